This design comes from an exercise in tuning for small area on the open sky130 flow, not from production work. Only simulation tests tie the RTL to the original design; equivalence was not proved. Runs are listed by start time; runs that overlapped did not see each other's results, and the first one shown may already differ from the original design. The series may have gaps, and a smaller design here may also do less where the tests do not look. No activity file was given, so power comes from the tool's default toggle rates.

===== config.mk =====
export PLATFORM = sky130hd
export DESIGN_NAME = ringSwitch
export DESIGN_NICKNAME = ringSwitch
export VERILOG_FILES = /design/flow/design.v
export SDC_FILE = /design/flow/constraint.sdc
export NUM_CORES = 4
export LEC_CHECK = 0
export CAP_MARGIN = 20
export CORE_MARGIN = 2
export CORE_UTILIZATION = 40
export SLEW_MARGIN = 20

===== design.v =====
package ringPkg;
	localparam int NodeCount = 7;
	localparam int NodeIdWidth = 3;
	localparam int PayloadWidth = 32;
	localparam int DataWidth = NodeIdWidth + PayloadWidth;
	localparam int UtilWidth = 8;
	localparam int UtilWindow = 256;
	typedef logic [NodeIdWidth-1:0] nodeId_t;
	typedef logic [DataWidth-1:0] flit_t;
endpackage
`timescale 1ns/1ps
module slotFifo #(
	parameter int Depth = 8
) (
	input  logic           clk,
	input  logic           reset,
	input  logic           push,
	input  logic           pop,
	input  ringPkg::flit_t pushData,
	output ringPkg::flit_t popData,
	output logic           notEmpty,
	output logic           hasRoom
);
	localparam int PtrWidth = (Depth > 1) ? $clog2(Depth) : 1;
	localparam int CountWidth = $clog2(Depth + 1);
	ringPkg::flit_t mem [Depth];
	logic [PtrWidth-1:0] wrPtr;
	logic [PtrWidth-1:0] rdPtr;
	logic [CountWidth-1:0] count;
	logic doPush;
	logic doPop;
	assign notEmpty = (count != '0);
	assign hasRoom = (int'(count) <= Depth - 2);
	assign doPush = push && (int'(count) < Depth);
	assign doPop = pop && notEmpty;
	assign popData = mem[rdPtr];
	always_ff @(posedge clk) begin
		if (doPush) begin
			mem[wrPtr] <= pushData;
		end
	end
	always_ff @(posedge clk) begin
		if (reset) begin
			wrPtr <= '0;
			rdPtr <= '0;
			count <= '0;
		end else begin
			if (doPush) begin
				wrPtr <= (wrPtr == PtrWidth'(Depth - 1)) ? '0 : wrPtr + 1'b1;
			end
			if (doPop) begin
				rdPtr <= (rdPtr == PtrWidth'(Depth - 1)) ? '0 : rdPtr + 1'b1;
			end
			case ({doPush, doPop})
				2'b10:   count <= count + 1'b1;
				2'b01:   count <= count - 1'b1;
				default: count <= count;
			endcase
		end
	end
endmodule
`timescale 1ns/1ps
module routeCompute #(
	parameter int SrcId = 0
) (
	input  ringPkg::nodeId_t exitNode,
	output logic             toEject,
	output logic             toClockwise
);
	localparam int HalfRing = (ringPkg::NodeCount - 1) / 2;
	int hops;
	always_comb begin
		hops = 0;
		for (int e = 0; e < (1 << ringPkg::NodeIdWidth); e++) begin
			if (int'(exitNode) == e) begin
				hops = (e + ringPkg::NodeCount - SrcId) % ringPkg::NodeCount;
			end
		end
	end
	assign toEject = (hops == 0);
	assign toClockwise = (hops >= 1) && (hops <= HalfRing);
endmodule
`timescale 1ns/1ps
module utilCounter (
	input  logic                            clk,
	input  logic                            reset,
	input  logic                            countEvent,
	output logic [ringPkg::UtilWidth-1:0]   util
);
	localparam int WindowWidth = $clog2(ringPkg::UtilWindow);
	localparam logic [ringPkg::UtilWidth-1:0] CountMax = '1;
	logic [WindowWidth-1:0] windowCnt;
	logic [ringPkg::UtilWidth-1:0] eventCnt;
	logic [ringPkg::UtilWidth-1:0] eventNext;
	logic windowEnd;
	assign windowEnd = (windowCnt == WindowWidth'(ringPkg::UtilWindow - 1));
	assign eventNext = (countEvent && (eventCnt != CountMax)) ? eventCnt + 1'b1 : eventCnt;
	always_ff @(posedge clk) begin
		if (reset) begin
			windowCnt <= '0;
			eventCnt <= '0;
			util <= '0;
		end else begin
			windowCnt <= windowEnd ? '0 : windowCnt + 1'b1;
			if (windowEnd) begin
				util <= eventNext;
				eventCnt <= '0;
			end else begin
				eventCnt <= eventNext;
			end
		end
	end
endmodule
`timescale 1ns/1ps
module ringRouter #(
	parameter int SrcId = 0,
	parameter int InterNodeFifoDepth = 8,
	parameter int IntraNodeFifoDepth = 2
) (
	input  logic                          clk,
	input  logic                          reset,
	input  ringPkg::flit_t                inject,
	input  logic                          injectReceive,
	input  ringPkg::flit_t                ClockwiseIn,
	input  ringPkg::flit_t                CounterClockwiseIn,
	input  logic                          ClockwiseReceive,
	input  logic                          CounterClockwiseReceive,
	input  logic                          ClockwiseNextSlotAvail,
	input  logic                          CounterClockwiseNextSlotAvail,
	input  logic                          EjectSlotAvail,
	output ringPkg::flit_t                ClockwiseOut,
	output ringPkg::flit_t                CounterClockwiseOut,
	output ringPkg::flit_t                eject,
	output logic                          ClockwiseSend,
	output logic                          CounterClockwiseSend,
	output logic                          ejectSend,
	output logic                          ClockwiseSlotAvail,
	output logic                          CounterClockwiseSlotAvail,
	output logic                          InjectSlotAvail,
	output logic [ringPkg::UtilWidth-1:0] ClockwiseUtil,
	output logic [ringPkg::UtilWidth-1:0] CounterClockwiseUtil,
	output logic [ringPkg::UtilWidth-1:0] InjectUtil
);
	localparam ringPkg::nodeId_t MyId = ringPkg::nodeId_t'(SrcId);
	localparam int ExitLsb = ringPkg::PayloadWidth;
	ringPkg::flit_t injData, cwData, ccwData;
	logic injNotEmpty, cwNotEmpty, ccwNotEmpty;
	logic injPop, cwPop, ccwPop;
	logic injToEject, injToClockwise;
	logic injEject, injCw, injCcw;
	logic cwEject, cwTransit, ccwEject, ccwTransit;
	logic cwTakeTransit, cwTakeInject, ccwTakeTransit, ccwTakeInject;
	logic [2:0] ejectReq, ejectGrant;
	logic [1:0] lastGrant;
	slotFifo #(.Depth(IntraNodeFifoDepth)) uInjectFifo (
		.clk(clk), .reset(reset), .push(injectReceive), .pop(injPop),
		.pushData(inject), .popData(injData),
		.notEmpty(injNotEmpty), .hasRoom(InjectSlotAvail)
	);
	slotFifo #(.Depth(InterNodeFifoDepth)) uClockwiseFifo (
		.clk(clk), .reset(reset), .push(ClockwiseReceive), .pop(cwPop),
		.pushData(ClockwiseIn), .popData(cwData),
		.notEmpty(cwNotEmpty), .hasRoom(ClockwiseSlotAvail)
	);
	slotFifo #(.Depth(InterNodeFifoDepth)) uCounterClockwiseFifo (
		.clk(clk), .reset(reset), .push(CounterClockwiseReceive), .pop(ccwPop),
		.pushData(CounterClockwiseIn), .popData(ccwData),
		.notEmpty(ccwNotEmpty), .hasRoom(CounterClockwiseSlotAvail)
	);
	routeCompute #(.SrcId(SrcId)) uRoute (
		.exitNode(injData[ExitLsb +: ringPkg::NodeIdWidth]),
		.toEject(injToEject),
		.toClockwise(injToClockwise)
	);
	assign injEject = injNotEmpty && injToEject;
	assign injCw = injNotEmpty && !injToEject && injToClockwise;
	assign injCcw = injNotEmpty && !injToEject && !injToClockwise;
	assign cwEject = cwNotEmpty && (cwData[ExitLsb +: ringPkg::NodeIdWidth] == MyId);
	assign cwTransit = cwNotEmpty && !cwEject;
	assign ccwEject = ccwNotEmpty && (ccwData[ExitLsb +: ringPkg::NodeIdWidth] == MyId);
	assign ccwTransit = ccwNotEmpty && !ccwEject;
	assign cwTakeTransit = cwTransit && ClockwiseNextSlotAvail;
	assign cwTakeInject = injCw && !cwTransit && ClockwiseNextSlotAvail;
	assign ccwTakeTransit = ccwTransit && CounterClockwiseNextSlotAvail;
	assign ccwTakeInject = injCcw && !ccwTransit && CounterClockwiseNextSlotAvail;
	assign ejectReq = {injEject, ccwEject, cwEject} & {3{EjectSlotAvail}};
	always_comb begin
		int idx;
		logic found;
		ejectGrant = '0;
		idx = 0;
		found = 1'b0;
		for (int lg = 0; lg < 4; lg++) begin
			if (int'(lastGrant) == lg) begin
				for (int i = 1; i <= 3; i++) begin
					idx = (lg + i) % 3;
					if (!found && ejectReq[idx]) begin
						ejectGrant[idx] = 1'b1;
						found = 1'b1;
					end
				end
			end
		end
	end
	assign cwPop = ejectGrant[0] || cwTakeTransit;
	assign ccwPop = ejectGrant[1] || ccwTakeTransit;
	assign injPop = ejectGrant[2] || cwTakeInject || ccwTakeInject;
	always_ff @(posedge clk) begin
		if (reset) begin
			ClockwiseSend <= 1'b0;
			CounterClockwiseSend <= 1'b0;
			ejectSend <= 1'b0;
			lastGrant <= 2'd2;
		end else begin
			ClockwiseSend <= cwTakeTransit || cwTakeInject;
			CounterClockwiseSend <= ccwTakeTransit || ccwTakeInject;
			ejectSend <= |ejectGrant;
			if (|ejectGrant) begin
				lastGrant <= ejectGrant[0] ? 2'd0 : (ejectGrant[1] ? 2'd1 : 2'd2);
			end
		end
	end
	always_ff @(posedge clk) begin
		if (cwTakeTransit) begin
			ClockwiseOut <= cwData;
		end else if (cwTakeInject) begin
			ClockwiseOut <= injData;
		end
		if (ccwTakeTransit) begin
			CounterClockwiseOut <= ccwData;
		end else if (ccwTakeInject) begin
			CounterClockwiseOut <= injData;
		end
		if (ejectGrant[0]) begin
			eject <= cwData;
		end else if (ejectGrant[1]) begin
			eject <= ccwData;
		end else if (ejectGrant[2]) begin
			eject <= injData;
		end
	end
	utilCounter uClockwiseUtil (
		.clk(clk), .reset(reset), .countEvent(ClockwiseSend), .util(ClockwiseUtil)
	);
	utilCounter uCounterClockwiseUtil (
		.clk(clk), .reset(reset), .countEvent(CounterClockwiseSend),
		.util(CounterClockwiseUtil)
	);
	utilCounter uInjectUtil (
		.clk(clk), .reset(reset), .countEvent(injectReceive), .util(InjectUtil)
	);
endmodule
`timescale 1ns/1ps
module ringSwitch #(
	parameter int InterNodeFifoDepth = 8,
	parameter int IntraNodeFifoDepth = 2
) (
	input  logic                                             clk,
	input  logic                                             reset,
	input  logic [ringPkg::NodeCount*ringPkg::DataWidth-1:0] inject,
	input  logic [ringPkg::NodeCount-1:0]                    injectReceive,
	input  logic [ringPkg::NodeCount-1:0]                    EjectSlotAvail,
	output logic [ringPkg::NodeCount*ringPkg::DataWidth-1:0] eject,
	output logic [ringPkg::NodeCount-1:0]                    ejectSend,
	output logic [ringPkg::NodeCount-1:0]                    InjectSlotAvail,
	output logic [ringPkg::NodeCount*ringPkg::UtilWidth-1:0] ClockwiseUtil,
	output logic [ringPkg::NodeCount*ringPkg::UtilWidth-1:0] CounterClockwiseUtil,
	output logic [ringPkg::NodeCount*ringPkg::UtilWidth-1:0] InjectUtil
);
	ringPkg::flit_t clockwiseData [ringPkg::NodeCount];
	ringPkg::flit_t counterData [ringPkg::NodeCount];
	logic clockwiseSend [ringPkg::NodeCount];
	logic counterSend [ringPkg::NodeCount];
	logic clockwiseAvail [ringPkg::NodeCount];
	logic counterAvail [ringPkg::NodeCount];
	for (genvar n = 0; n < ringPkg::NodeCount; n++) begin : gNode
		localparam int Prev = (n + ringPkg::NodeCount - 1) % ringPkg::NodeCount;
		localparam int Next = (n + 1) % ringPkg::NodeCount;
		ringRouter #(
			.SrcId(n),
			.InterNodeFifoDepth(InterNodeFifoDepth),
			.IntraNodeFifoDepth(IntraNodeFifoDepth)
		) uRouter (
			.clk(clk),
			.reset(reset),
			.inject(inject[n*ringPkg::DataWidth +: ringPkg::DataWidth]),
			.injectReceive(injectReceive[n]),
			.ClockwiseIn(clockwiseData[Prev]),
			.ClockwiseReceive(clockwiseSend[Prev]),
			.CounterClockwiseIn(counterData[Next]),
			.CounterClockwiseReceive(counterSend[Next]),
			.ClockwiseNextSlotAvail(clockwiseAvail[Next]),
			.CounterClockwiseNextSlotAvail(counterAvail[Prev]),
			.EjectSlotAvail(EjectSlotAvail[n]),
			.ClockwiseOut(clockwiseData[n]),
			.CounterClockwiseOut(counterData[n]),
			.eject(eject[n*ringPkg::DataWidth +: ringPkg::DataWidth]),
			.ClockwiseSend(clockwiseSend[n]),
			.CounterClockwiseSend(counterSend[n]),
			.ejectSend(ejectSend[n]),
			.ClockwiseSlotAvail(clockwiseAvail[n]),
			.CounterClockwiseSlotAvail(counterAvail[n]),
			.InjectSlotAvail(InjectSlotAvail[n]),
			.ClockwiseUtil(ClockwiseUtil[n*ringPkg::UtilWidth +: ringPkg::UtilWidth]),
			.CounterClockwiseUtil(CounterClockwiseUtil[n*ringPkg::UtilWidth +: ringPkg::UtilWidth]),
			.InjectUtil(InjectUtil[n*ringPkg::UtilWidth +: ringPkg::UtilWidth])
		);
	end
endmodule

===== constraint.sdc =====
create_clock -name core_clock -period 8.0 [get_ports {clk}]
set_input_delay 1.6000 -clock core_clock [delete_from_list [all_inputs] [get_ports {clk}]]
set_output_delay 1.6000 -clock core_clock [all_outputs]
set_load 0.01 [all_outputs]

===== run.sh =====
#!/bin/bash
# synth_recipe.tcl (not shown) runs the flow's synth.tcl, then flattens the netlist and writes it again
# the make line also repeats each setting of config.mk as NAME=value (left out here)
make -C /OpenROAD-flow-scripts/flow DESIGN_CONFIG=/design/flow/config.mk WORK_HOME=/design/flow/orfs CLKGATE_MAP_FILE= SYNTH_SCRIPT=/design/flow/synth_recipe.tcl finish

==> results of run 1 <==
[metrics by stage]
step	worst slack, ns	util (%)	cells
after floorplan	3.27	-	12400
after global placement	2.62	43.2	20200
after detailed placement	2.58	43.2	20200
after CTS	2.63	46.7	21300
after global routing	2.54	46.7	21300
final	2.79	46.7	21300
[kinds of logic after synthesis]
logic type	after synthesis	synth area share [%]
compound gates	1083	3.02
xor+xnor	336	1.29
flops	5901	74.6
simple gates	2139	4.56
fa+ha+maj	163	0.914
mux	2027	14.4
buf+inv	716	1.26
[cell usage after synthesis, types with 8 or more instances]
library cell / count / share of area [%]
o221ai_1: 135 / 0.52
nor3b_1: 14 / 0.046
xnor2_1: 120 / 0.46
a211oi_1: 146 / 0.48
buf_1: 128 / 0.21
nand4_1: 71 / 0.20
dfxtp_1: 756 / 6.7
o22a_1: 32 / 0.12
nand3_1: 139 / 0.31
clkbuf_1: 394 / 0.65
nand2_1: 204 / 0.34
or2_2: 19 / 0.052
buf_4: 17 / 0.056
nor3_1: 185 / 0.41
and4_1: 12 / 0.046
mux2_2: 103 / 0.51
nor2b_1: 193 / 0.53
a21o_1: 17 / 0.056
nor4_1: 30 / 0.083
nor2_1: 920 / 1.5
o21a_1: 20 / 0.066
and2_1: 101 / 0.28
or3_1: 30 / 0.083
buf_2: 79 / 0.17
edfxtp_1: 5145 / 68
a21oi_1: 383 / 0.84
a31oi_1: 27 / 0.074
ha_1: 150 / 0.83
o22ai_1: 8 / 0.022
nand3b_1: 21 / 0.069
o21ai_0: 243 / 0.53
mux4_2: 984 / 9.7
nand2b_1: 92 / 0.25
mux2i_1: 938 / 4.1
xor2_1: 216 / 0.83
and3_1: 68 / 0.19
inv_1: 92 / 0.15
[power groups by stage]
stage          Sequential (W)  Combinational (W)  Clock [W]
6_report               0.0476             0.0266     0.0279
3_5_place_dp           0.0483             0.0266          0
4_1_cts                0.0477             0.0268     0.0284
2_1_floorplan          0.0453             0.0156          0
3_3_place_gp           0.0481             0.0265          0
5_1_grt                0.0483             0.0279     0.0296
[routing by layer]
metal	vias to the layer above	share of wire (%)
li1	50900	-
met1	61600	42
met2	4606	47
met3	901	7.7
met4	22	3.8
met5	-	0.022
[worst paths after layout]
check | slack (ns) | to | depth (start not counted) | start
max | 2.79 | gNode[1].uRouter.uCounterClockwiseFifo.count[3]$_SDFFE_PP0P_ | 15 | register
min | 0.46 | gNode[0].uRouter.uClockwiseUtil.windowCnt[0]$_SDFF_PP0_ | 1 | gNode[0].uRouter.uClockwiseUtil.windowCnt[0]$_SDFF_PP0_
max reg2reg | 2.79 | gNode[1].uRouter.uCounterClockwiseFifo.count[3]$_SDFFE_PP0P_ | 15 | register
min reg2reg | 0.46 | gNode[0].uRouter.uClockwiseUtil.windowCnt[0]$_SDFF_PP0_ | 1 | gNode[0].uRouter.uClockwiseUtil.windowCnt[0]$_SDFF_PP0_
[cell type report]
cell class / count / area (um2)
timing repair buffer: 945 / 8930
antenna: 15 / 37.5
clock inverter: 271 / 3070
clock buffer: 840 / 16800
multi-input combinational: 5748 / 55900
tap: 7506 / 9390
inverter: 97 / 369
sequential: 5901 / 170000
fill: 47300 / 301000
[registers in the layout (all words and copies together) (netlist names), 245 cells and up, named ones only]
name                                     cells
gNode.uRouter.uClockwiseFifo.mem          1960
gNode.uRouter.CounterClockwiseOut          245
gNode.uRouter.eject                        245
gNode.uRouter.uCounterClockwiseFifo.mem   1960
gNode.uRouter.uInjectFifo.mem              490
gNode.uRouter.ClockwiseOut                 245
==> results.toml, run 1 <==
[grt]
grtUsageMet1_pct = 29.8
grt.busiest_layer = "met2"
grt_max_degree = 132
grtUsageMet3_pct = 4.09
grt_use_met2_pct = 33.4
grt_use_total_pct = 21.2
grt_pass1_vias = 114000
grt.overflow.total = 0
grt_antenna_before_repair = 63
grt_first_pass_wirelength_um = 873000

[clock_network]
cts-resized-gates = 0
numCtsBuffers = 613
ctsRootBufferMaster = "clkbuf_16"
clock_sinks = 5901
post-cts-setup-buffers = 0
h-tree-depth = 6
tritoncts = "built"
clkLatencyLatePin_ns = 1.09
max-clock-path-buffers = 4
hold_buffers = 0
path_clk_slew_ns = 0.06

[pwr]
power_frac_seq_pct = 46.6
power.internal_w = 0.0674
power_w = 0.102
power.switching_w = 0.0348
ir_drop_uv = 280
cellPowerDensity_mw_per_mm2 = 387
comb_power_share_pct = 26.1
leakagePower_nw = 84.1
p_sw_share_pct = 34.0
clockPowerShare_pct = 27.4

[timing]
relSlewSlack_pct = 18.9
setup_violations = 0
final_hold_viol_count = 0
clock_skew_ns = 0.0662
worstMarginPinSlew_ns = 1.18
rsz0062_at_grt = "no"
max_freq_mhz = 192
whs_ns = 0.460
fin_crit_sh_pct = 65.1
drv_slew = 0
fin_crit_ns = 5.21
setup-tns-final_ns = 0

[die]
initial_core_util_pct = 40.2
core_region_area_mm2 = 0.566
die_y_um = 758
row_count = 276
die_area_mm2 = 0.575
dieWidth_um = 758
io_pins = 688

[place]
gp_congestion = 0.885
numPortBuffers = 687
place_area_mm2 = 0.244
dpl.hpwl_um = 415000

[critical_path]
crit_buf_inv = 1
required_ns = 9.00
critical-path-slowest-cell = "o31ai_1"
cp.arrival_ns = 6.21
critPathTopFamily = "compound AO/OA/AOI/OAI gates"
cp_max_fo = 35
slowest_delay_ns = 0.97
cp-end-kind = "register"
crit_type = "reg -> reg"
crit_path_start_kind = "register"
worst_path_most_repeated_cell = "ha_1"
worstPathCellList = "mux2i_1 -> inv_1 -> ha_1 -> nor3_1 -> nand3_1 -> nand3_1 -> a21boi_0 -> o31ai_1 -> ha_1 -> ha_1 -> a21o_1 -> a21oi_1 -> xnor2_1 -> or3_1 -> a21oi_1"

[route]
drc = 0
viasPerCell = 5.54
drt_iter0_markers = 12900
wl_per_cell_um = 29.4
wl_um = 628000
vias = 118000
ant_nets = 0
dr.pass1.iters = 8

[logic_synthesis]
syn_area_mm2 = 0.227
synth_edf_count = 5145
yosys_warnings = 24
synth.distinct_cells = 90
ys_ff_latch = 5901
synth.avg_cell_area_um2 = 18.4
syn_inst = 12400
ys_async_sr_fraction_pct = 0
ys_seq_area_share_pct = 74.6
synthFlopType = "edfxtp_1"

[layout]
final_common_cell = "edfxtp_1"
fin_area_mm2 = 0.264
layout_common_cells = "edfxtp_1 (5145), mux4_2 (984), mux2i_1 (932)"
nets = 13700
area_growth_pct = 16.2
drive_above_1_share_pct = 17.9

[job]
maxCapViolCount = 0

[min_path]
min_path_type = "reg -> reg"

[outcome]
status = "complete, no violations"
==> inputs of run 2 (changes only) <==
==> design.v (replaced) <==
package ringPkg;
	localparam int NodeCount = 7;
	localparam int NodeIdWidth = 3;
	localparam int PayloadWidth = 32;
	localparam int DataWidth = NodeIdWidth + PayloadWidth;
	localparam int UtilWidth = 8;
	localparam int UtilWindow = 256;
	typedef logic [NodeIdWidth-1:0] nodeId_t;
	typedef logic [DataWidth-1:0] flit_t;
endpackage
`timescale 1ns/1ps
module slotFifo #(
	parameter int Depth = 8,
	parameter int Width = 34
) (
	input  logic             clk,
	input  logic             reset,
	input  logic             write,
	input  logic [Width-1:0] writeData,
	input  logic             arrive,
	input  logic             pop,
	output logic [Width-1:0] popData,
	output logic             notEmpty,
	output logic             hasRoom
);
	localparam int PtrWidth = $clog2(Depth);
	localparam int CountWidth = $clog2(Depth + 1);
	logic [Width-1:0] mem [Depth];
	logic [PtrWidth-1:0] wrPtr;
	logic [PtrWidth-1:0] rdPtr;
	logic [CountWidth-1:0] count;
	assign notEmpty = (count != '0);
	assign hasRoom = (int'(count) <= Depth - 2);
	always_comb begin
		popData = '0;
		for (int i = 0; i < Depth; i++) begin
			popData = popData | (mem[i] & {Width{rdPtr == PtrWidth'(i)}});
		end
	end
	always_ff @(posedge clk) begin
		if (write) begin
			mem[wrPtr] <= writeData;
		end
	end
	always_ff @(posedge clk) begin
		if (reset) begin
			wrPtr <= '0;
			rdPtr <= '0;
			count <= '0;
		end else begin
			if (write) begin
				wrPtr <= wrPtr + 1'b1;
			end
			if (pop) begin
				rdPtr <= rdPtr + 1'b1;
			end
			case ({arrive, pop})
				2'b10:   count <= count + 1'b1;
				2'b01:   count <= count - 1'b1;
				default: count <= count;
			endcase
		end
	end
endmodule
`timescale 1ns/1ps
module routeCompute #(
	parameter int SrcId = 0
) (
	input  ringPkg::nodeId_t exitNode,
	output logic             toEject,
	output logic             toClockwise,
	output logic [1:0]       hopsLeft
);
	localparam int HalfRing = (ringPkg::NodeCount - 1) / 2;
	int hops;
	always_comb begin
		hops = 0;
		for (int e = 0; e < (1 << ringPkg::NodeIdWidth); e++) begin
			if (int'(exitNode) == e) begin
				hops = (e + ringPkg::NodeCount - SrcId) % ringPkg::NodeCount;
			end
		end
	end
	assign toEject = (hops == 0);
	assign toClockwise = (hops >= 1) && (hops <= HalfRing);
	always_comb begin
		if (exitNode == 3'd7) begin
			hopsLeft = 2'd3;
		end else if (toClockwise) begin
			hopsLeft = 2'(hops - 1);
		end else begin
			hopsLeft = 2'(ringPkg::NodeCount - 1 - hops);
		end
	end
endmodule
`timescale 1ns/1ps
module utilCounter (
	input  logic                            clk,
	input  logic                            reset,
	input  logic                            windowEnd,
	input  logic                            countEvent,
	output logic [ringPkg::UtilWidth-1:0]   util
);
	localparam logic [ringPkg::UtilWidth-1:0] CountMax = '1;
	logic [ringPkg::UtilWidth-1:0] eventCnt;
	logic [ringPkg::UtilWidth-1:0] eventNext;
	assign eventNext = (countEvent && (eventCnt != CountMax)) ? eventCnt + 1'b1 : eventCnt;
	always_ff @(posedge clk) begin
		if (reset) begin
			eventCnt <= '0;
			util <= '0;
		end else begin
			if (windowEnd) begin
				util <= eventNext;
				eventCnt <= '0;
			end else begin
				eventCnt <= eventNext;
			end
		end
	end
endmodule
`timescale 1ns/1ps
module ringRouter #(
	parameter int SrcId = 0,
	parameter int InterNodeFifoDepth = 8
) (
	input  logic                          clk,
	input  logic                          reset,
	input  logic                          windowEnd,
	input  ringPkg::flit_t                inject,
	input  logic                          injectReceive,
	input  logic [33:0]                   ClockwiseIn,
	input  logic                          ClockwiseWrite,
	input  logic                          ClockwiseReceive,
	input  logic [33:0]                   CounterClockwiseIn,
	input  logic                          CounterClockwiseWrite,
	input  logic                          CounterClockwiseReceive,
	input  logic                          ClockwiseNextSlotAvail,
	input  logic                          CounterClockwiseNextSlotAvail,
	input  logic                          EjectSlotAvail,
	output logic [33:0]                   ClockwiseOut,
	output logic                          ClockwiseWriteOut,
	output logic [33:0]                   CounterClockwiseOut,
	output logic                          CounterClockwiseWriteOut,
	output ringPkg::flit_t                eject,
	output logic                          ClockwiseSend,
	output logic                          CounterClockwiseSend,
	output logic                          ejectSend,
	output logic                          ClockwiseSlotAvail,
	output logic                          CounterClockwiseSlotAvail,
	output logic                          InjectSlotAvail,
	output logic [ringPkg::UtilWidth-1:0] ClockwiseUtil,
	output logic [ringPkg::UtilWidth-1:0] CounterClockwiseUtil,
	output logic [ringPkg::UtilWidth-1:0] InjectUtil
);
	localparam int ExitLsb = ringPkg::PayloadWidth;
	localparam int PW = ringPkg::PayloadWidth;
	ringPkg::flit_t injData;
	logic injValid;
	logic [33:0] cwData, ccwData;
	logic cwNotEmpty, ccwNotEmpty;
	logic cwPop, ccwPop, injPop;
	logic injToEject, injToClockwise;
	logic [1:0] injHops;
	logic injEject, injCw, injCcw;
	logic cwEject, cwTransit, ccwEject, ccwTransit;
	logic cwTakeTransit, cwTakeInject, ccwTakeTransit, ccwTakeInject;
	logic [1:0] cwHopsNext, ccwHopsNext;
	logic [2:0] ejectReq, ejectGrant;
	logic [1:0] lastGrant;
	logic [PW-1:0] ejectPayload;
	logic ejectExit7;
	assign InjectSlotAvail = !injValid;
	always_ff @(posedge clk) begin
		if (injectReceive && !injValid) begin
			injData <= inject;
		end
	end
	always_ff @(posedge clk) begin
		if (reset) begin
			injValid <= 1'b0;
		end else begin
			injValid <= injectReceive || (injValid && !injPop);
		end
	end
	slotFifo #(.Depth(InterNodeFifoDepth), .Width(34)) uClockwiseFifo (
		.clk(clk), .reset(reset), .write(ClockwiseWrite), .writeData(ClockwiseIn),
		.arrive(ClockwiseReceive), .pop(cwPop), .popData(cwData),
		.notEmpty(cwNotEmpty), .hasRoom(ClockwiseSlotAvail)
	);
	slotFifo #(.Depth(InterNodeFifoDepth), .Width(34)) uCounterClockwiseFifo (
		.clk(clk), .reset(reset), .write(CounterClockwiseWrite), .writeData(CounterClockwiseIn),
		.arrive(CounterClockwiseReceive), .pop(ccwPop), .popData(ccwData),
		.notEmpty(ccwNotEmpty), .hasRoom(CounterClockwiseSlotAvail)
	);
	routeCompute #(.SrcId(SrcId)) uRoute (
		.exitNode(injData[ExitLsb +: ringPkg::NodeIdWidth]),
		.toEject(injToEject),
		.toClockwise(injToClockwise),
		.hopsLeft(injHops)
	);
	assign injEject = injValid && injToEject;
	assign injCw = injValid && !injToEject && injToClockwise;
	assign injCcw = injValid && !injToEject && !injToClockwise;
	assign cwEject = cwNotEmpty && (cwData[PW +: 2] == 2'd0);
	assign cwTransit = cwNotEmpty && !cwEject;
	assign ccwEject = ccwNotEmpty && (ccwData[PW +: 2] == 2'd0);
	assign ccwTransit = ccwNotEmpty && !ccwEject;
	assign cwTakeTransit = cwTransit && ClockwiseNextSlotAvail;
	assign cwTakeInject = injCw && !cwTransit && ClockwiseNextSlotAvail;
	assign ccwTakeTransit = ccwTransit && CounterClockwiseNextSlotAvail;
	assign ccwTakeInject = injCcw && !ccwTransit && CounterClockwiseNextSlotAvail;
	assign cwHopsNext = (cwData[PW +: 2] == 2'd3) ? 2'd3 : cwData[PW +: 2] - 2'd1;
	assign ccwHopsNext = (ccwData[PW +: 2] == 2'd3) ? 2'd3 : ccwData[PW +: 2] - 2'd1;
	assign ClockwiseWriteOut = cwTakeTransit || cwTakeInject;
	assign CounterClockwiseWriteOut = ccwTakeTransit || ccwTakeInject;
	assign ClockwiseOut = cwTransit ? {cwHopsNext, cwData[PW-1:0]} : {injHops, injData[PW-1:0]};
	assign CounterClockwiseOut = ccwTransit ? {ccwHopsNext, ccwData[PW-1:0]} : {injHops, injData[PW-1:0]};
	assign ejectReq = {injEject, ccwEject, cwEject} & {3{EjectSlotAvail}};
	always_comb begin
		ejectGrant = '0;
		case (lastGrant)
			2'd0: begin
				if (ejectReq[1]) ejectGrant[1] = 1'b1;
				else if (ejectReq[2]) ejectGrant[2] = 1'b1;
				else if (ejectReq[0]) ejectGrant[0] = 1'b1;
			end
			2'd1: begin
				if (ejectReq[2]) ejectGrant[2] = 1'b1;
				else if (ejectReq[0]) ejectGrant[0] = 1'b1;
				else if (ejectReq[1]) ejectGrant[1] = 1'b1;
			end
			2'd2: begin
				if (ejectReq[0]) ejectGrant[0] = 1'b1;
				else if (ejectReq[1]) ejectGrant[1] = 1'b1;
				else if (ejectReq[2]) ejectGrant[2] = 1'b1;
			end
			default: begin
				if (ejectReq[1]) ejectGrant[1] = 1'b1;
				else if (ejectReq[2]) ejectGrant[2] = 1'b1;
				else if (ejectReq[0]) ejectGrant[0] = 1'b1;
			end
		endcase
	end
	assign cwPop = ejectGrant[0] || cwTakeTransit;
	assign ccwPop = ejectGrant[1] || ccwTakeTransit;
	assign injPop = ejectGrant[2] || cwTakeInject || ccwTakeInject;
	always_ff @(posedge clk) begin
		if (reset) begin
			ClockwiseSend <= 1'b0;
			CounterClockwiseSend <= 1'b0;
			ejectSend <= 1'b0;
			lastGrant <= 2'd2;
		end else begin
			ClockwiseSend <= ClockwiseWriteOut;
			CounterClockwiseSend <= CounterClockwiseWriteOut;
			ejectSend <= |ejectGrant;
			if (|ejectGrant) begin
				lastGrant <= ejectGrant[0] ? 2'd0 : (ejectGrant[1] ? 2'd1 : 2'd2);
			end
		end
	end
	always_ff @(posedge clk) begin
		if (ejectGrant[0]) begin
			ejectPayload <= cwData[PW-1:0];
		end else if (ejectGrant[1]) begin
			ejectPayload <= ccwData[PW-1:0];
		end else if (ejectGrant[2]) begin
			ejectPayload <= injData[PW-1:0];
		end
	end
	if (SrcId == 0) begin : gExit7
		always_ff @(posedge clk) begin
			if (|ejectGrant) begin
				ejectExit7 <= ejectGrant[2] && !ejectGrant[0] && !ejectGrant[1] &&
					injData[ExitLsb +: ringPkg::NodeIdWidth] == 3'd7;
			end
		end
		assign eject = {{ringPkg::NodeIdWidth{ejectExit7}}, ejectPayload};
	end else begin : gExitN
		assign ejectExit7 = 1'b0;
		assign eject = {ringPkg::nodeId_t'(SrcId), ejectPayload};
	end
	utilCounter uClockwiseUtil (
		.clk(clk), .reset(reset), .windowEnd(windowEnd), .countEvent(ClockwiseSend),
		.util(ClockwiseUtil)
	);
	utilCounter uCounterClockwiseUtil (
		.clk(clk), .reset(reset), .windowEnd(windowEnd), .countEvent(CounterClockwiseSend),
		.util(CounterClockwiseUtil)
	);
	utilCounter uInjectUtil (
		.clk(clk), .reset(reset), .windowEnd(windowEnd), .countEvent(injectReceive),
		.util(InjectUtil)
	);
endmodule
`timescale 1ns/1ps
module ringSwitch #(
	parameter int InterNodeFifoDepth = 8,
	parameter int IntraNodeFifoDepth = 2
) (
	input  logic                                             clk,
	input  logic                                             reset,
	input  logic [ringPkg::NodeCount*ringPkg::DataWidth-1:0] inject,
	input  logic [ringPkg::NodeCount-1:0]                    injectReceive,
	input  logic [ringPkg::NodeCount-1:0]                    EjectSlotAvail,
	output logic [ringPkg::NodeCount*ringPkg::DataWidth-1:0] eject,
	output logic [ringPkg::NodeCount-1:0]                    ejectSend,
	output logic [ringPkg::NodeCount-1:0]                    InjectSlotAvail,
	output logic [ringPkg::NodeCount*ringPkg::UtilWidth-1:0] ClockwiseUtil,
	output logic [ringPkg::NodeCount*ringPkg::UtilWidth-1:0] CounterClockwiseUtil,
	output logic [ringPkg::NodeCount*ringPkg::UtilWidth-1:0] InjectUtil
);
	localparam int WindowWidth = $clog2(ringPkg::UtilWindow);
	logic [33:0] clockwiseData [ringPkg::NodeCount];
	logic [33:0] counterData [ringPkg::NodeCount];
	logic clockwiseWrite [ringPkg::NodeCount];
	logic counterWrite [ringPkg::NodeCount];
	logic clockwiseSend [ringPkg::NodeCount];
	logic counterSend [ringPkg::NodeCount];
	logic clockwiseAvail [ringPkg::NodeCount];
	logic counterAvail [ringPkg::NodeCount];
	logic [WindowWidth-1:0] windowCnt;
	logic windowEnd;
	assign windowEnd = (windowCnt == WindowWidth'(ringPkg::UtilWindow - 1));
	always_ff @(posedge clk) begin
		if (reset) begin
			windowCnt <= '0;
		end else begin
			windowCnt <= windowCnt + 1'b1;
		end
	end
	for (genvar n = 0; n < ringPkg::NodeCount; n++) begin : gNode
		localparam int Prev = (n + ringPkg::NodeCount - 1) % ringPkg::NodeCount;
		localparam int Next = (n + 1) % ringPkg::NodeCount;
		ringRouter #(
			.SrcId(n),
			.InterNodeFifoDepth(InterNodeFifoDepth)
		) uRouter (
			.clk(clk),
			.reset(reset),
			.windowEnd(windowEnd),
			.inject(inject[n*ringPkg::DataWidth +: ringPkg::DataWidth]),
			.injectReceive(injectReceive[n]),
			.ClockwiseIn(clockwiseData[Prev]),
			.ClockwiseWrite(clockwiseWrite[Prev]),
			.ClockwiseReceive(clockwiseSend[Prev]),
			.CounterClockwiseIn(counterData[Next]),
			.CounterClockwiseWrite(counterWrite[Next]),
			.CounterClockwiseReceive(counterSend[Next]),
			.ClockwiseNextSlotAvail(clockwiseAvail[Next]),
			.CounterClockwiseNextSlotAvail(counterAvail[Prev]),
			.EjectSlotAvail(EjectSlotAvail[n]),
			.ClockwiseOut(clockwiseData[n]),
			.ClockwiseWriteOut(clockwiseWrite[n]),
			.CounterClockwiseOut(counterData[n]),
			.CounterClockwiseWriteOut(counterWrite[n]),
			.eject(eject[n*ringPkg::DataWidth +: ringPkg::DataWidth]),
			.ClockwiseSend(clockwiseSend[n]),
			.CounterClockwiseSend(counterSend[n]),
			.ejectSend(ejectSend[n]),
			.ClockwiseSlotAvail(clockwiseAvail[n]),
			.CounterClockwiseSlotAvail(counterAvail[n]),
			.InjectSlotAvail(InjectSlotAvail[n]),
			.ClockwiseUtil(ClockwiseUtil[n*ringPkg::UtilWidth +: ringPkg::UtilWidth]),
			.CounterClockwiseUtil(CounterClockwiseUtil[n*ringPkg::UtilWidth +: ringPkg::UtilWidth]),
			.InjectUtil(InjectUtil[n*ringPkg::UtilWidth +: ringPkg::UtilWidth])
		);
	end
endmodule
==> results.toml, run 2 <==
[timing]
worstMarginPinSlew_ns = 1.23
drv_slew = 0
fin_crit_ns = 5.76
rsz0062_at_grt = "no"
fin_crit_sh_pct = 71.9
final_hold_viol_count = 0
max_freq_mhz = 174
setup-tns-final_ns = 0
relSlewSlack_pct = 17.7
clock_skew_ns = 0.0809
setup_violations = 0
whs_ns = 0.452

[place]
gp_congestion = 0.905
dpl.hpwl_um = 368000
numPortBuffers = 669
placed_cells = 18300

[critical_path]
r2r_start = "gNode[2].uRouter.uCounterClockwiseFifo.rdPtr[0]$_SDFFE_PP0N_"
reg2reg_to = "gNode[2].uRouter.uClockwiseFifo.count[2]$_SDFFE_PP0P_"
critPathCapture = "gNode[2].uRouter.uClockwiseFifo.count[2]$_SDFFE_PP0P_"
r2r_slack_ns = 2.24
required_ns = 8.99
r2r_cells = 19
crit_path_start_kind = "register"
cp.arrival_ns = 6.74
cp_max_fo = 42
cp-startpoint = "gNode[2].uRouter.uCounterClockwiseFifo.rdPtr[0]$_SDFFE_PP0N_"
crit_type = "reg -> reg"
cp-end-kind = "register"

[logic_synthesis]
ys_seq_area_share_pct = 75.3
ys_ff_latch = 4804
synth.avg_cell_area_um2 = 15.6
syn_inst = 11800
ys_async_sr_fraction_pct = 0
yosysMostFrequentCell = "edfxtp_1"
synthTopCellsByCount = "edfxtp_1 (4278), a222oi_1 (1190), nand2_1 (1154)"
synth_edf_count = 4278
synthFlopType = "edfxtp_1"
synth.distinct_cells = 98
netlist.top_cell.by_area = "edfxtp_1"
synth_area_leaders = "edfxtp_1 (70%), a222oi_1 (6.5%), dfxtp_1 (5.7%), nand2_1 (2.3%), o21ai_0 (1.7%)"
yosys_warnings = 25
syn_area_mm2 = 0.185
synth.top_cell.area_share_pct = 69.6

[pwr]
clockPowerShare_pct = 23.3
p_sw_share_pct = 37.9
leakagePower_nw = 72.6
ir_drop_uv = 291
power.internal_w = 0.0597
power_frac_seq_pct = 40.1
power.switching_w = 0.0364
cellPowerDensity_mw_per_mm2 = 444
comb_power_share_pct = 36.6

[clock_network]
max-clock-path-buffers = 4
ctsRootBufferMaster = "clkbuf_16"
post-cts-setup-buffers = 0
cts-resized-gates = 0
path_clk_slew_ns = 0.06
clock_sinks = 4804
clkLatencyLatePin_ns = 1.08
numCtsBuffers = 481
tritoncts = "built"
hold_buffers = 0
h-tree-depth = 5

[layout]
final_cells = 19200
final_util_pct = 47.1
drive_above_1_share_pct = 11.5
layout_common_cells = "edfxtp_1 (4278), a222oi_1 (1190), nand2_1 (1152)"
final_common_cell = "edfxtp_1"
area_growth_pct = 17.2
nets = 13100
largestRegisters = "gNode.uRouter.uClockwiseFifo.mem x1904, gNode.uRouter.uCounterClockwiseFifo.mem x1904, gNode.uRouter.injData x245"

[route]
met2_length_um = 258000
viasPerCell = 5.96
wl_per_cell_um = 29.3
drt-met1-wl_um = 227000
route.met3.wl_um = 53600
vias = 114000
wl_um = 561000
drc = 0
dr.pass1.iters = 13
drt_iter0_markers = 18300
top_layer = "met5"
ant_nets = 0

[die]
row_count = 249
die_y_um = 683
dieWidth_um = 683
initial_core_util_pct = 40.1
io_pins = 688
die_area_mm2 = 0.467
core_region_area_mm2 = 0.460

[min_path]
min_path_type = "reg -> reg"

[grt]
grt_first_pass_wirelength_um = 788000
grt_use_total_pct = 23.0
grt_antenna_before_repair = 36
grt.overflow.total = 0
grt_max_degree = 96
grt_pass1_vias = 107000

[job]
maxCapViolCount = 0

[outcome]
status = "complete, no violations"
-- run 2: changes by cell type after synthesis, moves of 135 or more --
| cell | before | now |
|---|---|---|
| a211oi_1 | 146 | 11 |
| a221o_1 | 2 | 270 |
| mux2i_1 | 938 | 314 |
| dfxtp_1 | 756 | 526 |
| nor2b_1 | 193 | 26 |
| inv_1 | 92 | 257 |
| o21ai_0 | 243 | 643 |
| a222oi_1 | 0 | 1190 |
| a21oi_1 | 383 | 221 |
| nand2_1 | 204 | 1154 |
| mux4_2 | 984 | 0 |
| nor2_1 | 920 | 541 |
| clkbuf_1 | 394 | 684 |
| edfxtp_1 | 5145 | 4278 |
-- run 2: logic make-up after synthesis --
family          count (synthesis)  share of synthesized area (%)
simple gates                 2278                           5.39
other cells                     2                        0.00407
fa+ha+maj                     219                           1.48
flops                        4804                           75.3
compound gates               2818                           12.5
xor+xnor                      213                           1.01
mux                           338                           1.85
buf+inv                      1145                           2.46
-- run 2: cell type report --
| class | instances | area [um2] |
|---|---|---|
| clock buffer | 616 | 12900 |
| timing repair buffer | 1159 | 10500 |
| inverter | 272 | 1020 |
| clock inverter | 272 | 2730 |
| tap | 6149 | 7690 |
| multi-input combinational | 5884 | 42500 |
| fill | 39500 | 243000 |
| antenna | 14 | 35.0 |
| sequential | 4804 | 139000 |
-- run 2: worst min-delay path by stage --
stage                                                                     start                                                           to  slack (ns)  cells past startpoint
floorplan                                               windowCnt[0]$_SDFF_PP0_                                      windowCnt[0]$_SDFF_PP0_        0.42                      1
global placement    gNode[1].uRouter.uCounterClockwiseUtil.util[6]$_SDFFE_PP0P_  gNode[1].uRouter.uCounterClockwiseUtil.util[6]$_SDFFE_PP0P_        0.43                      2
detailed placement                                      windowCnt[0]$_SDFF_PP0_                                      windowCnt[0]$_SDFF_PP0_        0.44                      1
CTS                                                     windowCnt[0]$_SDFF_PP0_                                      windowCnt[0]$_SDFF_PP0_        0.45                      1
global route        gNode[0].uRouter.uCounterClockwiseUtil.util[7]$_SDFFE_PP0P_  gNode[0].uRouter.uCounterClockwiseUtil.util[7]$_SDFFE_PP0P_        0.47                      2
finish              gNode[0].uRouter.uCounterClockwiseUtil.util[5]$_SDFFE_PP0P_  gNode[0].uRouter.uCounterClockwiseUtil.util[5]$_SDFFE_PP0P_        0.45                      2
-- run 2: power groups by stage --
stage,registers (W),clock network [W],logic [W]
6_report,0.0386,0.0224,0.0352
3_3_place_gp,0.0390,0,0.0341
2_1_floorplan,0.0386,0,0.0178
3_5_place_dp,0.0390,0,0.0346
4_1_cts,0.0386,0.0227,0.0347
5_1_grt,0.0388,0.0236,0.0371
-- run 2: worst max-delay path: stages (launching register included) --
cell      delay [ns]
dfxtp_1         0.43
inv_1           0.12
ha_2            0.52
buf_4           0.40
a222oi_1        0.25
mux2i_1         0.15
a221o_1         0.33
inv_1           0.07
ha_1            0.34
nand2_1         0.22
o2111a_2        0.51
a211oi_1        0.78
inv_1           0.16
ha_1            0.29
xor2_1          0.16
ha_1            0.20
a21oi_1         0.15
xor2_1          0.09
or3_1           0.31
a21oi_1         0.14
-- run 2: per-layer routing --
layer  GRT usage [%]  up-vias
met5               0        -
met4            8.86        6
met3            4.01      888
met2            36.0     5893
met1            32.1    58000
li1                -    49500
-- run 2: metrics by stage --
| step | power, W | setup WS [ns] | cell area [um2] |
|---|---|---|---|
| after floorplan | 0.0564 | 1.10 | 185000 |
| after global placement | 0.0731 | 2.01 | 200000 |
| after detailed placement | 0.0736 | 1.94 | 201000 |
| after CTS | 0.0959 | 1.84 | 216000 |
| after global routing | 0.0995 | 1.86 | 216000 |
| final | 0.0961 | 2.24 | 216000 |
==> inputs of run 3 (changes only) <==
--- a/design.v
+++ b/design.v
@@ -11,50 +11,53 @@
 `timescale 1ns/1ps
 module slotFifo #(
 	parameter int Depth = 8,
-	parameter int Width = 34
+	parameter int Width = 34,
+	parameter int HeadWidth = 2
 ) (
-	input  logic             clk,
-	input  logic             reset,
-	input  logic             write,
-	input  logic [Width-1:0] writeData,
-	input  logic             arrive,
-	input  logic             pop,
-	output logic [Width-1:0] popData,
-	output logic             notEmpty,
-	output logic             hasRoom
+	input  logic                 clk,
+	input  logic                 reset,
+	input  logic                 push,
+	input  logic                 pop,
+	input  logic [Width-1:0]     pushData,
+	output logic [Width-1:0]     lastData,
+	output logic [HeadWidth-1:0] headData,
+	output logic                 notEmpty,
+	output logic                 hasRoom
 );
 	localparam int PtrWidth = $clog2(Depth);
 	localparam int CountWidth = $clog2(Depth + 1);
 	logic [Width-1:0] mem [Depth];
 	logic [PtrWidth-1:0] wrPtr;
-	logic [PtrWidth-1:0] rdPtr;
+	logic [Depth-1:0] rdSel;
 	logic [CountWidth-1:0] count;
 	assign notEmpty = (count != '0);
 	assign hasRoom = (int'(count) <= Depth - 2);
 	always_comb begin
-		popData = '0;
+		headData = '0;
+		lastData = '0;
 		for (int i = 0; i < Depth; i++) begin
-			popData = popData | (mem[i] & {Width{rdPtr == PtrWidth'(i)}});
+			headData = headData | (mem[i][Width-1 -: HeadWidth] & {HeadWidth{rdSel[i]}});
+			lastData = lastData | (mem[i] & {Width{rdSel[(i + 1) % Depth]}});
 		end
 	end
 	always_ff @(posedge clk) begin
-		if (write) begin
-			mem[wrPtr] <= writeData;
+		if (push) begin
+			mem[wrPtr] <= pushData;
 		end
 	end
 	always_ff @(posedge clk) begin
 		if (reset) begin
 			wrPtr <= '0;
-			rdPtr <= '0;
+			rdSel <= Depth'(1);
 			count <= '0;
 		end else begin
-			if (write) begin
+			if (push) begin
 				wrPtr <= wrPtr + 1'b1;
 			end
 			if (pop) begin
-				rdPtr <= rdPtr + 1'b1;
+				rdSel <= {rdSel[Depth-2:0], rdSel[Depth-1]};
 			end
-			case ({arrive, pop})
+			case ({push, pop})
 				2'b10:   count <= count + 1'b1;
 				2'b01:   count <= count - 1'b1;
 				default: count <= count;
@@ -101,21 +104,23 @@
 	input  logic                            countEvent,
 	output logic [ringPkg::UtilWidth-1:0]   util
 );
-	localparam logic [ringPkg::UtilWidth-1:0] CountMax = '1;
-	logic [ringPkg::UtilWidth-1:0] eventCnt;
-	logic [ringPkg::UtilWidth-1:0] eventNext;
-	assign eventNext = (countEvent && (eventCnt != CountMax)) ? eventCnt + 1'b1 : eventCnt;
+	localparam int W = ringPkg::UtilWidth;
+	logic [W-1:0] eventCnt;
+	logic [W-1:0] eventNext;
+	logic [W:0] carry;
+	logic clear;
+	always_comb begin
+		carry[0] = countEvent && !(&eventCnt);
+		for (int i = 0; i < W; i++) begin
+			eventNext[i] = eventCnt[i] ^ carry[i];
+			carry[i+1] = carry[i] & eventCnt[i];
+		end
+	end
+	assign clear = reset || windowEnd;
 	always_ff @(posedge clk) begin
-		if (reset) begin
-			eventCnt <= '0;
-			util <= '0;
-		end else begin
-			if (windowEnd) begin
-				util <= eventNext;
-				eventCnt <= '0;
-			end else begin
-				eventCnt <= eventNext;
-			end
+		eventCnt <= eventNext & {W{!clear}};
+		if (clear) begin
+			util <= eventNext & {W{!reset}};
 		end
 	end
 endmodule
@@ -130,18 +135,14 @@
 	input  ringPkg::flit_t                inject,
 	input  logic                          injectReceive,
 	input  logic [33:0]                   ClockwiseIn,
-	input  logic                          ClockwiseWrite,
-	input  logic                          ClockwiseReceive,
 	input  logic [33:0]                   CounterClockwiseIn,
-	input  logic                          CounterClockwiseWrite,
+	input  logic                          ClockwiseReceive,
 	input  logic                          CounterClockwiseReceive,
 	input  logic                          ClockwiseNextSlotAvail,
 	input  logic                          CounterClockwiseNextSlotAvail,
 	input  logic                          EjectSlotAvail,
 	output logic [33:0]                   ClockwiseOut,
-	output logic                          ClockwiseWriteOut,
 	output logic [33:0]                   CounterClockwiseOut,
-	output logic                          CounterClockwiseWriteOut,
 	output ringPkg::flit_t                eject,
 	output logic                          ClockwiseSend,
 	output logic                          CounterClockwiseSend,
@@ -157,7 +158,8 @@
 	localparam int PW = ringPkg::PayloadWidth;
 	ringPkg::flit_t injData;
 	logic injValid;
-	logic [33:0] cwData, ccwData;
+	logic [33:0] cwLast, ccwLast;
+	logic [1:0] cwHead, ccwHead;
 	logic cwNotEmpty, ccwNotEmpty;
 	logic cwPop, ccwPop, injPop;
 	logic injToEject, injToClockwise;
@@ -165,14 +167,13 @@
 	logic injEject, injCw, injCcw;
 	logic cwEject, cwTransit, ccwEject, ccwTransit;
 	logic cwTakeTransit, cwTakeInject, ccwTakeTransit, ccwTakeInject;
+	logic cwSentTransit, ccwSentTransit;
 	logic [1:0] cwHopsNext, ccwHopsNext;
 	logic [2:0] ejectReq, ejectGrant;
 	logic [1:0] lastGrant;
-	logic [PW-1:0] ejectPayload;
-	logic ejectExit7;
 	assign InjectSlotAvail = !injValid;
 	always_ff @(posedge clk) begin
-		if (injectReceive && !injValid) begin
+		if (!injValid) begin
 			injData <= inject;
 		end
 	end
@@ -183,14 +184,14 @@
 			injValid <= injectReceive || (injValid && !injPop);
 		end
 	end
-	slotFifo #(.Depth(InterNodeFifoDepth), .Width(34)) uClockwiseFifo (
-		.clk(clk), .reset(reset), .write(ClockwiseWrite), .writeData(ClockwiseIn),
-		.arrive(ClockwiseReceive), .pop(cwPop), .popData(cwData),
+	slotFifo #(.Depth(InterNodeFifoDepth), .Width(34), .HeadWidth(2)) uClockwiseFifo (
+		.clk(clk), .reset(reset), .push(ClockwiseReceive), .pop(cwPop),
+		.pushData(ClockwiseIn), .lastData(cwLast), .headData(cwHead),
 		.notEmpty(cwNotEmpty), .hasRoom(ClockwiseSlotAvail)
 	);
-	slotFifo #(.Depth(InterNodeFifoDepth), .Width(34)) uCounterClockwiseFifo (
-		.clk(clk), .reset(reset), .write(CounterClockwiseWrite), .writeData(CounterClockwiseIn),
-		.arrive(CounterClockwiseReceive), .pop(ccwPop), .popData(ccwData),
+	slotFifo #(.Depth(InterNodeFifoDepth), .Width(34), .HeadWidth(2)) uCounterClockwiseFifo (
+		.clk(clk), .reset(reset), .push(CounterClockwiseReceive), .pop(ccwPop),
+		.pushData(CounterClockwiseIn), .lastData(ccwLast), .headData(ccwHead),
 		.notEmpty(ccwNotEmpty), .hasRoom(CounterClockwiseSlotAvail)
 	);
 	routeCompute #(.SrcId(SrcId)) uRoute (
@@ -202,29 +203,18 @@
 	assign injEject = injValid && injToEject;
 	assign injCw = injValid && !injToEject && injToClockwise;
 	assign injCcw = injValid && !injToEject && !injToClockwise;
-	assign cwEject = cwNotEmpty && (cwData[PW +: 2] == 2'd0);
+	assign cwEject = cwNotEmpty && (cwHead == 2'd0);
 	assign cwTransit = cwNotEmpty && !cwEject;
-	assign ccwEject = ccwNotEmpty && (ccwData[PW +: 2] == 2'd0);
+	assign ccwEject = ccwNotEmpty && (ccwHead == 2'd0);
 	assign ccwTransit = ccwNotEmpty && !ccwEject;
 	assign cwTakeTransit = cwTransit && ClockwiseNextSlotAvail;
 	assign cwTakeInject = injCw && !cwTransit && ClockwiseNextSlotAvail;
 	assign ccwTakeTransit = ccwTransit && CounterClockwiseNextSlotAvail;
 	assign ccwTakeInject = injCcw && !ccwTransit && CounterClockwiseNextSlotAvail;
-	assign cwHopsNext = (cwData[PW +: 2] == 2'd3) ? 2'd3 : cwData[PW +: 2] - 2'd1;
-	assign ccwHopsNext = (ccwData[PW +: 2] == 2'd3) ? 2'd3 : ccwData[PW +: 2] - 2'd1;
-	assign ClockwiseWriteOut = cwTakeTransit || cwTakeInject;
-	assign CounterClockwiseWriteOut = ccwTakeTransit || ccwTakeInject;
-	assign ClockwiseOut = cwTransit ? {cwHopsNext, cwData[PW-1:0]} : {injHops, injData[PW-1:0]};
-	assign CounterClockwiseOut = ccwTransit ? {ccwHopsNext, ccwData[PW-1:0]} : {injHops, injData[PW-1:0]};
 	assign ejectReq = {injEject, ccwEject, cwEject} & {3{EjectSlotAvail}};
 	always_comb begin
 		ejectGrant = '0;
 		case (lastGrant)
-			2'd0: begin
-				if (ejectReq[1]) ejectGrant[1] = 1'b1;
-				else if (ejectReq[2]) ejectGrant[2] = 1'b1;
-				else if (ejectReq[0]) ejectGrant[0] = 1'b1;
-			end
 			2'd1: begin
 				if (ejectReq[2]) ejectGrant[2] = 1'b1;
 				else if (ejectReq[0]) ejectGrant[0] = 1'b1;
@@ -252,8 +242,8 @@
 			ejectSend <= 1'b0;
 			lastGrant <= 2'd2;
 		end else begin
-			ClockwiseSend <= ClockwiseWriteOut;
-			CounterClockwiseSend <= CounterClockwiseWriteOut;
+			ClockwiseSend <= cwTakeTransit || cwTakeInject;
+			CounterClockwiseSend <= ccwTakeTransit || ccwTakeInject;
 			ejectSend <= |ejectGrant;
 			if (|ejectGrant) begin
 				lastGrant <= ejectGrant[0] ? 2'd0 : (ejectGrant[1] ? 2'd1 : 2'd2);
@@ -261,25 +251,26 @@
 		end
 	end
 	always_ff @(posedge clk) begin
-		if (ejectGrant[0]) begin
-			ejectPayload <= cwData[PW-1:0];
-		end else if (ejectGrant[1]) begin
-			ejectPayload <= ccwData[PW-1:0];
-		end else if (ejectGrant[2]) begin
-			ejectPayload <= injData[PW-1:0];
-		end
+		cwSentTransit <= cwTransit;
+		ccwSentTransit <= ccwTransit;
+	end
+	assign cwHopsNext = (cwLast[PW +: 2] == 2'd3) ? 2'd3 : cwLast[PW +: 2] - 2'd1;
+	assign ccwHopsNext = (ccwLast[PW +: 2] == 2'd3) ? 2'd3 : ccwLast[PW +: 2] - 2'd1;
+	assign ClockwiseOut = cwSentTransit ? {cwHopsNext, cwLast[PW-1:0]} : {injHops, injData[PW-1:0]};
+	assign CounterClockwiseOut = ccwSentTransit ? {ccwHopsNext, ccwLast[PW-1:0]} :
+		{injHops, injData[PW-1:0]};
+	always_comb begin
+		case (lastGrant)
+			2'd0:    eject[PW-1:0] = cwLast[PW-1:0];
+			2'd1:    eject[PW-1:0] = ccwLast[PW-1:0];
+			default: eject[PW-1:0] = injData[PW-1:0];
+		endcase
 	end
 	if (SrcId == 0) begin : gExit7
-		always_ff @(posedge clk) begin
-			if (|ejectGrant) begin
-				ejectExit7 <= ejectGrant[2] && !ejectGrant[0] && !ejectGrant[1] &&
-					injData[ExitLsb +: ringPkg::NodeIdWidth] == 3'd7;
-			end
-		end
-		assign eject = {{ringPkg::NodeIdWidth{ejectExit7}}, ejectPayload};
+		assign eject[ExitLsb +: ringPkg::NodeIdWidth] = (lastGrant == 2'd2) ?
+			injData[ExitLsb +: ringPkg::NodeIdWidth] : ringPkg::nodeId_t'(0);
 	end else begin : gExitN
-		assign ejectExit7 = 1'b0;
-		assign eject = {ringPkg::nodeId_t'(SrcId), ejectPayload};
+		assign eject[ExitLsb +: ringPkg::NodeIdWidth] = ringPkg::nodeId_t'(SrcId);
 	end
 	utilCounter uClockwiseUtil (
 		.clk(clk), .reset(reset), .windowEnd(windowEnd), .countEvent(ClockwiseSend),
@@ -314,8 +305,6 @@
 	localparam int WindowWidth = $clog2(ringPkg::UtilWindow);
 	logic [33:0] clockwiseData [ringPkg::NodeCount];
 	logic [33:0] counterData [ringPkg::NodeCount];
-	logic clockwiseWrite [ringPkg::NodeCount];
-	logic counterWrite [ringPkg::NodeCount];
 	logic clockwiseSend [ringPkg::NodeCount];
 	logic counterSend [ringPkg::NodeCount];
 	logic clockwiseAvail [ringPkg::NodeCount];
@@ -343,18 +332,14 @@
 			.inject(inject[n*ringPkg::DataWidth +: ringPkg::DataWidth]),
 			.injectReceive(injectReceive[n]),
 			.ClockwiseIn(clockwiseData[Prev]),
-			.ClockwiseWrite(clockwiseWrite[Prev]),
 			.ClockwiseReceive(clockwiseSend[Prev]),
 			.CounterClockwiseIn(counterData[Next]),
-			.CounterClockwiseWrite(counterWrite[Next]),
 			.CounterClockwiseReceive(counterSend[Next]),
 			.ClockwiseNextSlotAvail(clockwiseAvail[Next]),
 			.CounterClockwiseNextSlotAvail(counterAvail[Prev]),
 			.EjectSlotAvail(EjectSlotAvail[n]),
 			.ClockwiseOut(clockwiseData[n]),
-			.ClockwiseWriteOut(clockwiseWrite[n]),
 			.CounterClockwiseOut(counterData[n]),
-			.CounterClockwiseWriteOut(counterWrite[n]),
 			.eject(eject[n*ringPkg::DataWidth +: ringPkg::DataWidth]),
 			.ClockwiseSend(clockwiseSend[n]),
 			.CounterClockwiseSend(counterSend[n]),
==> flow/run.sh (new file) <==
#!/bin/bash
# Own layout flow: the standard flow (standard.sh, unchanged synthesis),
# with smaller port buffers and a clock tree without dummy loads, built
# from clkbuf_8 leaf clusters. Each tool's output goes to a log file here.
set -euo pipefail
export BUFFER_PORTS_ARGS="-buffer_cell sky130_fd_sc_hd__buf_1"
export CTS_ARGS="-sink_clustering_enable -repair_clock_nets -dont_use_dummy_load -buf_list sky130_fd_sc_hd__clkbuf_8 -sink_clustering_size 12 -sink_clustering_max_diameter 60"
bash standard.sh > standard.log 2>&1 || { tail -50 standard.log; exit 1; }
tail -5 standard.log
==> standard.sh (new file) <==
#!/bin/bash
# synth_recipe.tcl (not shown) runs the flow's synth.tcl, then flattens the netlist and writes it again
# the make line also repeats each setting of config.mk as NAME=value (left out here)
make -C /OpenROAD-flow-scripts/flow DESIGN_CONFIG=/design/flow/config.mk WORK_HOME=/design/flow/orfs CLKGATE_MAP_FILE= SYNTH_SCRIPT=/design/flow/synth_recipe.tcl "${@:-finish}"
--- a/config.mk
+++ b/config.mk
@@ -7,5 +7,5 @@
 export LEC_CHECK = 0
 export CAP_MARGIN = 20
 export CORE_MARGIN = 2
-export CORE_UTILIZATION = 40
+export CORE_UTILIZATION = 55
 export SLEW_MARGIN = 20
removed: run.sh
==> results.toml, run 3 <==
[logic_synthesis]
yosysMostFrequentCell = "edfxtp_1"
ys_async_sr_fraction_pct = 0
netlist.top_cell.by_area = "edfxtp_1"
synthTopCellsByCount = "edfxtp_1 (4221), a22oi_1 (1933), nor2_1 (792)"
synth_edf_count = 4221
yosys_warnings = 30
synth_area_leaders = "edfxtp_1 (71%), a22oi_1 (8.1%), dfxtp_1 (5.0%), and4_1 (2.0%), ha_1 (1.8%)"
syn_area_mm2 = 0.179
synth.top_cell.area_share_pct = 70.9
ys_seq_area_share_pct = 75.9
synthFlopType = "edfxtp_1"
synth.distinct_cells = 93
synth.avg_cell_area_um2 = 15.9
ys_ff_latch = 4663
syn_inst = 11300

[layout]
largestRegisters = "gNode.uRouter.uClockwiseFifo.mem x1904, gNode.uRouter.uCounterClockwiseFifo.mem x1904, gNode.uRouter.injData x245"
final_common_cell = "edfxtp_1"
n_fill_cell = 24500
nets = 12500
final_util_pct = 59.6
layout_common_cells = "edfxtp_1 (4221), a22oi_1 (1933), nor2_1 (701)"
drive_above_1_share_pct = 8.78
area_growth_pct = 8.00

[place]
place_ws_ns = 3.14
dpl.hpwl_um = 338000
numPortBuffers = 669
gp_congestion = 0.954

[route]
viasPerCell = 6.62
wl_um = 532000
drc = 0
ant_nets = 0
drt_iter0_markers = 13400
dr.pass1.iters = 6
vias = 108000
wl_per_cell_um = 32.6

[clock_network]
cts-resized-gates = 0
hold_buffers = 0
post-cts-setup-buffers = 0
numCtsBuffers = 443
clock_sinks = 4663
max-clock-path-buffers = 4
clkLatencyLatePin_ns = 1.16
h-tree-depth = 5
tritoncts = "built"
ctsRootBufferMaster = "clkbuf_8"
path_clk_slew_ns = 0.08

[timing]
drv_slew = 0
max_freq_mhz = 186
setup_violations = 0
fin_ws_ns = 2.63
relSlewSlack_pct = 14.5
setup-tns-final_ns = 0
clock_skew_ns = 0.0931
fin_crit_sh_pct = 67.1
fin_crit_ns = 5.37
rsz0062_at_grt = "no"
worstMarginPinSlew_ns = 1.28
final_hold_viol_count = 0

[outcome]
status = "complete, no violations"

[pwr]
ir_drop_uv = 251
leakagePower_nw = 61.0
cellPowerDensity_mw_per_mm2 = 312

[grt]
grt_max_degree = 146
grt.overflow.total = 0
grt_use_total_pct = 31.4
grt_pass1_vias = 101000
grt_first_pass_wirelength_um = 747000
grt_antenna_before_repair = 34

[die]
row_count = 209
die_y_um = 574
initial_core_util_pct = 55.2
dieWidth_um = 574
io_pins = 688
die_area_mm2 = 0.329
core_region_area_mm2 = 0.324

[job]
maxCapViolCount = 0

[critical_path]
cp_max_fo = 23
cp-end-kind = "primary output"
crit_type = "reg -> out"
crit_path_start_kind = "register"
required_ns = 6.40
cp.arrival_ns = 3.77

[min_path]
min_path_type = "reg -> reg"
run 3: cell count changes after synthesis, sizes merged, moves of 128 or more:
cell and delta:
a21oi +283, a221o -263, a222oi -1190, a22oi +1923
and4 +391, clkbuf -224, inv -150, mux2i -195
nand2 -766, nor2 +251, nor2b +285, o21ai -510
o221ai +128
run 3: report_power, final:
group / internal, W / switching [W] / total [W]
Sequential: 0.0307 / 0.000876 / 0.0316
Combinational: 0.00394 / 0.0123 / 0.0163
Clock: 0.00490 / 0.00745 / 0.0124
Total: 0.0395 / 0.0207 / 0.0602
run 3: metrics by stage:
stage	area [um2]	power [W]	cells	hold slack (ns)
final	193000	0.0602	16300	0.437
after global routing	193000	0.0623	16300	0.465
after CTS	193000	0.0602	16300	0.447
after detailed placement	187000	0.0481	15800	0.433
after global placement	187000	0.0476	15800	0.417
after floorplan	179000	0.0405	11300	0.402
run 3: routing by layer:
layer | global-route usage, % | vias up | part of all wire (%)
li1 | - | 45900 | -
met1 | 45.2 | 55300 | 40
met2 | 47.8 | 5883 | 46
met3 | 5.15 | 883 | 9.7
met4 | 13.4 | 12 | 4.8
met5 | 0 | - | 0.016
run 3: path summary, 6_finish.rpt:
path,start,endpoint,slack (ns),cells after the start
worst min-delay path,windowCnt[0]$_SDFF_PP0_,windowCnt[0]$_SDFF_PP0_,0.44,1
worst min register to register,windowCnt[0]$_SDFF_PP0_,windowCnt[0]$_SDFF_PP0_,0.44,1
worst max-delay path,gNode[2].uRouter.uCounterClockwiseFifo.rdSel[0]$_SDFFE_PP1N_,eject[98],2.63,5
worst max register to register,gNode[4].uRouter.uCounterClockwiseFifo.rdSel[1]$_SDFFE_PP0N_,gNode[4].uRouter.uCounterClockwiseFifo.count[3]$_SDFFE_PP0P_,3.57,12
run 3: critical path, stage by stage (launching register included):
cell	delay, ns
dfxtp_1	0.80
buf_4	0.46
a22oi_1	0.11
and4_1	0.29
o221ai_1	0.74
buf_1	0.22
run 3: cells by family after synthesis:
kind of cell / after synthesis / synth area share [%]
AO/OA/AOI/OAI: 2938 / 11.7
other: 2 / 0.00420
multiplexers: 189 / 1.11
buffers and inverters: 847 / 2.03
flip-flops: 4663 / 75.9
XOR/XNOR: 90 / 0.441
adder cells (fa/ha/maj): 268 / 1.94
AND/OR/NAND/NOR: 2272 / 6.89
run 3: layout make-up:
class                   instances  area [um2]  area share (%)
diodes                         19        47.5          0.0246
inverters                     116         437           0.226
well taps                    4325        5410            2.80
multi-input cells            5775       40500            21.0
repair buffers                973        4850            2.51
clock buffers                 443        6100            3.16
flip-flops and latches       4663      136000            70.3
==> inputs of run 4 (changes only) <==
--- a/config.mk
+++ b/config.mk
@@ -7,5 +7,5 @@
 export LEC_CHECK = 0
 export CAP_MARGIN = 20
 export CORE_MARGIN = 2
-export CORE_UTILIZATION = 55
+export CORE_UTILIZATION = 62
 export SLEW_MARGIN = 20
==> results.toml, run 4 <==
[route]
ant_nets = 0
vias = 108000
wl_um = 517000
wl_per_cell_um = 32.8
dr.pass1.iters = 9
drt_iter0_markers = 14700
drc = 0
viasPerCell = 6.85

[logic_synthesis]
synth.distinct_cells = 93
synthFlopType = "edfxtp_1"
yosys_warnings = 30
netlist.top_cell.by_area = "edfxtp_1"
synth.top_cell.area_share_pct = 70.9
ys_seq_area_share_pct = 75.9
syn_area_mm2 = 0.179
yosysMostFrequentCell = "edfxtp_1"
synth.avg_cell_area_um2 = 15.9
ys_async_sr_fraction_pct = 0
synth_area_leaders = "edfxtp_1 (71%), a22oi_1 (8.1%), dfxtp_1 (5.0%), and4_1 (2.0%), ha_1 (1.8%)"
ys_ff_latch = 4663
synthTopCellsByCount = "edfxtp_1 (4221), a22oi_1 (1933), nor2_1 (792)"
synth_edf_count = 4221
syn_inst = 11300

[clock_network]
clock_sinks = 4663
h-tree-depth = 5
tritoncts = "built"
clkLatencyLatePin_ns = 1.13
post-cts-setup-buffers = 0
cts-resized-gates = 0
path_clk_slew_ns = 0.08
numCtsBuffers = 433
hold_buffers = 0
ctsRootBufferMaster = "clkbuf_8"
max-clock-path-buffers = 4

[timing]
drv_slew = 0
relSlewSlack_pct = 15.8
setup-tns-final_ns = 0
clock_skew_ns = 0.0678
rsz0062_at_grt = "no"
setup_violations = 0
max_freq_mhz = 180
fin_crit_sh_pct = 69.6
worstMarginPinSlew_ns = 1.26
final_hold_viol_count = 0
fin_crit_ns = 5.57

[pwr]
ir_drop_uv = 274
leakagePower_nw = 60.8
cellPowerDensity_mw_per_mm2 = 312

[die]
io_pins = 688
die_area_mm2 = 0.292
die_y_um = 541
row_count = 197
core_region_area_mm2 = 0.287
dieWidth_um = 541
initial_core_util_pct = 62.2

[grt]
grt_use_met2_pct = 52.5
grt.busiest_layer = "met2"
grt_antenna_before_repair = 31
grt_use_total_pct = 34.5
grt.overflow.total = 0
grtUsageMet1_pct = 49.3
grtUsageMet3_pct = 5.93
grt_first_pass_wirelength_um = 727000
grt_max_degree = 144
grt_pass1_vias = 102000

[critical_path]
reg2reg_to = "gNode[2].uRouter.uCounterClockwiseFifo.count[3]$_SDFFE_PP0P_"
r2r_start = "gNode[2].uRouter.uCounterClockwiseFifo.rdSel[6]$_SDFFE_PP0N_"
cp-end-kind = "primary output"
critPathCapture = "eject[60]"
r2r_cells = 13
cp-startpoint = "gNode[1].uRouter.lastGrant[1]$_SDFFE_PP1P_"
cp.arrival_ns = 3.97
required_ns = 6.40
cp_max_fo = 32
crit_type = "reg -> out"
r2r_slack_ns = 3.58
crit_path_start_kind = "register"

[place]
numPortBuffers = 669
placed_cells = 15300
dpl.hpwl_um = 332000
gp_congestion = 0.959

[layout]
drive_above_1_share_pct = 8.55
final_cells = 15800
layout_common_cells = "edfxtp_1 (4221), a22oi_1 (1933), nor2_1 (701)"
largestRegisters = "gNode.uRouter.uClockwiseFifo.mem x1904, gNode.uRouter.uCounterClockwiseFifo.mem x1904, gNode.uRouter.injData x245"
area_growth_pct = 7.47
final_common_cell = "edfxtp_1"
nets = 12500

[min_path]
min_path_type = "reg -> reg"
hold_depth = 1

[outcome]
status = "complete, no violations"

[job]
maxCapViolCount = 0
## run 4: cell count changes in the layout (fill, tap and decap cells not counted), sizes merged
cell	change
buf	-10
inv	-2
clkbuf	-11
diode	+1
clkinv	+2
## run 4: cell families after synthesis
logic type,count (synthesis),share of synthesized area (%)
flip-flops,4663,75.9
AO/OA/AOI/OAI,2938,11.7
AND/OR/NAND/NOR,2272,6.89
buffers and inverters,847,2.03
adder cells (fa/ha/maj),268,1.94
multiplexers,189,1.11
XOR/XNOR,90,0.441
other,2,0.00420
## run 4: worst min-delay path by stage
stage	start	to	slack, ns
2_1_floorplan	windowCnt[0]$_SDFF_PP0_	windowCnt[0]$_SDFF_PP0_	0.40
3_3_place_gp	windowCnt[0]$_SDFF_PP0_	windowCnt[0]$_SDFF_PP0_	0.41
3_5_place_dp	windowCnt[0]$_SDFF_PP0_	windowCnt[0]$_SDFF_PP0_	0.42
4_1_cts	windowCnt[0]$_SDFF_PP0_	windowCnt[0]$_SDFF_PP0_	0.45
5_1_grt	windowCnt[0]$_SDFF_PP0_	windowCnt[0]$_SDFF_PP0_	0.49
6_report	windowCnt[0]$_SDFF_PP0_	windowCnt[0]$_SDFF_PP0_	0.45
## run 4: per-stage QoR
step | util [%] | power (W) | hold WS [ns] | cell area, um2 | setup WS (ns)
after floorplan | - | 0.0405 | 0.402 | 179000 | 0.325
final | 66.8 | 0.0599 | 0.447 | 192000 | 2.43
after CTS | 66.7 | 0.0596 | 0.450 | 192000 | 2.56
after detailed placement | 64.7 | 0.0478 | 0.421 | 186000 | 3.09
after global routing | 66.8 | 0.0618 | 0.486 | 192000 | 2.35
after global placement | 64.7 | 0.0473 | 0.415 | 186000 | 3.07
## run 4: cell type report
type / instances / area (um2)
antenna: 20 / 50.0
clock buffer: 433 / 5960
fill: 20000 / 95400
inverter: 116 / 437
multi-input combinational: 5775 / 40500
sequential: 4663 / 136000
tap: 3781 / 4730
timing repair buffer: 962 / 4750
## run 4: power by group
| part | switching (W) | internal [W] | leakage [nW] |
|---|---|---|---|
| Combinational | 0.0121 | 0.00391 | 15.7 |
| Clock | 0.00734 | 0.00479 | 3.11 |
| Sequential | 0.000960 | 0.0307 | 42.0 |
## run 4: worst max-delay path, stage by stage (launching register included)
cell and delay, ns:
dfxtp_1 0.33, inv_1 0.08, ha_1 0.28, clkinv_1 0.92, o221ai_1 1.03, buf_1 0.23
## run 4: routing by layer
metal  part of all wire [%]  up-vias  routed length (um)
met3                     10      961               53600
met5                 0.0025        -                  13
li1                       -    45900                   -
met2                     46     6547              236000
met4                    5.2        2               27100
met1                     39    54600              200000
==> inputs of run 5 (changes only) <==
==> flow/run.sh (replaced) <==
#!/bin/bash
# Own layout flow: the standard flow (standard.sh, unchanged synthesis),
# with small port buffers, the resizer kept to small drive strengths after
# synthesis, and a clock tree without dummy loads built from clkbuf_8 leaf
# clusters. Each tool's output goes to a log file here (standard.log, and
# ORFS's per-step logs under orfs/logs).
set -euo pipefail
here="$(pwd)"
export BUFFER_PORTS_ARGS="-buffer_cell sky130_fd_sc_hd__buf_1"
export CTS_ARGS="-sink_clustering_enable -repair_clock_nets -dont_use_dummy_load -buf_list sky130_fd_sc_hd__clkbuf_8 -sink_clustering_size 12 -sink_clustering_max_diameter 60"
for step in GLOBAL_PLACE RESIZE REPAIR_TIMING_POST_PLACE CTS GLOBAL_ROUTE; do
  export PRE_${step}_TCL="$here/flow/dontuse.tcl"
done
bash standard.sh > standard.log 2>&1 || { tail -50 standard.log; exit 1; }
tail -5 standard.log
==> flow/dontuse.tcl (new file) <==
set big {}
foreach lc [get_lib_cells sky130_fd_sc_hd__*] {
  set n [get_name $lc]
  if {[string match *clkbuf* $n]} continue
  if {[regexp {_(4|6|8|12|16)$} $n]} { lappend big $n }
}
set_dont_use $big
puts "dontuse.tcl: [llength $big] cells of drive 4 and up set dont_use"
--- a/config.mk
+++ b/config.mk
@@ -7,5 +7,5 @@
 export LEC_CHECK = 0
 export CAP_MARGIN = 20
 export CORE_MARGIN = 2
-export CORE_UTILIZATION = 62
+export CORE_UTILIZATION = 60
 export SLEW_MARGIN = 20
==> results.toml, run 5 <==
[clock_network]
hold_buffers = 0
ctsRootBufferMaster = "clkbuf_8"
numCtsBuffers = 435
cts-resized-gates = 0
max-clock-path-buffers = 4
clkLatencyLatePin_ns = 1.13
clock_sinks = 4663
h-tree-depth = 5
tritoncts = "built"
post-cts-setup-buffers = 0
path_clk_slew_ns = 0.08

[layout]
multi_input_area_mm2 = 0.0401
largestRegisters = "gNode.uRouter.uClockwiseFifo.mem x1904, gNode.uRouter.uCounterClockwiseFifo.mem x1904, gNode.uRouter.injData x245"
nets = 12500
area_growth_pct = 7.04
fin_area_mm2 = 0.191
ff_latch_area_mm2 = 0.136
drive_above_1_share_pct = 8.29
final_util_pct = 64.5
final_common_cell = "edfxtp_1"
n_fill_cell = 21300
layout_common_cells = "edfxtp_1 (4221), a22oi_1 (1933), buf_1 (765)"

[timing]
drv_slew = 0
max_freq_mhz = 173
whs_ns = 0.449
relSlewSlack_pct = 13.0
fin_crit_ns = 5.77
fin_crit_sh_pct = 72.1
setup-tns-final_ns = 0
rsz0062_at_grt = "no"
setup_violations = 0
worstMarginPinSlew_ns = 1.30
final_hold_viol_count = 0
clock_skew_ns = 0.0880

[logic_synthesis]
yosysMostFrequentCell = "edfxtp_1"
synthTopCellsByCount = "edfxtp_1 (4221), a22oi_1 (1933), nor2_1 (792)"
synth.top_cell.area_share_pct = 70.9
ys_ff_latch = 4663
synth_edf_count = 4221
syn_inst = 11300
ys_async_sr_fraction_pct = 0
synthFlopType = "edfxtp_1"
synth_area_leaders = "edfxtp_1 (71%), a22oi_1 (8.1%), dfxtp_1 (5.0%), and4_1 (2.0%), ha_1 (1.8%)"
ys_seq_area_share_pct = 75.9
netlist.top_cell.by_area = "edfxtp_1"
syn_area_mm2 = 0.179
synth.distinct_cells = 93
synth.avg_cell_area_um2 = 15.9
yosys_warnings = 30

[pwr]
power.switching_w = 0.0206
p_sw_share_pct = 34.4
leakagePower_nw = 60.7
power_frac_seq_pct = 53.4
ir_drop_uv = 222
cellPowerDensity_mw_per_mm2 = 313
power.internal_w = 0.0393
clockPowerShare_pct = 20.3
comb_power_share_pct = 26.3

[critical_path]
cp_max_fo = 20
required_ns = 6.40
crit_path_start_kind = "register"
crit_buf_inv = 2
slowest_delay_ns = 1.00
crit_type = "reg -> out"
worstPathCellList = "buf_2 -> a22oi_1 -> and4_1 -> o221ai_1 -> buf_1"
critPathTopFamily = "flip-flops"
critical-path-slowest-cell = "dfxtp_1"
cp.arrival_ns = 4.17
cp-end-kind = "primary output"
cp-startpoint = "gNode[2].uRouter.uClockwiseFifo.rdSel[3]$_SDFFE_PP0N_"
r2r_start = "gNode[2].uRouter.uClockwiseFifo.rdSel[2]$_SDFFE_PP0N_"

[min_path]
worstHoldStart = "windowCnt[0]$_SDFF_PP0_"
min_path_type = "reg -> reg"

[grt]
grt_pass1_vias = 103000
grt.overflow.total = 0
grt_antenna_before_repair = 29
grt_first_pass_wirelength_um = 745000
grt_max_degree = 51
grt_use_total_pct = 34.4

[route]
drt_iter0_markers = 14700
dr.pass1.iters = 6
drc = 0
viasPerCell = 6.79
vias = 108000
ant_nets = 0
wl_per_cell_um = 33.1
wl_um = 529000

[die]
io_pins = 688
core_region_area_mm2 = 0.297
dieWidth_um = 550
die_area_mm2 = 0.302
die_y_um = 550
row_count = 200
initial_core_util_pct = 60.3

[place]
gp_congestion = 0.972
numPortBuffers = 669
dpl.hpwl_um = 353000
place_area_mm2 = 0.185

[outcome]
status = "complete, no violations"

[job]
maxCapViolCount = 0
## run 5: final timing paths
path	end	slack, ns	cells after the start
max	eject[96]	2.23	5
min	windowCnt[0]$_SDFF_PP0_	0.45	1
max reg2reg	gNode[2].uRouter.uCounterClockwiseFifo.count[3]$_SDFFE_PP0P_	3.34	13
min reg2reg	windowCnt[0]$_SDFF_PP0_	0.45	1
## run 5: routing by layer
metal	wire, um	global-route usage (%)	part of all wire, %
met1	206000	49.0	39
met2	242000	52.6	46
met3	53500	5.66	10
met4	26900	15.6	5.1
met5	52	0	0.0098
## run 5: area by class of cell
type	count	share of cell area (%)
Antenna cell	19	0.0249
Clock buffer	435	3.13
Multi-Input combinational cell	5775	20.9
Timing Repair Buffer	1021	2.18
Sequential cell	4663	70.9
Inverter	116	0.228
Tap cell	3939	2.58
## run 5: per-stage QoR
stage	instances	setup slack, ns	power, W
after global routing	16000	2.11	0.0619
after detailed placement	15500	3.14	0.0479
final	16000	2.23	0.0599
after CTS	15900	2.23	0.0598
after global placement	15500	3.03	0.0474
after floorplan	11300	0.325	0.0405
## run 5: logic make-up after synthesis
kind of cell / count (synthesis) / share of synthesized area, %
AOI/OAI and AO/OA: 2938 / 11.7
xor gates and xnor gates: 90 / 0.441
adders and majority gates: 268 / 1.94
buffers and inverters: 847 / 2.03
DFF: 4663 / 75.9
muxes: 189 / 1.11
other: 2 / 0.00420
and+or+nand+nor: 2272 / 6.89
## run 5: power by group through the flow
stage | clock, W | combinational [W] | sequential [W]
floorplan | 0 | 0.00877 | 0.0317
global placement | 0 | 0.0150 | 0.0325
detailed placement | 0 | 0.0154 | 0.0325
CTS | 0.0124 | 0.0154 | 0.0320
global route | 0.0132 | 0.0165 | 0.0322
finish | 0.0122 | 0.0157 | 0.0320
## run 5: worst reg2reg max path, delay by kind of cell (launching register included)
kind / cells / cell delay (ns)
AOI/OAI and AO/OA: 5 / 1.55
and+or+nand+nor: 3 / 1.33
buffers and inverters: 2 / 0.55
adders and majority gates: 2 / 0.55
DFF: 1 / 0.54
xor gates and xnor gates: 1 / 0.09
==> inputs of run 6 (changes only) <==
--- a/flow/run.sh
+++ b/flow/run.sh
@@ -7,7 +7,7 @@
 set -euo pipefail
 here="$(pwd)"
 export BUFFER_PORTS_ARGS="-buffer_cell sky130_fd_sc_hd__buf_1"
-export CTS_ARGS="-sink_clustering_enable -repair_clock_nets -dont_use_dummy_load -buf_list sky130_fd_sc_hd__clkbuf_8 -sink_clustering_size 12 -sink_clustering_max_diameter 60"
+export CTS_ARGS="-sink_clustering_enable -repair_clock_nets -dont_use_dummy_load -buf_list sky130_fd_sc_hd__clkbuf_8 -sink_clustering_size 16 -sink_clustering_max_diameter 60"
 for step in GLOBAL_PLACE RESIZE REPAIR_TIMING_POST_PLACE CTS GLOBAL_ROUTE; do
   export PRE_${step}_TCL="$here/flow/dontuse.tcl"
 done
==> results.toml, run 6 <==
[outcome]
status = "complete, no violations"

[critical_path]
r2r_slack_ns = 3.35
cp-end-kind = "primary output"
crit_type = "reg -> out"
required_ns = 6.40
cp_max_fo = 20
critPathCapture = "eject[96]"
reg2reg_to = "gNode[2].uRouter.uCounterClockwiseFifo.count[3]$_SDFFE_PP0P_"
r2r_start = "gNode[2].uRouter.uClockwiseFifo.rdSel[2]$_SDFFE_PP0N_"
cp-startpoint = "gNode[2].uRouter.uClockwiseFifo.rdSel[3]$_SDFFE_PP0N_"
cp.arrival_ns = 4.12
crit_path_start_kind = "register"
r2r_cells = 13

[route]
dr.pass1.iters = 7
ant_nets = 0
wl_per_cell_um = 33.2
drt_iter0_markers = 14700
viasPerCell = 6.81
drc = 0
vias = 108000
wl_um = 527000

[clock_network]
path_clk_slew_ns = 0.10
h-tree-depth = 5
hold_buffers = 0
post-cts-setup-buffers = 0
clkLatencyLatePin_ns = 1.11
max-clock-path-buffers = 4
tritoncts = "built"
ctsRootBufferMaster = "clkbuf_8"
cts-resized-gates = 0
clock_sinks = 4663
numCtsBuffers = 354

[logic_synthesis]
yosysMostFrequentCell = "edfxtp_1"
synth.top_cell.area_share_pct = 70.9
yosys_warnings = 30
synthFlopType = "edfxtp_1"
synthTopCellsByCount = "edfxtp_1 (4221), a22oi_1 (1933), nor2_1 (792)"
ys_async_sr_fraction_pct = 0
ys_seq_area_share_pct = 75.9
syn_inst = 11300
syn_area_mm2 = 0.179
synth_edf_count = 4221
synth.avg_cell_area_um2 = 15.9
netlist.top_cell.by_area = "edfxtp_1"
synth.distinct_cells = 93
ys_ff_latch = 4663
synth_area_leaders = "edfxtp_1 (71%), a22oi_1 (8.1%), dfxtp_1 (5.0%), and4_1 (2.0%), ha_1 (1.8%)"

[layout]
layout_common_cells = "edfxtp_1 (4221), a22oi_1 (1933), buf_1 (765)"
ff_latch_area_mm2 = 0.136
final_common_cell = "edfxtp_1"
final_cells = 15900
n_fill_cell = 21300
multi_input_area_mm2 = 0.0401
drive_above_1_share_pct = 7.68
largestRegisters = "gNode.uRouter.uClockwiseFifo.mem x1904, gNode.uRouter.uCounterClockwiseFifo.mem x1904, gNode.uRouter.injData x245"
fin_area_mm2 = 0.190
nets = 12500
area_growth_pct = 6.42

[timing]
worstMarginPinSlew_ns = 1.30
fin_crit_ns = 5.72
clock_skew_ns = 0.0967
final_hold_viol_count = 0
fin_crit_sh_pct = 71.5
setup_violations = 0
rsz0062_at_grt = "no"
drv_slew = 0
setup-tns-final_ns = 0
relSlewSlack_pct = 13.4
max_freq_mhz = 175

[pwr]
power_w = 0.0589
leakagePower_nw = 60.1
ir_drop_uv = 212
cellPowerDensity_mw_per_mm2 = 310

[grt]
grt_antenna_before_repair = 29
grt_max_degree = 51
grt_first_pass_wirelength_um = 741000
grt.overflow.total = 0
grt_use_total_pct = 34.2
grt_pass1_vias = 102000

[min_path]
min_path_type = "reg -> reg"
worstHoldStart = "windowCnt[0]$_SDFF_PP0_"

[place]
dpl.hpwl_um = 353000
place_area_mm2 = 0.185
placed_cells = 15500
gp_congestion = 0.972
numPortBuffers = 669

[die]
die_area_mm2 = 0.302
die_y_um = 550
row_count = 200
core_region_area_mm2 = 0.297
io_pins = 688
initial_core_util_pct = 60.3
dieWidth_um = 550

[job]
maxCapViolCount = 0
run 6: cell counts after synthesis:
Identical to the previous run, type by type.
run 6: logic make-up (layout without fill, tap and decap cells):
| logic type | Yosys count | in the layout | share of synthesized area (%) |
|---|---|---|---|
| other cells | 2 | 37 | 0.00420 |
| flops | 4663 | 4663 | 75.9 |
| buf+inv | 847 | 1490 | 2.03 |
| xor+xnor | 90 | 90 | 0.441 |
| simple gates | 2272 | 2272 | 6.89 |
| compound gates | 2938 | 2938 | 11.7 |
| mux | 189 | 189 | 1.11 |
| fa+ha+maj | 268 | 268 | 1.94 |
run 6: power by group:
group,internal (W),total [W],leakage [nW],switching [W]
Combinational,0.00377,0.0158,15.6,0.0120
Clock,0.00396,0.0111,2.55,0.00714
Sequential,0.0307,0.0320,42.0,0.00128
Total,0.0385,0.0589,60.1,0.0204
run 6: area by class of cell:
| cell class | instances | area share (%) |
|---|---|---|
| Sequential cell | 4663 | 71.3 |
| Multi-Input combinational cell | 5775 | 21.1 |
| Tap cell | 3939 | 2.59 |
| Clock buffer | 354 | 2.56 |
| Timing Repair Buffer | 1020 | 2.19 |
| Inverter | 116 | 0.230 |
| Antenna cell | 19 | 0.0250 |
run 6: worst min-delay path by stage:
stage	end	slack [ns]	cells after the start
after floorplan	windowCnt[0]$_SDFF_PP0_	0.40	1
after global placement	windowCnt[0]$_SDFF_PP0_	0.42	1
after detailed placement	windowCnt[0]$_SDFF_PP0_	0.42	1
after CTS	windowCnt[0]$_SDFF_PP0_	0.44	1
after global routing	windowCnt[0]$_SDFF_PP0_	0.47	1
final	windowCnt[0]$_SDFF_PP0_	0.45	1
run 6: routing by layer:
metal  track usage, %  part of all wire (%)  vias to the layer above
li1                 -                     -                    45900
met1             49.1                    39                    55200
met2             52.1                    46                     6234
met3             5.22                    10                      920
met4             16.3                   5.4                        2
met5                0                0.0025                        -
run 6: worst max-delay path: stages (launching register included):
cell	delay, ns
dfxtp_1	1.02
buf_2	0.61
a22oi_1	0.18
and4_1	0.28
o221ai_1	0.75
buf_1	0.23
run 6: stage by stage:
step | hold WS [ns] | util (%) | worst slack, ns
after floorplan | 0.402 | - | 0.325
after global placement | 0.420 | 62.4 | 3.03
after detailed placement | 0.420 | 62.4 | 3.14
after CTS | 0.445 | 64.0 | 2.23
after global routing | 0.466 | 64.1 | 2.13
final | 0.448 | 64.1 | 2.28
==> inputs of run 7 (changes only) <==
--- a/design.v
+++ b/design.v
@@ -26,6 +26,7 @@
 );
 	localparam int PtrWidth = $clog2(Depth);
 	localparam int CountWidth = $clog2(Depth + 1);
+	localparam logic [Width-1:0] InvMask = {{HeadWidth{1'b0}}, {(Width-HeadWidth){1'b1}}};
 	logic [Width-1:0] mem [Depth];
 	logic [PtrWidth-1:0] wrPtr;
 	logic [Depth-1:0] rdSel;
@@ -36,13 +37,14 @@
 		headData = '0;
 		lastData = '0;
 		for (int i = 0; i < Depth; i++) begin
-			headData = headData | (mem[i][Width-1 -: HeadWidth] & {HeadWidth{rdSel[i]}});
-			lastData = lastData | (mem[i] & {Width{rdSel[(i + 1) % Depth]}});
+			headData = headData | ((mem[i][Width-1 -: HeadWidth] ^ InvMask[Width-1 -: HeadWidth]) &
+				{HeadWidth{rdSel[i]}});
+			lastData = lastData | ((mem[i] ^ InvMask) & {Width{rdSel[(i + 1) % Depth]}});
 		end
 	end
 	always_ff @(posedge clk) begin
 		if (push) begin
-			mem[wrPtr] <= pushData;
+			mem[wrPtr] <= pushData ^ InvMask;
 		end
 	end
 	always_ff @(posedge clk) begin
==> results.toml, run 7 <==
[outcome]
status = "complete, no violations"

[layout]
layout_common_cells = "edfxtp_1 (4221), o22ai_1 (1793), buf_1 (805)"
nets = 12400
final_common_cell = "edfxtp_1"
largestRegisters = "gNode.uRouter.uClockwiseFifo.mem x1904, gNode.uRouter.uCounterClockwiseFifo.mem x1904, gNode.uRouter.injData x245"
area_growth_pct = 7.02
final_cells = 15800
drive_above_1_share_pct = 7.36

[die]
die_y_um = 546
row_count = 199
io_pins = 688
initial_core_util_pct = 60.2
core_region_area_mm2 = 0.293
die_area_mm2 = 0.298
dieWidth_um = 546

[place]
numPortBuffers = 669
placed_cells = 15400
place_ws_ns = 3.01
gp_congestion = 0.927
dpl.hpwl_um = 350000

[logic_synthesis]
synth_area_leaders = "edfxtp_1 (72%), o22ai_1 (6.4%), dfxtp_1 (5.0%), mux2i_1 (3.2%), or4_1 (2.0%)"
synth_edf_count = 4221
synth_compound_area_share_pct = 9.29
yosys.area_share.simple_pct = 6.27
synth.avg_cell_area_um2 = 16.0
synth_mux_area_share_pct = 3.29
synthFlopType = "edfxtp_1"
syn_area_mm2 = 0.176
synth.top_cell.area_share_pct = 71.9
netlist.top_cell.by_area = "edfxtp_1"
syn_inst = 11000
yosysMostFrequentCell = "edfxtp_1"
synthAdderAreaFrac_pct = 1.96
synth_comb_area_leader = "compound AO/OA/AOI/OAI gates"
synth.distinct_cells = 85
synthTopCellsByCount = "edfxtp_1 (4221), o22ai_1 (1793), nand2_1 (602)"
ys_seq_area_share_pct = 76.9
yosys_warnings = 30
ys_async_sr_fraction_pct = 0
ys_ff_latch = 4663
synth_xor_area_share_pct = 0.447

[timing]
final_hold_viol_count = 0
setup_violations = 0
drv_slew = 0
max_freq_mhz = 169
clock_skew_ns = 0.126
relSlewSlack_pct = 15.7
rsz0062_at_grt = "no"
worstMarginPinSlew_ns = 1.23
fin_crit_sh_pct = 74.1
fin_crit_ns = 5.93
fin_ws_ns = 2.07
setup-tns-final_ns = 0

[pwr]
clockPowerShare_pct = 19.0
ir_drop_uv = 185
cellPowerDensity_mw_per_mm2 = 310
p_sw_share_pct = 34.2
power_w = 0.0586
power.internal_w = 0.0386
power_frac_seq_pct = 54.1
leakagePower_nw = 62.0
comb_power_share_pct = 26.9
power.switching_w = 0.0200

[critical_path]
cp-end-kind = "primary output"
critical-path-slowest-cell = "inv_1"
crit_type = "reg -> out"
crit_buf_inv = 3
cp_max_fo = 20
worstPathCellList = "inv_1 -> buf_1 -> o22ai_1 -> or4_1 -> a22oi_1 -> nand2_1 -> buf_1"
required_ns = 6.40
crit_path_start_kind = "register"
worst_path_most_repeated_cell = "buf_1"
critPathTopFamily = "buffers and inverters"
cp.arrival_ns = 4.33
slowest_delay_ns = 0.75

[route]
vias = 107000
ant_nets = 0
dr.pass1.iters = 6
wl_um = 520000
drt_iter0_markers = 14800
wl_per_cell_um = 32.9
viasPerCell = 6.78
drc = 0

[clock_network]
clkLatencyLatePin_ns = 1.14
hold_buffers = 0
post-cts-setup-buffers = 0
h-tree-depth = 5
tritoncts = "built"
path_clk_slew_ns = 0.10
clock_sinks = 4663
ctsRootBufferMaster = "clkbuf_8"
max-clock-path-buffers = 4
cts-resized-gates = 0
numCtsBuffers = 350

[grt]
grtUsageMet3_pct = 7.32
grt_antenna_before_repair = 41
grt_use_met2_pct = 51.0
grt_pass1_vias = 101000
grtUsageMet1_pct = 49.4
grt_use_total_pct = 34.1
grt.busiest_layer = "met2"
grt.overflow.total = 0
grt_max_degree = 45
grt_first_pass_wirelength_um = 734000

[job]
maxCapViolCount = 0

[min_path]
min_path_type = "reg -> reg"
[run 7: power groups by stage]
stage               Sequential [W]  Combinational, W  Clock [W]
CTS                         0.0317            0.0155     0.0112
detailed placement          0.0322            0.0154          0
finish                      0.0317            0.0158     0.0111
floorplan                   0.0316           0.00881          0
global placement            0.0321            0.0150          0
global route                0.0318            0.0167     0.0120
[run 7: worst reg2reg max path: stages (launching register included)]
cell       delay (ns)
edfxtp_1         0.53
inv_1            0.16
nor3b_1          0.29
a21oi_1          0.12
ha_1             0.27
o2111ai_1        0.22
a211oi_1         0.19
o31ai_2          0.86
ha_1             0.36
ha_1             0.24
a21o_1           0.17
a21oi_1          0.18
xnor2_1          0.11
or3_1            0.31
a21oi_1          0.13
[run 7: path summary, 6_finish.rpt]
| check | from | endpoint | slack (ns) | cells after the start |
|---|---|---|---|---|
| worst max-delay path | gNode[5].uRouter.uClockwiseFifo.rdSel[1]$_SDFFE_PP0N_ | eject[191] | 2.07 | 7 |
| worst min-delay path | windowCnt[0]$_SDFF_PP0_ | windowCnt[0]$_SDFF_PP0_ | 0.45 | 1 |
| worst max register to register | gNode[3].uRouter.injData[32]$_DFFE_PN_ | gNode[3].uRouter.uCounterClockwiseFifo.count[3]$_SDFFE_PP0P_ | 3.68 | 14 |
| worst min register to register | windowCnt[0]$_SDFF_PP0_ | windowCnt[0]$_SDFF_PP0_ | 0.45 | 1 |
[run 7: stage by stage]
stage,instance area (um2),utilization (%),hold slack (ns)
detailed placement,184000,62.6,0.438
global placement,183000,62.5,0.429
global route,189000,64.4,0.489
finish,189000,64.4,0.447
floorplan,176000,-,0.418
CTS,188000,64.3,0.452
[run 7: kinds of logic (layout without fill, tap and decap cells)]
kind of cell	after synthesis	in the layout
AO/OA/AOI/OAI	2552	2552
XOR/XNOR	90	90
adder cells (fa/ha/maj)	268	268
buffers and inverters	812	1591
flip-flops	4663	4663
multiplexers	577	577
other	2	40
AND/OR/NAND/NOR	2070	2070
[run 7: metal layers]
layer / up-vias / wire length (um)
met3: 861 / 59400
met4: 18 / 22500
li1: 45300 / -
met1: 54300 / 204000
met2: 6390 / 233000
met5: - / 95
[run 7: cell type report]
type	count	area, um2
sequential	4663	136000
fill	20900	104000
multi-input combinational	5575	38300
tap	3919	4900
clock buffer	350	4820
timing repair buffer	1018	4140
inverter	223	843
antenna	22	55.1
==> inputs of run 8 (changes only) <==
--- a/design.v
+++ b/design.v
@@ -261,13 +261,8 @@
 	assign ClockwiseOut = cwSentTransit ? {cwHopsNext, cwLast[PW-1:0]} : {injHops, injData[PW-1:0]};
 	assign CounterClockwiseOut = ccwSentTransit ? {ccwHopsNext, ccwLast[PW-1:0]} :
 		{injHops, injData[PW-1:0]};
-	always_comb begin
-		case (lastGrant)
-			2'd0:    eject[PW-1:0] = cwLast[PW-1:0];
-			2'd1:    eject[PW-1:0] = ccwLast[PW-1:0];
-			default: eject[PW-1:0] = injData[PW-1:0];
-		endcase
-	end
+	assign eject[PW-1:0] = (cwLast[PW-1:0] & {PW{lastGrant == 2'd0}}) |
+		(ccwLast[PW-1:0] & {PW{lastGrant == 2'd1}}) | (injData[PW-1:0] & {PW{lastGrant[1]}});
 	if (SrcId == 0) begin : gExit7
 		assign eject[ExitLsb +: ringPkg::NodeIdWidth] = (lastGrant == 2'd2) ?
 			injData[ExitLsb +: ringPkg::NodeIdWidth] : ringPkg::nodeId_t'(0);
==> results.toml, run 8 <==
[logic_synthesis]
synthFlopType = "edfxtp_1"
ys_async_sr_fraction_pct = 0
syn_inst = 10800
synth.top_cell.area_share_pct = 72.0
synth_area_leaders = "edfxtp_1 (72%), o22ai_1 (6.4%), dfxtp_1 (5.0%), mux2i_1 (3.2%), or4_1 (2.0%)"
synthTopCellsByCount = "edfxtp_1 (4221), o22ai_1 (1795), mux2i_1 (570)"
synth.avg_cell_area_um2 = 16.3
synth.distinct_cells = 80
yosys_warnings = 23
synth_edf_count = 4221
ys_ff_latch = 4663
syn_area_mm2 = 0.176
ys_seq_area_share_pct = 77.1
netlist.top_cell.by_area = "edfxtp_1"
yosysMostFrequentCell = "edfxtp_1"

[job]
maxCapViolCount = 0

[timing]
relSlewSlack_pct = 10.6
drv_slew = 0
fin_crit_ns = 6.27
rsz0062_at_grt = "no"
clock_skew_ns = 0.0898
setup-tns-final_ns = 0
worstMarginPinSlew_ns = 1.30
fin_crit_sh_pct = 78.4
max_freq_mhz = 159
setup_violations = 0
whs_ns = 0.444
final_hold_viol_count = 0

[outcome]
status = "complete, but fails checks"
so_faults = "antenna rules"

[layout]
layout_common_cells = "edfxtp_1 (4221), o22ai_1 (1795), buf_1 (843)"
largestRegisters = "gNode.uRouter.uClockwiseFifo.mem x1904, gNode.uRouter.uCounterClockwiseFifo.mem x1904, gNode.uRouter.injData x245"
drive_above_1_share_pct = 7.08
final_common_cell = "edfxtp_1"
area_growth_pct = 6.95
final_cells = 15500
nets = 12100

[grt]
grt_max_degree = 49
grt_first_pass_wirelength_um = 726000
grt.overflow.total = 0
grt_pass1_vias = 99700
grt_use_total_pct = 33.8
grt_antenna_before_repair = 31

[clock_network]
hold_buffers = 0
numCtsBuffers = 350
clkLatencyLatePin_ns = 1.10
path_clk_slew_ns = 0.10
h-tree-depth = 5
max-clock-path-buffers = 4
cts-resized-gates = 0
clock_sinks = 4663
post-cts-setup-buffers = 0
ctsRootBufferMaster = "clkbuf_8"
tritoncts = "built"

[place]
placed_cells = 15100
numPortBuffers = 669
gp_congestion = 0.934
dpl.hpwl_um = 344000

[die]
die_area_mm2 = 0.298
io_pins = 688
row_count = 198
initial_core_util_pct = 60.4
core_region_area_mm2 = 0.291
dieWidth_um = 546
die_y_um = 546

[critical_path]
crit_type = "reg -> out"
crit_path_start_kind = "register"
required_ns = 6.40
cp_max_fo = 17
cp-end-kind = "primary output"
cp.arrival_ns = 4.67

[pwr]
leakagePower_nw = 61.5
ir_drop_uv = 232
cellPowerDensity_mw_per_mm2 = 308

[route]
viasPerCell = 6.81
drc = 0
dr.pass1.iters = 13
wl_um = 516000
ant_nets = 1
drt_iter0_markers = 15800
wl_per_cell_um = 33.2
vias = 106000

[min_path]
min_path_type = "reg -> reg"
==> run 8: cell families (layout without fill, tap and decap cells) <==
logic type               count (synthesis)  count (layout)  synth area share (%)
multiplexers                           591             591                  3.38
XOR/XNOR                                90              90                 0.448
flip-flops                            4663            4663                  77.1
AO/OA/AOI/OAI                         2540            2540                  9.60
buffers and inverters                 1035            1811                  2.30
other                                    2              53               0.00427
AND/OR/NAND/NOR                       1598            1598                  5.25
adder cells (fa/ha/maj)                268             268                  1.97
==> run 8: critical path: stages, from the launching register on <==
cell and delay [ns]:
dfxtp_1 0.38, clkinv_1 0.43, buf_1 0.89, o22ai_1 0.20
or4_1 0.65, a222oi_1 0.76, inv_1 0.12, buf_1 0.16
==> run 8: final timing paths <==
kind | cells past startpoint | slack, ns | from | to
max | 7 | 1.73 | gNode[5].uRouter.uClockwiseFifo.rdSel[4]$_SDFFE_PP0N_ | eject[181]
max reg2reg | 12 | 3.44 | gNode[2].uRouter.lastGrant[1]$_SDFFE_PP1P_ | gNode[2].uRouter.uCounterClockwiseFifo.count[3]$_SDFFE_PP0P_
min | 1 | 0.44 | windowCnt[0]$_SDFF_PP0_ | windowCnt[0]$_SDFF_PP0_
min reg2reg | 1 | 0.44 | windowCnt[0]$_SDFF_PP0_ | windowCnt[0]$_SDFF_PP0_
==> run 8: power by group <==
group	switching [W]	internal (W)	leakage [nW]	total [W]
Clock	0.00714	0.00392	2.52	0.0111
Sequential	0.00121	0.0304	42.1	0.0317
Combinational	0.0112	0.00404	16.9	0.0153
Total	0.0196	0.0384	61.5	0.0580
==> run 8: layout make-up <==
cell class                 count  area, um2
sequential                  4663     136000
fill                       20800     103000
multi-input combinational   5105      37100
tap                         3900       4880
clock buffer                 350       4820
timing repair buffer        1019       4070
inverter                     442       1660
antenna                       35       87.6
==> run 8: metrics by stage <==
stage	util, %	area, um2	total power, W	setup slack, ns
4_1_cts	64.5	188000	0.0577	1.79
2_1_floorplan	-	176000	0.0400	0.608
6_report	64.6	188000	0.0580	1.73
3_3_place_gp	62.8	183000	0.0466	2.80
3_5_place_dp	62.8	183000	0.0471	2.79
5_1_grt	64.6	188000	0.0598	1.63
==> run 8: routing by layer <==
metal	track usage, %	part of all wire, %
met4	15.3	5.2
met1	48.3	39
met5	0	0.015
met2	51.7	46
met3	5.67	10

re-timing with driven ports:
In the flow no input, the clock included, has a driving cell. The finished layouts below were timed again as built, in two steps. Step 1 assumes that a clkbuf_16 drives the clock port and a buf_2 every other input. Step 2, shift: input delay + t, output delay - t, t = (earliest + latest rising clock arrival at the registers) / 2. This alone moves slack from input paths to output paths. a / b / c = ideal / step 1 / step 2; a / b = the first two.
run | shift t [ns] | setup slack, ns | hold WS [ns] | clock arrival spread, ns | worst register clock-pin slew, ns
run 1 | 1.179 | 2.792 / 2.792 / 2.473 | 0.460 / 0.460 / 0.460 | 0.067 / 0.067 | 0.07 / 0.07
run 2 | 1.151 | 2.245 / 2.245 / 2.245 | 0.452 / 0.452 / 0.452 | 0.090 / 0.090 | 0.07 / 0.07
run 3 | 1.216 | 2.631 / 2.528 / 3.009 | 0.437 / 0.437 / 0.437 | 0.099 / 0.099 | 0.09 / 0.09
run 4 | 1.200 | 2.431 / 2.335 / 2.877 | 0.447 / 0.447 / 0.447 | 0.077 / 0.077 | 0.09 / 0.09
run 5 | 1.177 | 2.231 / 2.132 / 3.059 | 0.449 / 0.449 / 0.449 | 0.101 / 0.100 | 0.09 / 0.09
run 6 | 1.151 | 2.278 / 2.180 / 3.033 | 0.448 / 0.448 / 0.448 | 0.114 / 0.114 | 0.11 / 0.11
run 7 | 1.177 | 2.071 / 1.972 / 2.762 | 0.447 / 0.447 / 0.447 | 0.130 / 0.129 | 0.11 / 0.11
run 8 | 1.153 | 1.729 / 1.631 / 2.670 | 0.444 / 0.444 / 0.444 | 0.113 / 0.113 | 0.11 / 0.11
The setup slack of run 1, which loses most, moves by 0.000 ns with the drivers and by -0.319 ns with both steps.
